This is an optimization exercise on Yosys and OpenROAD, whose aim is small area, not a production implementation.
Only simulation tests tie the RTL to the original design; equivalence was not proved.
Runs are listed by start time; runs that overlapped did not see each other's results, and the first one shown may already differ from the original design.
The series may have gaps, and a smaller design here may also do less where the tests do not look.
Power and IR drop assume default switching activity.

## design/flow/flow/run.sh

```bash
#!/bin/bash
# Standard synthesis, then every a22oi/a222oi cell is set to its smallest
# drive strength (the hierarchical synthesis maps each buffer bit's next-state
# logic on its own and sizes it up for an assumed load), then the standard
# layout from floorplan to finish.
set -euo pipefail
R=$PWD/orfs/results/$FLOW_PLATFORM/hps_sample_capture_ctrl/base
bash standard.sh "$R/1_2_yosys.v" > synth.log 2>&1
python3 flow/downsize.py "$R/1_2_yosys.v" > downsize.log 2>&1
bash standard.sh > layout.log 2>&1
```

## design/flow/flow/downsize.py

```python
# Rewrites a Yosys netlist in place: a22oi_N and a222oi_N cells become _1.
import re, sys
path = sys.argv[1]
text = open(path).read()
pat = re.compile(r'\bsky130_fd_sc_hd__(a22oi|a222oi)_(2|4)\b')
count = len(pat.findall(text))
text = pat.sub(lambda m: 'sky130_fd_sc_hd__%s_1' % m.group(1), text)
open(path, 'w').write(text)
print('downsized %d cells' % count)
```

## design/flow/standard.sh

```bash
#!/bin/bash
# synth_recipe.tcl (not shown) runs the flow's synth.tcl, then flattens the netlist and writes it again
# the make line also repeats each setting of config.mk as NAME=value (left out here)
make -C /OpenROAD-flow-scripts/flow DESIGN_CONFIG=/design/flow/config.mk WORK_HOME=/design/flow/orfs CLKGATE_MAP_FILE= SYNTH_SCRIPT=/design/flow/synth_recipe.tcl "${@:-finish}"
```

## design/flow/config.mk

```make
export PLATFORM = sky130hd
export DESIGN_NAME = hps_sample_capture_ctrl
export DESIGN_NICKNAME = hps_sample_capture_ctrl
export VERILOG_FILES = /design/flow/design.v
export SDC_FILE = /design/flow/constraint.sdc
export NUM_CORES = 4
export LEC_CHECK = 0
export CAP_MARGIN = 20
export CORE_MARGIN = 2
export CORE_UTILIZATION = 45
export CTS_BUF_LIST = sky130_fd_sc_hd__clkbuf_8
export CTS_CLUSTER_DIAMETER = 80
export CTS_CLUSTER_SIZE = 16
export PLACE_DENSITY = 0.6
export SLEW_MARGIN = 20
export SYNTH_HIERARCHICAL = 1
export SYNTH_MINIMUM_KEEP_SIZE = 0
```

## design/flow/constraint.sdc

```tcl
create_clock -name core_clock -period 5.0 [get_ports {clk}]
set_input_delay 1.0000 -clock core_clock [delete_from_list [all_inputs] [get_ports {clk}]]
set_output_delay 1.0000 -clock core_clock [all_outputs]
set_load 0.01 [all_outputs]
```

## design/flow/design.v

```verilog
module hps_sample_capture_ctrl #(
  parameter int DATA_W = 9,
  parameter int DEPTH  = 256,
  parameter int CNT_W  = 13
) (
  input  logic                     clk,
  input  logic                     reset,
  input  logic [2:0]               avs_address,
  input  logic                     avs_read,
  input  logic                     avs_write,
  input  logic [31:0]              avs_writedata,
  output logic [31:0]              avs_readdata,
  input  logic [DATA_W-1:0]        sample_in,
  input  logic                     sample_valid,
  output logic                     irq
);
  localparam int AW = $clog2(DEPTH);
  localparam int SEG = 16;                  
  localparam int NSEG = DEPTH / SEG;
  localparam int SW = $clog2(SEG);
  localparam logic [1:0] S_IDLE    = 2'd0;
  localparam logic [1:0] S_ARMED   = 2'd1;
  localparam logic [1:0] S_CAPTURE = 2'd2;
  localparam logic [1:0] S_DONE    = 2'd3;
  logic [1:0]        state_q, state_d;
  logic [DATA_W-1:0] thresh_q, thresh_d;
  logic [AW-1:0]     len_q, len_d;      
  logic [AW-1:0]     count_q, count_d;  
  logic              below_q, below_d;
  logic              irq_en_q, irq_en_d;
  logic              irq_q, irq_d;
  logic [DATA_W-1:0] rdata_lo_q;        
  logic [AW-1:0]     rdata_cnt_q;       
  logic              rdata_msb_q;       
  logic [DATA_W-1:0] rdata_lo_d;
  logic [DATA_W-1:0] buf_q [DEPTH];
  logic [DATA_W-1:0] buf_d [DEPTH];
  logic              shift, keep;
  logic              phase_q;           
  logic [DATA_W-1:0] din;               
  logic              wr_ctrl, arm, abort, pop, store, en;
  logic              is_idle, is_armed, is_capture, is_done;
  logic              len_full, cnt_full;
  logic [AW-1:0]     last;              
  logic [NSEG-1:0]   inj;               
  logic [DATA_W-1:0] tap;
  assign is_idle    = (state_q == S_IDLE);
  assign is_armed   = (state_q == S_ARMED);
  assign is_capture = (state_q == S_CAPTURE);
  assign is_done    = (state_q == S_DONE);
  assign len_full = (len_q == '0);
  assign cnt_full = state_q[1] && (count_q == '0);
  assign wr_ctrl = avs_write && (avs_address == 3'd0);
  assign arm     = wr_ctrl && avs_writedata[0];
  assign abort   = wr_ctrl && avs_writedata[1];
  assign pop     = avs_read && (avs_address == 3'd4) && is_done;
  assign store   = sample_valid &&
                   (is_capture || (is_armed && below_q && !(sample_in < thresh_q)));
  assign shift = (sample_valid && !is_done) || pop;
  assign keep  = !shift;
  assign din   = sample_in ^ {DATA_W{phase_q}};
  always_comb begin
    state_d  = state_q;
    thresh_d = thresh_q;
    len_d    = len_q;
    count_d  = count_q;
    below_d  = below_q;
    if (is_idle && arm) begin
      below_d = 1'b0;
      count_d = '0;
      state_d = S_ARMED;
    end
    if (is_armed && sample_valid)
      below_d = sample_in < thresh_q;
    if (store) begin
      count_d = count_q + AW'(1);
      if (count_q + AW'(1) == len_q)
        state_d = S_DONE;
      else
        state_d = S_CAPTURE;
    end
    if (pop) begin
      count_d = count_q - AW'(1);
      if (count_q == AW'(1))
        state_d = S_IDLE;
    end
    if (abort) begin
      state_d = S_IDLE;
      count_d = '0;
      below_d = 1'b0;
    end
    if (avs_write && is_idle) begin
      if (avs_address == 3'd1)
        thresh_d = avs_writedata[DATA_W-1:0];
      if (avs_address == 3'd2) begin
        if (avs_writedata == 32'd0)
          len_d = AW'(1);
        else if (avs_writedata > 32'(DEPTH))
          len_d = '0;
        else
          len_d = avs_writedata[AW-1:0];
      end
    end
  end
  always_comb begin
    irq_en_d = irq_en_q;
    irq_d    = irq_q;
    if (wr_ctrl)
      irq_en_d = avs_writedata[2];
    en = irq_en_d;
    if (is_done && state_d != S_DONE)
      irq_d = 1'b0;
    if (wr_ctrl && avs_writedata[3])
      irq_d = 1'b0;
    if (!is_done && state_d == S_DONE)
      irq_d = 1'b1;
    if (abort || !en)
      irq_d = 1'b0;
  end
  assign last = len_q - AW'(1);
  always_comb begin
    for (int s = 0; s < NSEG; s++)
      inj[s] = (last[AW-1:SW] == SW'(NSEG - 1 - s));
  end
  assign tap = buf_q[SEG*(NSEG-1) + last[SW-1:0]] ^ {DATA_W{phase_q}};
  always_comb begin
    unique case (avs_address)
      3'd0:    rdata_lo_d = {6'b0, irq_en_q, 2'b0};
      3'd1:    rdata_lo_d = thresh_q;
      3'd2:    rdata_lo_d = {len_full, len_q};
      3'd3:    rdata_lo_d = {count_q[0], 6'b0, state_q};
      3'd4:    rdata_lo_d = is_done ? tap : '0;
      default: rdata_lo_d = '0;
    endcase
  end
  assign avs_readdata = {rdata_msb_q, 14'b0, rdata_cnt_q, rdata_lo_q};
  assign irq          = irq_q;
  always_ff @(posedge clk) begin
    rdata_lo_q  <= rdata_lo_d;
    rdata_cnt_q <= (avs_address == 3'd3) ? {cnt_full, count_q[AW-1:1]} : '0;
    rdata_msb_q <= ((avs_address == 3'd3) && irq_q) ||
                   ((avs_address == 3'd4) && is_done);
  end
  always_ff @(posedge clk) begin
    if (reset) begin
      state_q  <= S_IDLE;
      thresh_q <= '0;
      len_q    <= '0;
      count_q  <= '0;
      below_q  <= 1'b0;
      irq_en_q <= 1'b0;
      irq_q    <= 1'b0;
      phase_q  <= 1'b0;
    end else begin
      phase_q  <= !phase_q;
      state_q  <= state_d;
      thresh_q <= thresh_d;
      len_q    <= len_d;
      count_q  <= count_d;
      below_q  <= below_d;
      irq_en_q <= irq_en_d;
      irq_q    <= irq_d;
    end
  end
  logic [NSEG-1:0] sh_in, sh_up;
  assign sh_in = {NSEG{shift}} & inj;
  assign sh_up = {NSEG{shift}} & ~inj;
  for (genvar j = 0; j < DEPTH; j++) begin : g_word
    for (genvar b = 0; b < DATA_W; b++) begin : g_bit
      if (j % SEG == 0 && j != 0) begin : g_entry
        hps_sample_capture_entry_bit u_bit (
          .keep(keep), .shift_in(sh_in[j / SEG]), .shift_up(sh_up[j / SEG]),
          .q(buf_q[j][b]), .din(din[b]), .prev(buf_q[j-1][b]), .d(buf_d[j][b])
        );
      end else begin : g_plain
        hps_sample_capture_bit u_bit (
          .keep(keep), .shift(shift), .q(buf_q[j][b]),
          .prev(j == 0 ? din[b] : buf_q[j-1][b]), .d(buf_d[j][b])
        );
      end
    end
  end
  always_ff @(posedge clk) begin
    for (int j = 0; j < DEPTH; j++)
      buf_q[j] <= buf_d[j];
  end
endmodule
module hps_sample_capture_bit (
  input  logic keep,
  input  logic shift,
  input  logic q,
  input  logic prev,
  output logic d
);
  assign d = ~((keep & q) | (shift & prev));
endmodule
module hps_sample_capture_entry_bit (
  input  logic keep,
  input  logic shift_in,
  input  logic shift_up,
  input  logic q,
  input  logic din,
  input  logic prev,
  output logic d
);
  assign d = ~((keep & q) | (shift_in & din) | (shift_up & prev));
endmodule
```

==> impl_summary.txt, run 1 <==
----------------------------------------------------
[Worst setup path]
  Crit path max-delay cell type ... sky130_fd_sc_hd__buf_4
  Terminus of the critical flop-to-flop path ... buf_q[254][1]$_DFF_P_
  FF-to-FF setup slack ... 1500 ps
  Highest net fanout along the worst path ... 262
  Category of the worst setup path capture point ... register
  Worst R2R Path Depth ... 7
  Critical path destination ... buf_q[254][1]$_DFF_P_
  Data arrival time of the critical path ... 4420 ps
  Source of the worst register-to-register timing path ... state_q[1]$_SDFF_PP0_
  Delay contributed by the slowest stage of the critical path ... 860 ps
  Type of origin of the critical path ... input pin
  Startpoint of the worst setup timing path ... avs_address[1]
  Required time reported for the critical path endpoint ... 5760 ps
  Critical path start-end classification ... in -> reg
  Cell chain of the critical path ... clkdlybuf4s50_1 -> or2_4 -> nor3_4 -> a21oi_4 -> clkinvlp_4 -> buf_12 -> buf_4 -> a22oi_1

[Detailed routing]
  WL/cell ... 18.3 um
  Routed length on met3 ... 5130 um
  Routed Antenna Nets ... 0
  Detailed Route WL ... 138000 um
  Overall via count from detail_route ... 44700
  Length of the first detailed-routing pass in iterations ... 6
  Sum of met2 wire segment lengths after detailed routing ... 63200 um
  Number of vias per cell ... 5.92
  Uppermost routed layer ... met4
  Number of design-rule violations left by the first detailed-router iteration ... 4581
  Routed metal-1 wire length ... 66800 um
  DRC violations left ... 0

[Global routing]
  Vias in the first global route ... 40900
  First-pass GRT wire length ... 222000 um
  Global Route Usage Sum ... 17.1%
  Initial antenna violation count ... 3
  Residual overflow from global routing ... 0
  Pin count of the biggest net entering global routing ... 263

[STA]
  Transition time at the pin with the least slew margin ... 1170 ps
  Period utilization ... 73.1%
  Slew Limit Headroom ... 22.2%
  Count of endpoints failing setup in the final report ... 0
  Final-report hold violation count ... 0
  Max Slew Vio Count ... 0
  RSZ-0062 raised after global routing ... no
  Setup TNS ... 0 ps
  Min Clock Period, post-route ... 3660 ps
  Peak Freq ... 273 MHz
  Max Clock Skew ... 56.8 ps

[Clock network]
  Clk slew on worst S/H paths ... 100 ps
  CTS tree ... built
  TritonCTS Buffers ... 165
  Max Root-Sink Buffers ... 3
  Latest clock arrival within the worst-skew pair ... 920 ps
  Gates resized, CTS repair ... 0
  Cell chosen for the clock root ... sky130_fd_sc_hd__clkbuf_8
  H-tree level count ... 4
  Number of buffers added to fix hold violations after cts ... 0
  Post-CTS setup buffers ... 0
  CTS Sinks ... 2353

[Final layout]
  Final Net Count ... 5559
  Share of final-layout standard cells stronger than drive strength 1 ... 5.57%
  Signed area change from the synthesized netlist to the final layout ... 9.14%
  Leading cell type in the layout, fill and taps excluded ... sky130_fd_sc_hd__dfxtp_1
  Post-Route Utilization ... 49.4%
  Most frequent cells in the layout ... 2351 x sky130_fd_sc_hd__dfxtp_1, 2196 x sky130_fd_sc_hd__a22oi_1, 169 x sky130_fd_sc_hd__clkbuf_8

[Placed design]
  HPWL after detailed placement ... 78400 um
  IO Port Bufs ... 67
  Final Wtd Congestion ... 0.820

[Power]
  IR Drop Worst-Case VDD ... 292 uV
  Leakage power ... 29.1 nW
  Power density cells ... 467 mW/mm^2

[Outcome]
  Status ... no timing/DRC/antenna violations

[Floorplan]
  Effective utilization at floorplan ... 45.2%
  Number of top-level pins ... 82
  Area of the die ... 0.156 mm^2
  Die width ... 395 um
  Row Count ... 143
  Core ar. ... 0.152 mm^2
  Vertical die dimension ... 395 um

[Logic synthesis]
  Instance count of the mapped netlist ... 5253
  Synthesized cell area ... 0.0686 mm^2
  Number of warning messages in the yosys log ... 10
  Average instance area after synthesis ... 13.1 um^2

[Min path]
  Type of the worst min-delay path ... reg -> reg

[Run]
  Max-capacitance violation count ... 0

----------------------------------------------------
## critical path, delay by kind of cell
family / cells / cell delay, ps
and+or+nand+nor: 2 / 600
buffers and inverters: 4 / 2420
AOI/OAI and AO/OA: 2 / 280
## layer usage
metal	vias to the layer above	global-route usage (%)
met5	-	0
met4	0	5.15
met3	213	2.70
met2	656	26.2
met1	22000	24.7
li1	21800	-
## stage by stage
stage,hold slack [ps],std cells,cell area [um^2],setup slack (ps),power [mW]
6_report,405,7548,74900,1340,35.0
2_1_floorplan,413,5266,68700,-18010,26.7
3_5_place_dp,424,7360,72400,458,26.8
4_1_cts,397,7545,74900,1520,35.5
3_3_place_gp,421,7360,72400,531,26.6
5_1_grt,429,7547,74900,1180,36.9
## power breakdown
group	total (mW)	switching [mW]	leakage [nW]	internal (mW)
logic	2.87	1.35	7.95	1.52
clock network	8.71	5.62	1.27	3.09
registers	23.4	1.68	19.8	21.7
total	35.0	8.66	29.1	26.3
## sequential cells by signal, indices dropped and copies added, names as in the netlist
| name | flops |
|---|---|
| irq_en_q | 1 |
| rdata_msb_q | 1 |
| irq_q | 1 |
| thresh_q | 9 |
| len_q | 8 |
| phase_q | 1 |
| below_q | 1 |
| buf_q | 2304 |
| count_q | 8 |
| rdata_cnt_q | 8 |
| rdata_lo_q | 9 |
| state_q | 2 |
## area by class of cell
| class | count | area, um^2 |
|---|---|---|
| Fill cell | 13600 | 76800 |
| Tap cell | 2030 | 2540 |
| Inverter | 19 | 75.1 |
| Antenna cell | 2 | 5.00 |
| Clock buffer | 169 | 2330 |
| Sequential cell | 2353 | 47100 |
| Timing Repair Buffer | 133 | 1400 |
| Multi-Input combinational cell | 2826 | 21300 |
| Clock inverter | 16 | 149 |
## how the worst min path moves through the flow
stage	from	to	slack (ps)	cells after the start
5_1_grt	buf_q[104][3]$_DFF_P_	buf_q[105][3]$_DFF_P_	430	1
6_report	buf_q[104][3]$_DFF_P_	buf_q[105][3]$_DFF_P_	400	1
3_3_place_gp	buf_q[176][2]$_DFF_P_	buf_q[177][2]$_DFF_P_	420	1
2_1_floorplan	buf_q[112][0]$_DFF_P_	buf_q[113][0]$_DFF_P_	410	1
3_5_place_dp	buf_q[238][1]$_DFF_P_	buf_q[239][1]$_DFF_P_	420	1
4_1_cts	buf_q[104][3]$_DFF_P_	buf_q[105][3]$_DFF_P_	400	1
==> run 2, diff against run 1 <==
--- a/design/flow/design.v
+++ b/design/flow/design.v
@@ -36,6 +36,3 @@
   logic [DATA_W-1:0] buf_q [DEPTH];
-  logic [DATA_W-1:0] buf_d [DEPTH];
-  logic              shift, keep;
-  logic              phase_q;           
-  logic [DATA_W-1:0] din;               
+  logic              shift;
   logic              wr_ctrl, arm, abort, pop, store, en;
@@ -59,4 +56,2 @@
   assign shift = (sample_valid && !is_done) || pop;
-  assign keep  = !shift;
-  assign din   = sample_in ^ {DATA_W{phase_q}};
   always_comb begin
@@ -124,3 +119,3 @@
   end
-  assign tap = buf_q[SEG*(NSEG-1) + last[SW-1:0]] ^ {DATA_W{phase_q}};
+  assign tap = buf_q[SEG*(NSEG-1) + last[SW-1:0]];
   always_comb begin
@@ -152,5 +147,3 @@
       irq_q    <= 1'b0;
-      phase_q  <= 1'b0;
     end else begin
-      phase_q  <= !phase_q;
       state_q  <= state_d;
@@ -164,44 +157,9 @@
   end
-  logic [NSEG-1:0] sh_in, sh_up;
-  assign sh_in = {NSEG{shift}} & inj;
-  assign sh_up = {NSEG{shift}} & ~inj;
-  for (genvar j = 0; j < DEPTH; j++) begin : g_word
-    for (genvar b = 0; b < DATA_W; b++) begin : g_bit
-      if (j % SEG == 0 && j != 0) begin : g_entry
-        hps_sample_capture_entry_bit u_bit (
-          .keep(keep), .shift_in(sh_in[j / SEG]), .shift_up(sh_up[j / SEG]),
-          .q(buf_q[j][b]), .din(din[b]), .prev(buf_q[j-1][b]), .d(buf_d[j][b])
-        );
-      end else begin : g_plain
-        hps_sample_capture_bit u_bit (
-          .keep(keep), .shift(shift), .q(buf_q[j][b]),
-          .prev(j == 0 ? din[b] : buf_q[j-1][b]), .d(buf_d[j][b])
-        );
-      end
+  always_ff @(posedge clk) begin
+    if (shift) begin
+      buf_q[0] <= sample_in;
+      for (int j = 1; j < DEPTH; j++)
+        buf_q[j] <= (j % SEG == 0 && inj[j / SEG]) ? sample_in : buf_q[j-1];
     end
   end
-  always_ff @(posedge clk) begin
-    for (int j = 0; j < DEPTH; j++)
-      buf_q[j] <= buf_d[j];
-  end
 endmodule
-module hps_sample_capture_bit (
-  input  logic keep,
-  input  logic shift,
-  input  logic q,
-  input  logic prev,
-  output logic d
-);
-  assign d = ~((keep & q) | (shift & prev));
-endmodule
-module hps_sample_capture_entry_bit (
-  input  logic keep,
-  input  logic shift_in,
-  input  logic shift_up,
-  input  logic q,
-  input  logic din,
-  input  logic prev,
-  output logic d
-);
-  assign d = ~((keep & q) | (shift_in & din) | (shift_up & prev));
-endmodule
==> design/flow/run.sh (new file) <==
#!/bin/bash
# synth_recipe.tcl (not shown) runs the flow's synth.tcl, then flattens the netlist and writes it again
# the make line also repeats each setting of config.mk as NAME=value (left out here)
make -C /OpenROAD-flow-scripts/flow DESIGN_CONFIG=/design/flow/config.mk WORK_HOME=/design/flow/orfs CLKGATE_MAP_FILE= SYNTH_SCRIPT=/design/flow/synth_recipe.tcl finish
--- a/design/flow/config.mk
+++ b/design/flow/config.mk
@@ -15,3 +15 @@
 export SLEW_MARGIN = 20
-export SYNTH_HIERARCHICAL = 1
-export SYNTH_MINIMUM_KEEP_SIZE = 0
removed: design/flow/flow/run.sh
removed: design/flow/flow/downsize.py
removed: design/flow/standard.sh
==> run 2 against run 1 <==
  * Maximum frequency up 14%
  * Design area rose by 9.5%
  * Clock-buffer cell count stayed put
  * Utilization decreased by 0.089 points
  * Final cell count down 27%
  * Global-route usage decreased by 4.2 points
  * Critical path depth rose by 2
  * Combinational power is 77% lower
  * Clock skew shrank 5.0 ps
  * Wire length down 21%
  * Still clean on timing, DRC and antenna
  * Sequential power barely moved
  * Highest routed layer is now met5
  * Synthesized cell count shrank 42%
==> impl_summary.txt, run 2 <==
----------------------------------------------------
[Logic synthesis]
  EDFF count, synth ... 2304
  Fraction of registers with async set/reset ... 0%
  Count of unique library cells instantiated by Yosys ... 74
  #FFs+latches synth ... 2352
  Dominant synthesized flop cell ... sky130_fd_sc_hd__edfxtp_1
  Yosys top cell area share ... 92.0%
  Instance count of the mapped netlist ... 3029 (-42%)
  Synthesized cell area ... 0.0752 mm^2 (+9.5%)
  Average instance area after synthesis ... 24.8 um^2 (+90%)
  Commonest cells in the netlist ... 2304 x sky130_fd_sc_hd__edfxtp_1, 133 x sky130_fd_sc_hd__mux2_2, 58 x sky130_fd_sc_hd__nand2_1
  Cell types occupying the most area after synthesis ... sky130_fd_sc_hd__edfxtp_1 92%, sky130_fd_sc_hd__mux2_2 2.0%, sky130_fd_sc_hd__dfxtp_1 1.3%
  Post-synthesis sequential area ratio ... 93.3%
  Most instantiated library cell after synthesis ... sky130_fd_sc_hd__edfxtp_1
  Cell type with the largest total area after synthesis ... sky130_fd_sc_hd__edfxtp_1
  Number of warning messages in the yosys log ... 2 (-8)

[STA]
  Setup TNS ... 0 ps (unchanged)
  Min Clock Period, post-route ... 3200 ps (-461 ps)
  Count of endpoints failing setup in the final report ... 0 (unchanged)
  Max Clock Skew ... 51.8 ps (-5.00 ps)
  Period utilization ... 63.9% (-9.2 points)
  Transition time at the pin with the least slew margin ... 1050 ps (-119 ps)
  Final-report hold violation count ... 0 (unchanged)
  RSZ-0062 raised after global routing ... no
  Slew Limit Headroom ... 30.0% (+7.8 points)
  Worst hold slack ... 393 ps (-12.0 ps)
  Post-route worst setup slack ... 1800 ps (+461 ps)
  Peak Freq ... 313 MHz (+14%)
  Max Slew Vio Count ... 0 (unchanged)

[Final layout]
  Signed area change from the synthesized netlist to the final layout ... 9.12% (about the same)
  Most frequent cells in the layout ... 2304 x sky130_fd_sc_hd__edfxtp_1, 169 x sky130_fd_sc_hd__clkbuf_8, 133 x sky130_fd_sc_hd__mux2_2
  Leading registers by flop count ... buf_q: 2304 flops, rdata_lo_q: 9 flops, thresh_q: 9 flops
  Finished Cell Area ... 0.0820 mm^2 (+9.5%)
  Share of final-layout standard cells stronger than drive strength 1 ... 13.5% (+7.9 points)
  Post-Layout Cell Count ... 5536 (-27%)
  Leading cell type in the layout, fill and taps excluded ... sky130_fd_sc_hd__edfxtp_1
  Register name with the most flops ... buf_q
  Final Net Count ... 3350 (-40%)
  Number of flip-flops under the largest register name ... 2304 (unchanged)

[Worst setup path]
  FF-to-FF setup slack ... 1810 ps (+310 ps)
  Worst R2R Path Depth ... 10 (+3)
  Critical path start-end classification ... in -> reg
  Highest net fanout along the worst path ... 17 (-94%)
  Data arrival time of the critical path ... 3980 ps (-440 ps)
  Delay contributed by the slowest stage of the critical path ... 740 ps (-120 ps)
  Top delay family on crit path ... compound AO/OA/AOI/OAI gates
  Most used cell, CP ... sky130_fd_sc_hd__buf_4
  Required time reported for the critical path endpoint ... 5780 ps (+20 ps)
  Category of the worst setup path capture point ... register
  Source of the worst register-to-register timing path ... thresh_q[1]$_SDFFE_PP0P_
  Number of buffer and inverter stages on the critical path ... 3 (-1)
  Crit path max-delay cell type ... sky130_fd_sc_hd__o21ai_0
  Type of origin of the critical path ... input pin
  Terminus of the critical flop-to-flop path ... count_q[7]$_SDFFE_PP0P_
  Cell chain of the critical path ... clkdlybuf4s50_1 -> buf_4 -> nor2b_1 -> o21ai_0 -> buf_4 -> nand4_1 -> a21oi_1 -> or2_1 -> a31oi_1 -> o221a_2

[Floorplan]
  Core ar. ... 0.166 mm^2 (+9.7%)
  Area of the die ... 0.170 mm^2 (+9.4%)
  Vertical die dimension ... 413 um (+4.6%)
  Number of top-level pins ... 82 (unchanged)
  Effective utilization at floorplan ... 45.2% (-0.072 points)
  Row Count ... 150 (+4.9%)
  Die width ... 413 um (+4.6%)

[Clock network]
  Number of buffers added to fix hold violations after cts ... 0 (unchanged)
  H-tree level count ... 4 (unchanged)
  Max Root-Sink Buffers ... 3 (unchanged)
  Clk slew on worst S/H paths ... 110 ps (about the same)
  CTS Sinks ... 2352 (-0.042%)
  Cell chosen for the clock root ... sky130_fd_sc_hd__clkbuf_8
  CTS tree ... built
  Latest clock arrival within the worst-skew pair ... 900 ps (-20 ps)
  Gates resized, CTS repair ... 0 (unchanged)
  Post-CTS setup buffers ... 0 (unchanged)
  TritonCTS Buffers ... 166 (+0.61%)

[Global routing]
  Residual overflow from global routing ... 0 (unchanged)
  Vias in the first global route ... 26300 (-36%)
  Global Route Usage Sum ... 12.8% (-4.2 points)
  Pin count of the biggest net entering global routing ... 120 (-54%)
  First-pass GRT wire length ... 165000 um (-26%)
  Initial antenna violation count ... 15 (+12)

[Power]
  Leakage power ... 26.8 nW (-7.9%)
  IR Drop Worst-Case VDD ... 247 uV (-15%)
  Power density cells ... 396 mW/mm^2 (-15%)

[Placed design]
  Placed instance count ... 5325 (-28%)
  Final Wtd Congestion ... 0.810 (-1.2%)
  HPWL after detailed placement ... 59200 um (-24%)
  IO Port Bufs ... 67 (unchanged)
  Post-Place Cell Area ... 0.0794 mm^2 (+9.7%)
  Pre-CTS WS ... 929 ps (+471 ps)

[Detailed routing]
  Detailed Route WL ... 110000 um (-21%)
  Number of vias per cell ... 4.97 (-16%)
  Overall via count from detail_route ... 27500 (-38%)
  Routed Antenna Nets ... 0 (unchanged)
  Length of the first detailed-routing pass in iterations ... 5 (-1)
  Number of design-rule violations left by the first detailed-router iteration ... 2465 (-46%)
  WL/cell ... 19.8 um (+8.1%)
  DRC violations left ... 0 (unchanged)

[Min path]
  Startpoint of the most critical hold path ... buf_q[238][1]$_DFFE_PP_
  Type of the worst min-delay path ... reg -> reg
  Worst Hold End ... buf_q[239][1]$_DFFE_PP_
  Worst Hold Path Cells ... 0 (-1)

[Run]
  Max-capacitance violation count ... 0 (unchanged)

[Outcome]
  Status ... no timing/DRC/antenna violations

----------------------------------------------------
## run 2: worst max path at each step
stage	start	end	slack, ps	cells past startpoint
global placement	sample_in[1]	count_q[7]$_SDFFE_PP0P_	970	10
CTS	thresh_q[2]$_SDFFE_PP0P_	count_q[2]$_SDFFE_PP0P_	1840	10
finish	sample_in[0]	count_q[7]$_SDFFE_PP0P_	1800	10
detailed placement	sample_in[1]	count_q[2]$_SDFFE_PP0P_	930	10
floorplan	avs_address[0]	buf_q[0][0]$_DFFE_PP_	-6140	6
global route	thresh_q[2]$_SDFFE_PP0P_	count_q[7]$_SDFFE_PP0P_	1680	10
## run 2: layer usage
layer  vias up  routed length, um  part of all wire (%)  global-route usage (%)
met5         -                 21                 0.019                       0
met4         4               2610                   2.4                    4.09
met3       183               5230                   4.8                    2.53
met2       535              46400                    42                    17.2
met1     14300              55500                    51                    21.0
li1      12500                  -                     -                       -
## run 2: kinds of logic (layout without fill, tap and decap cells)
| group | count (synthesis) | count (layout) | synth area share [%] |
|---|---|---|---|
| mux | 167 | 167 | 2.60 |
| buf+inv | 92 | 377 | 0.601 |
| flops | 2352 | 2352 | 93.3 |
| simple gates | 226 | 226 | 1.57 |
| xor+xnor | 16 | 16 | 0.186 |
| fa+ha+maj | 12 | 12 | 0.200 |
| other cells | 1 | 19 | 0.00499 |
| compound gates | 163 | 163 | 1.52 |
## run 2: metrics by stage
stage,utilization (%),power [mW]
global route,49.3,33.8
finish,49.3,32.5
detailed placement,47.7,24.2
CTS,49.3,33.0
global placement,47.7,24.2
floorplan,-,24.2
## run 2: cell type report
type / instances / area [um^2]
multi-input cells: 598 / 4670
fillers: 13000 / 84400
diodes: 5 / 12.5
clock buffers: 169 / 2330
repair buffers: 157 / 1820
inverters: 14 / 52.6
well taps: 2204 / 2760
flip-flops and latches: 2352 / 70100
clock inverters: 37 / 244
## run 2: where the power goes
group	leakage [nW]	switching (mW)	total (mW)	internal, mW
combinational	2.49	0.487	0.673	0.186
sequential	22.9	0.300	23.1	22.8
clock	1.40	5.60	8.73	3.12
total	26.8	6.39	32.5	26.1
==> run 3, diff against run 2 <==
--- a/design/flow/design.v
+++ b/design/flow/design.v
@@ -36,3 +36,6 @@
   logic [DATA_W-1:0] buf_q [DEPTH];
-  logic              shift;
+  logic [DATA_W-1:0] buf_d [DEPTH];
+  logic              shift, keep;
+  logic              phase_q;           
+  logic [DATA_W-1:0] din;               
   logic              wr_ctrl, arm, abort, pop, store, en;
@@ -56,2 +59,4 @@
   assign shift = (sample_valid && !is_done) || pop;
+  assign keep  = !shift;
+  assign din   = sample_in ^ {DATA_W{phase_q}};
   always_comb begin
@@ -119,3 +124,3 @@
   end
-  assign tap = buf_q[SEG*(NSEG-1) + last[SW-1:0]];
+  assign tap = buf_q[SEG*(NSEG-1) + last[SW-1:0]] ^ {DATA_W{phase_q}};
   always_comb begin
@@ -147,3 +152,5 @@
       irq_q    <= 1'b0;
+      phase_q  <= 1'b0;
     end else begin
+      phase_q  <= !phase_q;
       state_q  <= state_d;
@@ -157,9 +164,44 @@
   end
+  logic [NSEG-1:0] sh_in, sh_up;
+  assign sh_in = {NSEG{shift}} & inj;
+  assign sh_up = {NSEG{shift}} & ~inj;
+  for (genvar j = 0; j < DEPTH; j++) begin : g_word
+    for (genvar b = 0; b < DATA_W; b++) begin : g_bit
+      if (j % SEG == 0 && j != 0) begin : g_entry
+        hps_sample_capture_entry_bit u_bit (
+          .keep(keep), .shift_in(sh_in[j / SEG]), .shift_up(sh_up[j / SEG]),
+          .q(buf_q[j][b]), .din(din[b]), .prev(buf_q[j-1][b]), .d(buf_d[j][b])
+        );
+      end else begin : g_plain
+        hps_sample_capture_bit u_bit (
+          .keep(keep), .shift(shift), .q(buf_q[j][b]),
+          .prev(j == 0 ? din[b] : buf_q[j-1][b]), .d(buf_d[j][b])
+        );
+      end
+    end
+  end
   always_ff @(posedge clk) begin
-    if (shift) begin
-      buf_q[0] <= sample_in;
-      for (int j = 1; j < DEPTH; j++)
-        buf_q[j] <= (j % SEG == 0 && inj[j / SEG]) ? sample_in : buf_q[j-1];
-    end
+    for (int j = 0; j < DEPTH; j++)
+      buf_q[j] <= buf_d[j];
   end
 endmodule
+module hps_sample_capture_bit (
+  input  logic keep,
+  input  logic shift,
+  input  logic q,
+  input  logic prev,
+  output logic d
+);
+  assign d = ~((q | shift) & (prev | keep));
+endmodule
+module hps_sample_capture_entry_bit (
+  input  logic keep,
+  input  logic shift_in,
+  input  logic shift_up,
+  input  logic q,
+  input  logic din,
+  input  logic prev,
+  output logic d
+);
+  assign d = ~((keep & q) | (shift_in & din) | (shift_up & prev));
+endmodule
--- a/design/flow/config.mk
+++ b/design/flow/config.mk
@@ -15 +15,3 @@
 export SLEW_MARGIN = 20
+export SYNTH_HIERARCHICAL = 1
+export SYNTH_MINIMUM_KEEP_SIZE = 0
==> run 3 against run 2 <==
  * Power rose by 7.9%
  * Die area decreased by 12%
  * Worst hold slack better by 13 ps
  * Clock power about the same
  * Critical path type unchanged
  * Largest power group unchanged
==> impl_summary.txt, run 3 <==
----------------------------------------------------
[STA]
  Final-report hold violation count ... 0 (unchanged)
  Period utilization ... 66.8% (+2.9 points)
  Max Slew Vio Count ... 0 (unchanged)
  Transition time at the pin with the least slew margin ... 1130 ps (+86.1 ps)
  Max Clock Skew ... 48.0 ps (-3.79 ps)
  Slew Limit Headroom ... 24.3% (-5.7 points)
  Min Clock Period, post-route ... 3340 ps (+146 ps)
  Count of endpoints failing setup in the final report ... 0 (unchanged)
  Setup TNS ... 0 ps (unchanged)
  Worst hold slack ... 405 ps (+12.6 ps)
  RSZ-0062 raised after global routing ... no
  Peak Freq ... 299 MHz (-4.4%)

[Worst setup path]
  Required time reported for the critical path endpoint ... 5770 ps (about the same)
  Worst R2R Path Depth ... 7 (-3)
  Data arrival time of the critical path ... 4110 ps (+130 ps)
  Type of origin of the critical path ... input pin
  Number of buffer and inverter stages on the critical path ... 4 (+1)
  FF-to-FF setup slack ... 1800 ps (about the same)
  Highest net fanout along the worst path ... 130 (+113)
  Source of the worst register-to-register timing path ... state_q[1]$_SDFF_PP0_
  Cell chain of the critical path ... clkdlybuf4s50_1 -> or2_4 -> nor3_4 -> a21oi_4 -> clkinvlp_4 -> buf_12 -> buf_4 -> o22ai_1
  Category of the worst setup path capture point ... register
  Crit path max-delay cell type ... sky130_fd_sc_hd__buf_4
  Terminus of the critical flop-to-flop path ... buf_q[89][2]$_DFF_P_
  Top delay family on crit path ... buffers and inverters
  Delay contributed by the slowest stage of the critical path ... 600 ps (-140 ps)
  Critical path start-end classification ... in -> reg

[Final layout]
  Fillcell total ... 13000 (+0.18%)
  Number of flip-flops under the largest register name ... 2304 (unchanged)
  Share of final-layout standard cells stronger than drive strength 1 ... 6.25% (-7.2 points)
  Leading registers by flop count ... buf_q: 2304 flops, rdata_lo_q: 9 flops, thresh_q: 9 flops
  Register name with the most flops ... buf_q
  Leading cell type in the layout, fill and taps excluded ... sky130_fd_sc_hd__dfxtp_1
  Signed area change from the synthesized netlist to the final layout ... 10.3%
  Most frequent cells in the layout ... 2351 x sky130_fd_sc_hd__dfxtp_1, 2183 x sky130_fd_sc_hd__o22ai_1, 167 x sky130_fd_sc_hd__clkbuf_8
  Post-Route Utilization ... 49.9% (+0.67 points)
  Final Net Count ... 5601 (+67%)

[Clock network]
  Post-CTS setup buffers ... 0 (unchanged)
  TritonCTS Buffers ... 165 (-0.60%)
  Max Root-Sink Buffers ... 3 (unchanged)
  H-tree level count ... 4 (unchanged)
  Gates resized, CTS repair ... 0 (unchanged)
  Number of buffers added to fix hold violations after cts ... 0 (unchanged)
  CTS tree ... built
  Cell chosen for the clock root ... sky130_fd_sc_hd__clkbuf_8
  Latest clock arrival within the worst-skew pair ... 950 ps (+50 ps)
  CTS Sinks ... 2353 (+0.043%)
  Clk slew on worst S/H paths ... 100 ps (about the same)

[Logic synthesis]
  Number of warning messages in the yosys log ... 10 (+8)
  Post-synthesis sequential area ratio ... 71.5% (-22 points)
  Instance count of the mapped netlist ... 5253 (+73%)
  Dominant synthesized flop cell ... sky130_fd_sc_hd__dfxtp_1
  Compound-gate portion of the synthesized area ... 24.4% (+23 points)
  Commonest cells in the netlist ... 2353 x sky130_fd_sc_hd__dfxtp_1, 2183 x sky130_fd_sc_hd__o22ai_1, 136 x sky130_fd_sc_hd__a222oi_1
  Cell types occupying the most area after synthesis ... sky130_fd_sc_hd__dfxtp_1 71%, sky130_fd_sc_hd__o22ai_1 21%, sky130_fd_sc_hd__a222oi_1 2.1%
  #FFs+latches synth ... 2353 (+0.043%)
  Xor/xnor share of the synthesized area ... 0.452% (+0.27 points)
  Simple-Gate Fraction of Synth Area ... 2.15% (+0.58 points)
  Most instantiated library cell after synthesis ... sky130_fd_sc_hd__dfxtp_1
  EDFF count, synth ... 0 (-100%)
  Average instance area after synthesis ... 12.5 um^2 (-49%)
  Main combinational cell family by area after synthesis ... compound AO/OA/AOI/OAI gates
  Synthesized cell area ... 0.0659 mm^2 (-12%)
  Count of unique library cells instantiated by Yosys ... 78 (+5.4%)
  Cell type with the largest total area after synthesis ... sky130_fd_sc_hd__dfxtp_1
  Yosys top cell area share ... 71.5% (-21 points)
  Post-synthesis share of cell area spent on full adders, half adders and majority gates ... 0.228% (+0.028 points)
  Fraction of registers with async set/reset ... 0% (unchanged)
  Post-synthesis mux area share ... 0.615% (-2.0 points)

[Run]
  Max-capacitance violation count ... 0 (unchanged)

[Detailed routing]
  Overall via count from detail_route ... 44000 (+60%)
  Number of vias per cell ... 5.89 (+19%)
  Routed Antenna Nets ... 0 (unchanged)
  Number of design-rule violations left by the first detailed-router iteration ... 2908 (+18%)
  Length of the first detailed-routing pass in iterations ... 6 (+1)
  WL/cell ... 17.9 um (-9.7%)
  DRC violations left ... 0 (unchanged)
  Detailed Route WL ... 134000 um (+22%)

[Min path]
  Worst Hold Path Cells ... 1 (+1)
  Startpoint of the most critical hold path ... buf_q[196][7]$_DFF_P_
  Type of the worst min-delay path ... reg -> reg
  Worst Hold End ... buf_q[197][7]$_DFF_P_

[Power]
  Leakage power ... 26.4 nW (-1.4%)
  Power density cells ... 482 mW/mm^2 (+22%)
  IR Drop Worst-Case VDD ... 285 uV (+16%)

[Global routing]
  Pin count of the biggest net entering global routing ... 214 (+78%)
  First-pass GRT wire length ... 219000 um (+33%)
  Vias in the first global route ... 40700 (+55%)
  Initial antenna violation count ... 5 (-10)
  Residual overflow from global routing ... 0 (unchanged)
  Global Route Usage Sum ... 17.4% (+4.6 points)

[Floorplan]
  Core ar. ... 0.146 mm^2 (-13%)
  Row Count ... 140 (-6.7%)
  Vertical die dimension ... 387 um (-6.3%)
  Number of top-level pins ... 82 (unchanged)
  Effective utilization at floorplan ... 45.3% (+0.12 points)
  Die width ... 387 um (-6.3%)
  Area of the die ... 0.150 mm^2 (-12%)

[Placed design]
  IO Port Bufs ... 67 (unchanged)
  Final Wtd Congestion ... 0.790 (-2.5%)
  HPWL after detailed placement ... 77900 um (+32%)

[Outcome]
  Status ... no timing/DRC/antenna violations

----------------------------------------------------
[run 3: cell count changes after synthesis, moves of 10 or more]
cell / previous run / this run
sky130_fd_sc_hd__a21oi_1: 32 / 42
sky130_fd_sc_hd__a222oi_1: 0 / 136
sky130_fd_sc_hd__dfxtp_1: 48 / 2353
sky130_fd_sc_hd__edfxtp_1: 2304 / 0
sky130_fd_sc_hd__mux2_2: 133 / 16
sky130_fd_sc_hd__o22ai_1: 18 / 2183
sky130_fd_sc_hd__xor2_1: 7 / 20
[run 3: final cells by class]
class / count / area [um^2] / share of cell area (%)
tap: 1917 / 2400 / 3.30
inverter: 19 / 75.1 / 0.103
sequential: 2353 / 47100 / 64.8
timing repair buffer: 175 / 2010 / 2.76
antenna: 2 / 5.00 / 0.00688
multi-input combinational: 2826 / 18600 / 25.6
clock buffer: 167 / 2300 / 3.16
clock inverter: 16 / 198 / 0.272
[run 3: how the worst max path moves through the flow]
stage / slack, ps / depth (start not counted) / endpoint / startpoint
after detailed placement: 780 / 8 / buf_q[81][3]$_DFF_P_ / avs_address[0]
final: 1660 / 8 / buf_q[89][2]$_DFF_P_ / avs_address[1]
after floorplan: -18640 / 8 / buf_q[16][0]$_DFF_P_ / avs_address[1]
after CTS: 1830 / 8 / buf_q[78][3]$_DFF_P_ / avs_address[0]
after global routing: 1490 / 8 / buf_q[82][3]$_DFF_P_ / avs_address[0]
after global placement: 850 / 8 / buf_q[88][3]$_DFF_P_ / avs_address[0]
[run 3: per-module statistics from Yosys (local to each module, per instance)]
module,cells inside,times used,area [um^2],flip-flops and latches
hps_sample_capture_ctrl,2949,1,51000,2353
hps_sample_capture_entry_bit,1,135,10.0,0
hps_sample_capture_bit,1,2169,6.26,0
[run 3: per-layer routing]
| metal | share of wire [%] | vias up | GRT usage, % | wire [um] |
|---|---|---|---|---|
| li1 | - | 22200 | - | - |
| met1 | 50 | 21000 | 25.5 | 67300 |
| met2 | 43 | 634 | 25.6 | 57000 |
| met3 | 4.4 | 213 | 3.44 | 5880 |
| met4 | 2.6 | 0 | 5.73 | 3500 |
| met5 | 0 | - | 0 | 0 |
[run 3: cell families (layout without fill, tap and decap cells)]
kind of cell / after synthesis / after routing
flops: 2353 / 2353
mux: 35 / 35
buf+inv: 87 / 377
fa+ha+maj: 12 / 12
compound gates: 2472 / 2472
other cells: 1 / 16
simple gates: 259 / 259
xor+xnor: 34 / 34
[run 3: report_power, final]
| part | leakage, nW | internal [mW] | total [mW] | switching (mW) |
|---|---|---|---|---|
| sequential | 19.8 | 21.7 | 23.4 | 1.66 |
| clock | 1.28 | 3.16 | 8.74 | 5.58 |
| combinational | 5.26 | 1.51 | 2.92 | 1.41 |
| total | 26.4 | 26.4 | 35.0 | 8.64 |
[run 3: stage by stage]
stage	power (mW)	setup WS, ps	instances	cell area (um^2)
2_1_floorplan	26.2	-18640	5266	66000
3_3_place_gp	26.6	849	7287	70100
3_5_place_dp	26.8	776	7290	70200
4_1_cts	35.5	1830	7473	72700
5_1_grt	36.8	1490	7475	72700
6_report	35.0	1660	7475	72700
[run 3: worst reg2reg max path, delay by kind of cell (launching register included)]
kind,cells,cell delay [ps]
DFF,1,550
AOI/OAI and AO/OA,2,340
and+or+nand+nor,2,650
buffers and inverters,3,1490
==> run 4, diff against run 3 <==
--- a/design/flow/design.v
+++ b/design/flow/design.v
@@ -61,2 +61,3 @@
   assign din   = sample_in ^ {DATA_W{phase_q}};
+  assign below_d = is_armed && (sample_valid ? (sample_in < thresh_q) : below_q);
   always_comb begin
@@ -66,10 +67,4 @@
     count_d  = count_q;
-    below_d  = below_q;
-    if (is_idle && arm) begin
-      below_d = 1'b0;
-      count_d = '0;
+    if (is_idle && arm)
       state_d = S_ARMED;
-    end
-    if (is_armed && sample_valid)
-      below_d = sample_in < thresh_q;
     if (store) begin
@@ -89,3 +84,2 @@
       count_d = '0;
-      below_d = 1'b0;
     end
@@ -124,3 +118,9 @@
   end
-  assign tap = buf_q[SEG*(NSEG-1) + last[SW-1:0]] ^ {DATA_W{phase_q}};
+  always_comb begin
+    tap = '0;
+    for (int k = 0; k < SEG; k++)
+      if (len_q[SW-1:0] == SW'(k + 1))
+        tap = buf_q[SEG*(NSEG-1) + k];
+    tap = tap ^ {DATA_W{phase_q}};
+  end
   always_comb begin
==> design/flow/flow/run.sh (new file) <==
#!/bin/bash
# Standard synthesis, then every o22ai/a22oi/a222oi cell is set to its smallest
# drive strength, then the standard layout from floorplan to finish, with
# the smallest buffer on the ports and no dummy clock loads in CTS.
set -euo pipefail
R=$PWD/orfs/results/$FLOW_PLATFORM/hps_sample_capture_ctrl/base
bash standard.sh "$R/1_2_yosys.v" > synth.log 2>&1
python3 flow/downsize.py "$R/1_2_yosys.v" > downsize.log 2>&1
export BUFFER_PORTS_ARGS="-buffer_cell sky130_fd_sc_hd__buf_1"
export CTS_ARGS="-sink_clustering_enable -repair_clock_nets -dont_use_dummy_load -buf_list sky130_fd_sc_hd__clkbuf_8 -sink_clustering_size 16 -sink_clustering_max_diameter 80"
bash standard.sh > layout.log 2>&1
==> design/flow/flow/downsize.py (new file) <==
# Rewrites a Yosys netlist in place: o22ai_N, a22oi_N and a222oi_N cells become _1.
import re, sys
path = sys.argv[1]
text = open(path).read()
pat = re.compile(r'\bsky130_fd_sc_hd__(o22ai|a22oi|a222oi)_(2|4)\b')
count = len(pat.findall(text))
text = pat.sub(lambda m: 'sky130_fd_sc_hd__%s_1' % m.group(1), text)
open(path, 'w').write(text)
print('downsized %d cells' % count)
==> design/flow/standard.sh (new file) <==
#!/bin/bash
# synth_recipe.tcl (not shown) runs the flow's synth.tcl, then flattens the netlist and writes it again
# the make line also repeats each setting of config.mk as NAME=value (left out here)
make -C /OpenROAD-flow-scripts/flow DESIGN_CONFIG=/design/flow/config.mk WORK_HOME=/design/flow/orfs CLKGATE_MAP_FILE= SYNTH_SCRIPT=/design/flow/synth_recipe.tcl "${@:-finish}"
removed: design/flow/run.sh
==> run 4 against run 3 <==
  * Still clean
  * Clock skew is 16 ps higher
  * Final cell count is 0.59% lower
  * Sequential power hardly changed
  * Area after synthesis is 0.21% lower
  * Sequential share of layout area is 0.95 points higher
  * Maximum frequency is 1.6% higher
  * Die area is 0.20% lower
  * Synthesized cell count is 0.15% lower
  * Register-to-register slack worse by 90 ps
==> impl_summary.txt, run 4 <==
----------------------------------------------------
[Global routing]
  Pin count of the biggest net entering global routing ... 217 (+1.4%)
  GR Util met3 ... 2.51% (-0.92 points)
  Global Route Usage Sum ... 17.4% (+0.029 points)
  M1 GR Usage ... 25.3% (-0.26 points)
  First-pass GRT wire length ... 216000 um (-1.2%)
  Initial antenna violation count ... 2 (-3)
  Vias in the first global route ... 40300 (-0.99%)
  Met2 track demand over resource in global routing ... 26.9% (+1.3 points)
  Grt peak-use layer ... met2
  Residual overflow from global routing ... 0 (unchanged)

[Logic synthesis]
  EDFF count, synth ... 0 (unchanged)
  Cell type with the largest total area after synthesis ... sky130_fd_sc_hd__dfxtp_1
  Count of unique library cells instantiated by Yosys ... 74 (-5.1%)
  Yosys top cell area share ... 71.6% (+0.15 points)
  Instance count of the mapped netlist ... 5245 (-0.15%)
  Synthesized cell area ... 0.0658 mm^2 (-0.21%)
  Average instance area after synthesis ... 12.5 um^2 (about the same)
  Number of warning messages in the yosys log ... 10 (unchanged)
  Cell types occupying the most area after synthesis ... sky130_fd_sc_hd__dfxtp_1 72%, sky130_fd_sc_hd__o22ai_1 21%, sky130_fd_sc_hd__a222oi_1 2.1%
  Commonest cells in the netlist ... 2353 x sky130_fd_sc_hd__dfxtp_1, 2187 x sky130_fd_sc_hd__o22ai_1, 137 x sky130_fd_sc_hd__a222oi_1
  #FFs+latches synth ... 2353 (unchanged)
  Most instantiated library cell after synthesis ... sky130_fd_sc_hd__dfxtp_1
  Fraction of registers with async set/reset ... 0% (unchanged)
  Dominant synthesized flop cell ... sky130_fd_sc_hd__dfxtp_1
  Post-synthesis sequential area ratio ... 71.6% (+0.15 points)

[Clock network]
  Max Root-Sink Buffers ... 3 (unchanged)
  Number of buffers added to fix hold violations after cts ... 0 (unchanged)
  Gates resized, CTS repair ... 0 (unchanged)
  Clk slew on worst S/H paths ... 100 ps (about the same)
  TritonCTS Buffers ... 165 (unchanged)
  CTS tree ... built
  Post-CTS setup buffers ... 0 (unchanged)
  CTS Sinks ... 2353 (unchanged)
  Latest clock arrival within the worst-skew pair ... 930 ps (-20 ps)
  H-tree level count ... 4 (unchanged)
  Cell chosen for the clock root ... sky130_fd_sc_hd__clkbuf_8

[Final layout]
  Share of final-layout standard cells stronger than drive strength 1 ... 5.35% (-0.89 points)
  Post-Route Utilization ... 49.3% (-0.66 points)
  Final Net Count ... 5574 (-0.48%)
  Leading cell type in the layout, fill and taps excluded ... sky130_fd_sc_hd__dfxtp_1
  Register name with the most flops ... buf_q
  Number of flip-flops under the largest register name ... 2304 (unchanged)
  Most frequent cells in the layout ... 2350 x sky130_fd_sc_hd__dfxtp_1, 2187 x sky130_fd_sc_hd__o22ai_1, 165 x sky130_fd_sc_hd__clkbuf_8
  Signed area change from the synthesized netlist to the final layout ... 8.94%
  Leading registers by flop count ... buf_q: 2304 flops, rdata_lo_q: 9 flops, thresh_q: 9 flops

[Worst setup path]
  Delay contributed by the slowest stage of the critical path ... 780 ps (+180 ps)
  Crit path max-delay cell type ... sky130_fd_sc_hd__nor2b_1
  Cell chain of the critical path ... or2_1 -> nor3_2 -> xnor2_1 -> nor2b_1 -> a31oi_1 -> a222oi_1
  Type of origin of the critical path ... register
  Data arrival time of the critical path ... 4070 ps (-40 ps)
  Category of the worst setup path capture point ... register
  Critical path start-end classification ... reg -> reg
  Required time reported for the critical path endpoint ... 5780 ps (about the same)
  Highest net fanout along the worst path ... 12 (-91%)

[Detailed routing]
  WL/cell ... 18.0 um (+0.74%)
  DRC violations left ... 0 (unchanged)
  Routed Antenna Nets ... 0 (unchanged)
  Number of design-rule violations left by the first detailed-router iteration ... 3324 (+14%)
  Detailed Route WL ... 134000 um (+0.15%)
  Number of vias per cell ... 5.91 (+0.45%)
  Length of the first detailed-routing pass in iterations ... 6 (unchanged)
  Overall via count from detail_route ... 43900 (-0.14%)

[Placed design]
  IO Port Bufs ... 67 (unchanged)
  Final Wtd Congestion ... 0.805 (+1.9%)
  HPWL after detailed placement ... 76000 um (-2.4%)
  Pre-CTS WS ... 1170 ps (+394 ps)

[Min path]
  Type of the worst min-delay path ... in -> reg

[STA]
  Max Slew Vio Count ... 0 (unchanged)
  Peak Freq ... 304 MHz (+1.6%)
  Worst hold slack ... 395 ps (-9.79 ps)
  Max Clock Skew ... 63.6 ps (+15.6 ps)
  Count of endpoints failing setup in the final report ... 0 (unchanged)
  Slew Limit Headroom ... 24.5% (+0.21 points)
  Final-report hold violation count ... 0 (unchanged)
  RSZ-0062 raised after global routing ... no
  Period utilization ... 65.8% (-1.1 points)
  Transition time at the pin with the least slew margin ... 1130 ps (-3.08 ps)
  Post-route worst setup slack ... 1710 ps (+53.4 ps)
  Min Clock Period, post-route ... 3290 ps (-53.4 ps)

[Outcome]
  Status ... no timing/DRC/antenna violations

[Run]
  Max-capacitance violation count ... 0 (unchanged)

[Floorplan]
  Die width ... 386 um (-0.10%)
  Effective utilization at floorplan ... 45.2% (about the same)
  Area of the die ... 0.149 mm^2 (-0.20%)
  Number of top-level pins ... 82 (unchanged)
  Vertical die dimension ... 386 um (-0.10%)
  Core ar. ... 0.145 mm^2 (-0.12%)
  Row Count ... 140 (unchanged)

[Power]
  Power density cells ... 481 mW/mm^2 (-0.24%)
  IR Drop Worst-Case VDD ... 300 uV (+5.1%)
  Leakage power ... 25.8 nW (-2.1%)
  Total design power ... 34.5 mW (-1.7%)

----------------------------------------------------
[run 4: cell count changes after synthesis, moves of 5 or more]
cell                       change
sky130_fd_sc_hd__nor3_1        -8
sky130_fd_sc_hd__a211o_1       +5
sky130_fd_sc_hd__nor2b_1       -8
sky130_fd_sc_hd__a32oi_1       -8
sky130_fd_sc_hd__xor2_1        -6
sky130_fd_sc_hd__mux2_2        -9
sky130_fd_sc_hd__nor2_1       +12
sky130_fd_sc_hd__nand2b_1      +5
sky130_fd_sc_hd__o211ai_1      +5
sky130_fd_sc_hd__nand3_1       -9
[run 4: through the flow]
step / area (um^2) / setup TNS [ps] / std cells
2_1_floorplan: 65900 / -2865180 / 5258
3_3_place_gp: 69400 / 0 / 7263
3_5_place_dp: 69400 / 0 / 7263
4_1_cts: 71600 / 0 / 7428
5_1_grt: 71700 / 0 / 7431
6_report: 71700 / 0 / 7431
[run 4: cell families (layout without fill, tap and decap cells)]
family / count (synthesis) / in the layout / share of synthesized area, %
simple gates: 238 / 238 / 1.86
fa+ha+maj: 12 / 12 / 0.228
xor+xnor: 29 / 29 / 0.386
flops: 2353 / 2353 / 71.6
other cells: 1 / 17 / 0.00570
compound gates: 2498 / 2498 / 24.7
buf+inv: 87 / 340 / 0.689
mux: 27 / 27 / 0.500
[run 4: area by class of cell]
cell class	instances	area, um^2
fillers	13100	73700
flip-flops and latches	2353	47100
multi-input cells	2818	18500
well taps	1917	2400
clock buffers	165	2270
repair buffers	153	1300
inverters	22	109
diodes	3	7.51
[run 4: power breakdown]
| part | leakage [nW] | internal, mW | switching (mW) |
|---|---|---|---|
| logic | 4.81 | 1.42 | 1.35 |
| clock network | 1.19 | 2.96 | 5.42 |
| registers | 19.8 | 21.7 | 1.63 |
| total | 25.8 | 26.1 | 8.41 |
[run 4: worst max-delay path: cells and delay by family, from the launching register on]
kind	cells	cell delay, ps
xor gates and xnor gates	1	320
and+or+nand+nor	3	1230
AOI/OAI and AO/OA	2	970
DFF	1	670
[run 4: final timing paths]
check / start / end / slack [ps] / cells past startpoint
setup / recovery: len_q[1]$_SDFFE_PP0P_ / buf_q[48][7]$_DFF_P_ / 1710 / 6
hold / removal: avs_writedata[7] / thresh_q[7]$_SDFFE_PP0P_ / 400 / 3
setup reg to reg: len_q[1]$_SDFFE_PP0P_ / buf_q[48][7]$_DFF_P_ / 1710 / 6
hold reg to reg: buf_q[154][4]$_DFF_P_ / buf_q[155][4]$_DFF_P_ / 400 / 1
[run 4: per-module statistics from Yosys (local to each module, per instance)]
module                        cells inside  flip-flops and latches  area (um^2)  times used
hps_sample_capture_ctrl               2941                    2353        50900           1
hps_sample_capture_bit                   1                       0         6.26        2169
hps_sample_capture_entry_bit             1                       0         10.0         135
[run 4: layer usage]
layer / wire (um) / vias to the layer above / share of wire, %
met1: 66000 / 21100 / 49
li1: - / 22100 / -
met5: 0 / - / 0
met3: 5160 / 195 / 3.8
met2: 59900 / 594 / 45
met4: 2930 / 0 / 2.2
==> run 5, diff against run 4 <==
--- a/design/flow/flow/run.sh
+++ b/design/flow/flow/run.sh
@@ -3,3 +3,5 @@
 # drive strength, then the standard layout from floorplan to finish, with
-# the smallest buffer on the ports and no dummy clock loads in CTS.
+# Yosys's buffers removed at floorplan (the placer's repair buffers the
+# nets again), the smallest buffer on the ports and no dummy clock loads in
+# CTS.
 set -euo pipefail
@@ -8,2 +10,3 @@
 python3 flow/downsize.py "$R/1_2_yosys.v" > downsize.log 2>&1
+export REMOVE_ABC_BUFFERS=1
 export BUFFER_PORTS_ARGS="-buffer_cell sky130_fd_sc_hd__buf_1"
==> run 5 against run 4 <==
  * Clock skew up 20 ps
  * Sequential cell count unchanged
  * Via count down 0.16%
  * Final cell count about the same
  * Worst hold slack worse by 20 ps
  * Clock power about the same
  * Critical endpoint is now buf_q[16][6]$_DFF_P_
  * Largest cell class unchanged
==> impl_summary.txt, run 5 <==
----------------------------------------------------
[Outcome]
  Status ... no timing/DRC/antenna violations

[Logic synthesis]
  Fraction of registers with async set/reset ... 0% (unchanged)
  Instance count of the mapped netlist ... 5245 (unchanged)
  Cell type with the largest total area after synthesis ... sky130_fd_sc_hd__dfxtp_1
  Cell types occupying the most area after synthesis ... sky130_fd_sc_hd__dfxtp_1 72%, sky130_fd_sc_hd__o22ai_1 21%, sky130_fd_sc_hd__a222oi_1 2.1%
  Simple-Gate Fraction of Synth Area ... 1.86% (unchanged)
  #FFs+latches synth ... 2353 (unchanged)
  Synthesized cell area ... 0.0658 mm^2 (unchanged)
  Number of warning messages in the yosys log ... 10 (unchanged)
  Average instance area after synthesis ... 12.5 um^2 (unchanged)
  EDFF count, synth ... 0 (unchanged)
  Post-synthesis mux area share ... 0.500% (unchanged)
  Xor/xnor share of the synthesized area ... 0.386% (unchanged)
  Compound-gate portion of the synthesized area ... 24.7% (unchanged)
  Dominant synthesized flop cell ... sky130_fd_sc_hd__dfxtp_1
  Main combinational cell family by area after synthesis ... compound AO/OA/AOI/OAI gates
  Post-synthesis share of cell area spent on full adders, half adders and majority gates ... 0.228% (unchanged)
  Post-synthesis sequential area ratio ... 71.6% (unchanged)
  Most instantiated library cell after synthesis ... sky130_fd_sc_hd__dfxtp_1
  Yosys top cell area share ... 71.6% (unchanged)
  Count of unique library cells instantiated by Yosys ... 74 (unchanged)
  Commonest cells in the netlist ... 2353 x sky130_fd_sc_hd__dfxtp_1, 2187 x sky130_fd_sc_hd__o22ai_1, 137 x sky130_fd_sc_hd__a222oi_1

[Global routing]
  Pin count of the biggest net entering global routing ... 253 (+17%)
  Vias in the first global route ... 40000 (-0.87%)
  Global Route Usage Sum ... 17.2% (-0.24 points)
  First-pass GRT wire length ... 214000 um (-1.1%)
  Residual overflow from global routing ... 0 (unchanged)
  Initial antenna violation count ... 2 (unchanged)

[Final layout]
  Final Net Count ... 5574 (unchanged)
  Share of final-layout standard cells stronger than drive strength 1 ... 5.39% (+0.036 points)
  Register name with the most flops ... buf_q
  Number of flip-flops under the largest register name ... 2304 (unchanged)
  Post-Route Utilization ... 49.2% (about the same)
  Fillcell total ... 13100 (+0.20%)
  Leading cell type in the layout, fill and taps excluded ... sky130_fd_sc_hd__dfxtp_1
  Post-Layout Cell Count ... 7429 (-0.027%)
  Leading registers by flop count ... buf_q: 2304 flops, rdata_lo_q: 9 flops, thresh_q: 9 flops
  Signed area change from the synthesized netlist to the final layout ... 8.85% (about the same)
  Most frequent cells in the layout ... 2350 x sky130_fd_sc_hd__dfxtp_1, 2187 x sky130_fd_sc_hd__o22ai_1, 166 x sky130_fd_sc_hd__clkbuf_8

[Floorplan]
  Effective utilization at floorplan ... 45.2% (unchanged)
  Core ar. ... 0.145 mm^2 (unchanged)
  Die width ... 386 um (unchanged)
  Row Count ... 140 (unchanged)
  Vertical die dimension ... 386 um (unchanged)
  Number of top-level pins ... 82 (unchanged)
  Area of the die ... 0.149 mm^2 (unchanged)

[Clock network]
  Post-CTS setup buffers ... 0 (unchanged)
  Gates resized, CTS repair ... 0 (unchanged)
  Max Root-Sink Buffers ... 3 (unchanged)
  TritonCTS Buffers ... 166 (+0.61%)
  Cell chosen for the clock root ... sky130_fd_sc_hd__clkbuf_8
  Number of buffers added to fix hold violations after cts ... 0 (unchanged)
  CTS tree ... built
  Clk slew on worst S/H paths ... 100 ps (about the same)
  H-tree level count ... 4 (unchanged)
  CTS Sinks ... 2353 (unchanged)
  Latest clock arrival within the worst-skew pair ... 900 ps (-30 ps)

[STA]
  Count of endpoints failing setup in the final report ... 0 (unchanged)
  Max Clock Skew ... 83.9 ps (+20.2 ps)
  Transition time at the pin with the least slew margin ... 1220 ps (+93.9 ps)
  Worst hold slack ... 375 ps (-20.0 ps)
  Peak Freq ... 281 MHz (-7.6%)
  RSZ-0062 raised after global routing ... no
  Period utilization ... 71.2% (+5.4 points)
  Setup TNS ... 0 ps (unchanged)
  Final-report hold violation count ... 0 (unchanged)
  Slew Limit Headroom ... 18.4% (-6.1 points)
  Max Slew Vio Count ... 0 (unchanged)
  Min Clock Period, post-route ... 3560 ps (+271 ps)

[Detailed routing]
  Number of design-rule violations left by the first detailed-router iteration ... 2954 (-11%)
  Overall via count from detail_route ... 43900 (-0.16%)
  Detailed Route WL ... 132000 um (-1.6%)
  DRC violations left ... 0 (unchanged)
  Number of vias per cell ... 5.90 (-0.13%)
  WL/cell ... 17.7 um (-1.6%)
  Length of the first detailed-routing pass in iterations ... 6 (unchanged)
  Routed Antenna Nets ... 0 (unchanged)

[Worst setup path]
  Required time reported for the critical path endpoint ... 5680 ps (-100 ps)
  Highest net fanout along the worst path ... 12 (unchanged)
  Category of the worst setup path capture point ... register
  Type of origin of the critical path ... register
  Data arrival time of the critical path ... 4240 ps (+170 ps)
  Critical path start-end classification ... reg -> reg

[Power]
  Leakage power ... 25.8 nW (about the same)
  Power density cells ... 481 mW/mm^2 (about the same)
  IR Drop Worst-Case VDD ... 266 uV (-11%)
  Total design power ... 34.4 mW (-0.12%)

[Placed design]
  Placed instance count ... 7262 (-0.014%)
  HPWL after detailed placement ... 73600 um (-3.2%)
  IO Port Bufs ... 67 (unchanged)
  Final Wtd Congestion ... 0.809 (+0.55%)

[Min path]
  Type of the worst min-delay path ... reg -> reg

[Run]
  Max-capacitance violation count ... 0 (unchanged)

----------------------------------------------------
[run 5: changes by cell type in the layout (fill, tap and decap cells not counted), sizes merged]
cell | before | now
buf | 153 | 152
clkbuf | 165 | 166
clkinv | 1 | 0
diode | 3 | 1
inv | 21 | 22
[run 5: Yosys stat by module (local to each module, per instance)]
module / flops+latches / cells inside / cell area (um^2)
hps_sample_capture_entry_bit: 0 / 1 / 10.0
hps_sample_capture_ctrl: 2353 / 2941 / 50900
hps_sample_capture_bit: 0 / 1 / 6.26
[run 5: worst paths after layout]
check                                            from                   end  slack [ps]  cells after the start
worst max-delay path            len_q[0]$_SDFFE_PP0P_  buf_q[16][6]$_DFF_P_        1440                      6
worst min-delay path             buf_q[86][5]$_DFF_P_  buf_q[87][5]$_DFF_P_         380                      1
worst max register to register  len_q[0]$_SDFFE_PP0P_  buf_q[16][6]$_DFF_P_        1440                      6
worst min register to register   buf_q[86][5]$_DFF_P_  buf_q[87][5]$_DFF_P_         380                      1
[run 5: cells by family after synthesis]
group,after synthesis
compound gates,2498
xor+xnor,29
fa+ha+maj,12
buf+inv,87
flops,2353
mux,27
other cells,1
simple gates,238
[run 5: layout make-up]
cell class	count	area [um^2]	area share (%)
diodes	1	2.50	0.00350
clock buffers	166	2280	3.19
inverters	22	90.1	0.126
multi-input cells	2818	18400	25.8
flip-flops and latches	2353	47100	65.8
well taps	1917	2400	3.35
repair buffers	152	1270	1.77
[run 5: critical path: stages (launching register included)]
cell	delay (ps)
sky130_fd_sc_hd__dfxtp_2	410
sky130_fd_sc_hd__or2_1	370
sky130_fd_sc_hd__nor3_2	850
sky130_fd_sc_hd__xnor2_1	240
sky130_fd_sc_hd__and2_1	380
sky130_fd_sc_hd__a31oi_2	920
sky130_fd_sc_hd__a222oi_1	200
[run 5: per-layer routing]
| metal | vias to the layer above | routed length [um] | GRT usage (%) | share of wire (%) |
|---|---|---|---|---|
| li1 | 22100 | - | - | - |
| met1 | 21000 | 66300 | 25.4 | 50 |
| met2 | 566 | 57000 | 25.5 | 43 |
| met3 | 197 | 5230 | 2.87 | 4.0 |
| met4 | 0 | 3290 | 5.61 | 2.5 |
| met5 | - | 0 | 0 | 0 |
[run 5: through the flow]
stage	worst slack, ps	cell area (um^2)
after global placement	1130	69200
after CTS	1530	71600
after floorplan	-242130	65500
after detailed placement	1040	69300
final	1440	71600
after global routing	1330	71600
[run 5: power breakdown]
part | total (mW) | internal [mW] | switching [mW] | leakage, nW
Clock | 8.38 | 2.98 | 5.40 | 1.19
Combinational | 2.78 | 1.42 | 1.36 | 4.80
Sequential | 23.3 | 21.7 | 1.59 | 19.8
Total | 34.4 | 26.1 | 8.35 | 25.8
==> run 6, diff against run 5 <==
--- a/design/flow/design.v
+++ b/design/flow/design.v
@@ -118,9 +118,16 @@
   end
-  always_comb begin
-    tap = '0;
+  logic [SEG-1:0] tap_sel;
+  logic [DATA_W-1:0] tap_raw;
+  always_comb begin
     for (int k = 0; k < SEG; k++)
-      if (len_q[SW-1:0] == SW'(k + 1))
-        tap = buf_q[SEG*(NSEG-1) + k];
-    tap = tap ^ {DATA_W{phase_q}};
-  end
+      tap_sel[k] = (len_q[SW-1:0] == SW'(k + 1));
+  end
+  for (genvar b = 0; b < DATA_W; b++) begin : g_tap
+    logic [SEG-1:0] col;
+    for (genvar k = 0; k < SEG; k++) begin : g_col
+      assign col[k] = buf_q[SEG*(NSEG-1) + k][b];
+    end
+    hps_sample_capture_tap u_tap (.sel(tap_sel), .d(col), .q(tap_raw[b]));
+  end
+  assign tap = tap_raw ^ {DATA_W{phase_q}};
   always_comb begin
@@ -207 +214,8 @@
 endmodule
+module hps_sample_capture_tap (
+  input  logic [15:0] sel,
+  input  logic [15:0] d,
+  output logic        q
+);
+  assign q = |(sel & d);
+endmodule
--- a/design/flow/flow/run.sh
+++ b/design/flow/flow/run.sh
@@ -1,3 +1,3 @@
 #!/bin/bash
-# Standard synthesis, then every o22ai/a22oi/a222oi cell is set to its smallest
+# Standard synthesis, then every combinational cell is set to its smallest
 # drive strength, then the standard layout from floorplan to finish, with
@@ -9,3 +9,3 @@
 bash standard.sh "$R/1_2_yosys.v" > synth.log 2>&1
-python3 flow/downsize.py "$R/1_2_yosys.v" > downsize.log 2>&1
+python3 flow/downsize.py "$R/1_2_yosys.v" "$FLOW_HOME/platforms/$FLOW_PLATFORM/lib/sky130_fd_sc_hd__tt_025C_1v80.lib" > downsize.log 2>&1
 export REMOVE_ABC_BUFFERS=1
==> design/flow/flow/downsize.py (replaced) <==
# Rewrites a Yosys netlist in place: every combinational cell that ABC sized
# above drive strength 1 becomes its _1 (or _0) variant, so the placer's
# repair sizes cells from the smallest up. Flip-flops, buffers, inverters and
# tie cells are left as they are.
import re, sys

LIB = sys.argv[2]
path = sys.argv[1]

cells = set(re.findall(r'\n\s*cell\s*\(\s*"?(sky130_fd_sc_hd__\w+)"?\s*\)', open(LIB).read()))
keep = re.compile(r'__(df|edf|sdf|dl|buf|clk|inv|conb|tap|fill|decap|diode|probe|lpflow)')

text = open(path).read()
count = 0

def swap(m):
    global count
    name, base = m.group(0), m.group(1)
    if keep.search(name):
        return name
    for small in (base + '_1', base + '_0'):
        if small in cells:
            count += 1
            return small
    return name

text = re.sub(r'\b(sky130_fd_sc_hd__\w+?)_(?:2|3|4|6|8|12|16)\b(?=\s+\S+\s*\()', swap, text)
open(path, 'w').write(text)
print('downsized %d cells' % count)
==> run 6 against run 5 <==
  * Highest routed layer unchanged
  * Largest cell class unchanged
  * Wire length decreased by 1.2%
  * Non-clock buffer count decreased by 5
  * Setup slack got worse by 46 ps
  * Critical path type unchanged
  * Sequential power about the same
  * Sequential share of layout area increased by 0.69 points
==> impl_summary.txt, run 6 <==
----------------------------------------------------
[Outcome]
  Status ... no timing/DRC/antenna violations

[Clock network]
  H-tree level count ... 4 (unchanged)
  Number of buffers added to fix hold violations after cts ... 0 (unchanged)
  CTS Sinks ... 2353 (unchanged)
  Cell chosen for the clock root ... sky130_fd_sc_hd__clkbuf_8
  Max Root-Sink Buffers ... 3 (unchanged)
  Post-CTS setup buffers ... 0 (unchanged)
  TritonCTS Buffers ... 165 (-0.60%)
  Latest clock arrival within the worst-skew pair ... 890 ps (about the same)
  CTS tree ... built
  Gates resized, CTS repair ... 0 (unchanged)
  Clk slew on worst S/H paths ... 110 ps (about the same)

[Worst setup path]
  Critical path start-end classification ... reg -> reg
  Data arrival time of the critical path ... 4320 ps (+80 ps)
  Type of origin of the critical path ... register
  Worst R2R Path Depth ... 7 (+1)
  Category of the worst setup path capture point ... register
  Source of the worst register-to-register timing path ... len_q[1]$_SDFFE_PP0P_
  Terminus of the critical flop-to-flop path ... buf_q[96][8]$_DFF_P_
  Highest net fanout along the worst path ... 10 (-2)
  FF-to-FF setup slack ... 1400 ps (-50 ps)
  Startpoint of the worst setup timing path ... len_q[1]$_SDFFE_PP0P_
  Required time reported for the critical path endpoint ... 5710 ps (+30 ps)

[Detailed routing]
  Number of design-rule violations left by the first detailed-router iteration ... 3434 (+16%)
  Number of vias per cell ... 5.93 (+0.37%)
  Overall via count from detail_route ... 43300 (-1.2%)
  Length of the first detailed-routing pass in iterations ... 6 (unchanged)
  WL/cell ... 17.8 um (+0.34%)
  Routed Antenna Nets ... 0 (unchanged)
  DRC violations left ... 0 (unchanged)
  Detailed Route WL ... 130000 um (-1.2%)

[Logic synthesis]
  Commonest cells in the netlist ... 2353 x sky130_fd_sc_hd__dfxtp_1, 2178 x sky130_fd_sc_hd__o22ai_1, 135 x sky130_fd_sc_hd__a222oi_1
  Count of unique library cells instantiated by Yosys ... 69 (-6.8%)
  #FFs+latches synth ... 2353 (unchanged)
  Instance count of the mapped netlist ... 5126 (-2.3%)
  Cell types occupying the most area after synthesis ... sky130_fd_sc_hd__dfxtp_1 72%, sky130_fd_sc_hd__o22ai_1 21%, sky130_fd_sc_hd__a222oi_1 2.1%
  EDFF count, synth ... 0 (unchanged)
  Yosys top cell area share ... 72.1% (+0.46 points)
  Summed standard-cell area reported by yosys ... 0.0654 mm^2
  Fraction of registers with async set/reset ... 0% (unchanged)
  Post-synthesis sequential area ratio ... 72.1% (+0.46 points)
  Dominant synthesized flop cell ... sky130_fd_sc_hd__dfxtp_1
  Most instantiated library cell after synthesis ... sky130_fd_sc_hd__dfxtp_1
  Average instance area after synthesis ... 12.7 um^2 (+1.2%)
  Cell type with the largest total area after synthesis ... sky130_fd_sc_hd__dfxtp_1
  Number of warning messages in the yosys log ... 10 (unchanged)
  Synthesized cell area ... 0.0650 mm^2 (-1.1%)

[STA]
  RSZ-0062 raised after global routing ... no
  Max Clock Skew ... 71.1 ps (-12.7 ps)
  Final-report hold violation count ... 0 (unchanged)
  Period utilization ... 72.1% (+0.91 points)
  Slew Limit Headroom ... 19.2% (+0.77 points)
  Min Clock Period, post-route ... 3600 ps (+45.7 ps)
  Max Slew Vio Count ... 0 (unchanged)
  Peak Freq ... 277 MHz (-1.3%)
  Count of endpoints failing setup in the final report ... 0 (unchanged)
  Post-route worst setup slack ... 1400 ps (-45.7 ps)
  Setup TNS ... 0 ps (unchanged)
  Transition time at the pin with the least slew margin ... 1210 ps (-16.0 ps)

[Min path]
  Startpoint of the most critical hold path ... buf_q[170][7]$_DFF_P_
  Worst Hold Path Cells ... 1 (unchanged)
  Type of the worst min-delay path ... reg -> reg
  Worst Hold End ... buf_q[171][7]$_DFF_P_

[Placed design]
  Final Wtd Congestion ... 0.825 (+2.0%)
  Pre-CTS WS ... 1050 ps (+4.41 ps)
  IO Port Bufs ... 67 (unchanged)
  HPWL after detailed placement ... 72400 um (-1.7%)

[Final layout]
  Share of final-layout standard cells stronger than drive strength 1 ... 4.94% (-0.45 points)
  Signed area change from the synthesized netlist to the final layout ... 8.93% (about the same)
  Most frequent cells in the layout ... 2353 x sky130_fd_sc_hd__dfxtp_1, 2178 x sky130_fd_sc_hd__o22ai_1, 165 x sky130_fd_sc_hd__clkbuf_8
  Fillcell total ... 12900 (-2.2%)
  Leading registers by flop count ... buf_q: 2304 flops, rdata_lo_q: 9 flops, thresh_q: 9 flops
  Final Net Count ... 5471 (-1.8%)
  Leading cell type in the layout, fill and taps excluded ... sky130_fd_sc_hd__dfxtp_1
  Number of flip-flops under the largest register name ... 2304 (unchanged)
  Register name with the most flops ... buf_q

[Global routing]
  First-pass GRT wire length ... 211000 um (-1.2%)
  Pin count of the biggest net entering global routing ... 229 (-9.5%)
  Vias in the first global route ... 39500 (-1.2%)
  Initial antenna violation count ... 3 (+1)
  Global Route Usage Sum ... 17.1% (-0.085 points)
  Residual overflow from global routing ... 0 (unchanged)

[Floorplan]
  Row Count ... 139 (-0.71%)
  Vertical die dimension ... 384 um (-0.56%)
  Number of top-level pins ... 82 (unchanged)
  Area of the die ... 0.148 mm^2 (-1.1%)
  Core ar. ... 0.143 mm^2 (-1.3%)
  Die width ... 384 um (-0.56%)
  Effective utilization at floorplan ... 45.3% (+0.086 points)

[Power]
  Leakage power ... 25.6 nW (-0.72%)
  IR Drop Worst-Case VDD ... 286 uV (+7.6%)
  Power density cells ... 485 mW/mm^2 (+0.94%)

[Run]
  Max-capacitance violation count ... 0 (unchanged)

----------------------------------------------------
run 6: per-module statistics from Yosys, one instance, submodules excluded:
module	flip-flops and latches	area (um^2)
hps_sample_capture_bit	0	6.26
hps_sample_capture_ctrl	2353	49500
hps_sample_capture_tap	0	101
hps_sample_capture_entry_bit	0	10.0
run 6: report_power, final:
| part | switching [mW] | internal, mW | leakage, nW |
|---|---|---|---|
| Clock | 5.40 | 2.96 | 1.19 |
| Combinational | 1.33 | 1.39 | 4.62 |
| Sequential | 1.61 | 21.7 | 19.8 |
| Total | 8.35 | 26.0 | 25.6 |
run 6: routing by layer:
| metal | vias to the layer above | routed length, um | part of all wire (%) | GRT usage [%] |
|---|---|---|---|---|
| met3 | 202 | 5700 | 4.4 | 2.98 |
| met4 | 0 | 2770 | 2.1 | 5.00 |
| met5 | - | 0 | 0 | 0 |
| li1 | 21700 | - | - | - |
| met2 | 637 | 56500 | 43 | 25.3 |
| met1 | 20800 | 65300 | 50 | 25.5 |
run 6: worst max-delay path by stage:
| stage | slack [ps] | cells after the start | to |
|---|---|---|---|
| floorplan | -721180 | 7 | buf_q[160][0]$_DFF_P_ |
| global placement | 1140 | 7 | buf_q[112][4]$_DFF_P_ |
| detailed placement | 1050 | 8 | buf_q[224][4]$_DFF_P_ |
| CTS | 1300 | 7 | buf_q[80][8]$_DFF_P_ |
| global route | 1140 | 7 | buf_q[80][8]$_DFF_P_ |
| finish | 1400 | 7 | buf_q[96][8]$_DFF_P_ |
run 6: critical path, stage by stage, from the launching register on:
cell                       delay [ps]
sky130_fd_sc_hd__dfxtp_1          500
sky130_fd_sc_hd__nor4_2           780
sky130_fd_sc_hd__nand2_1          220
sky130_fd_sc_hd__nor2_1           560
sky130_fd_sc_hd__nor2_1           130
sky130_fd_sc_hd__and2_1           250
sky130_fd_sc_hd__a21oi_2          770
sky130_fd_sc_hd__a222oi_1         200
run 6: kinds of logic (layout without fill, tap and decap cells):
group | after synthesis | after routing | synth area share, %
buf+inv | 57 | 326 | 0.488
flops | 2353 | 2353 | 72.1
fa+ha+maj | 12 | 12 | 0.230
xor+xnor | 32 | 32 | 0.440
mux | 8 | 8 | 0.134
compound gates | 2471 | 2471 | 25.1
other cells | 1 | 16 | 0.00574
simple gates | 192 | 192 | 1.55
run 6: final cells by class:
cell class,instances,area (um^2),area share (%)
diodes,2,5.00,0.00706
clock buffers,165,2270,3.21
well taps,1903,2380,3.36
repair buffers,147,1230,1.73
multi-input cells,2729,17800,25.1
inverters,14,60.1,0.0848
flip-flops and latches,2353,47100,66.5
run 6: metrics by stage:
step | cells | power (mW) | instance area (um^2) | hold slack [ps] | util (%)
floorplan | 5096 | 26.0 | 64800 | 410 | -
global placement | 7146 | 26.3 | 68600 | 416 | 47.8
detailed placement | 7146 | 26.5 | 68600 | 422 | 47.8
CTS | 7311 | 34.8 | 70800 | 301 | 49.4
global route | 7313 | 36.2 | 70800 | 352 | 49.4
finish | 7313 | 34.4 | 70800 | 380 | 49.4
==> run 7, diff against run 6 <==
--- a/design/flow/flow/run.sh
+++ b/design/flow/flow/run.sh
@@ -12,3 +12,3 @@
 export BUFFER_PORTS_ARGS="-buffer_cell sky130_fd_sc_hd__buf_1"
-export CTS_ARGS="-sink_clustering_enable -repair_clock_nets -dont_use_dummy_load -buf_list sky130_fd_sc_hd__clkbuf_8 -sink_clustering_size 16 -sink_clustering_max_diameter 80"
+export CTS_ARGS="-sink_clustering_enable -repair_clock_nets -dont_use_dummy_load -buf_list sky130_fd_sc_hd__clkbuf_8 -sink_clustering_size 18 -sink_clustering_max_diameter 70"
 bash standard.sh > layout.log 2>&1
==> run 7 against run 6 <==
  * Clock power shrank 3.3%
  * Setup slack lost 23 ps
  * Critical path type unchanged
  * Clock-buffer cell count shrank 14
  * Final cell count shrank 0.16%
  * Maximum frequency shrank 0.64%
  * Clock skew grew 10 ps
  * Largest power group unchanged
  * Synthesized cell count is the same
  * Wire length shrank 0.26%
  * Register-to-register slack lost 20 ps
  * First-iteration DRC count grew 1.0%
==> impl_summary.txt, run 7 <==
----------------------------------------------------
[Outcome]
  Status ... no timing/DRC/antenna violations

[Min path]
  Type of the worst min-delay path ... reg -> reg
  Worst Hold Path Cells ... 1 (unchanged)
  Startpoint of the most critical hold path ... buf_q[173][6]$_DFF_P_
  Worst Hold End ... buf_q[174][6]$_DFF_P_

[Floorplan]
  Vertical die dimension ... 384 um (unchanged)
  Number of top-level pins ... 82 (unchanged)
  Area of the die ... 0.148 mm^2 (unchanged)
  Core ar. ... 0.143 mm^2 (unchanged)
  Die width ... 384 um (unchanged)
  Row Count ... 139 (unchanged)
  Effective utilization at floorplan ... 45.3% (unchanged)

[Clock network]
  Latest clock arrival within the worst-skew pair ... 890 ps (about the same)
  CTS Sinks ... 2353 (unchanged)
  Clk slew on worst S/H paths ... 110 ps (about the same)
  CTS tree ... built
  Number of buffers added to fix hold violations after cts ... 0 (unchanged)
  Cell chosen for the clock root ... sky130_fd_sc_hd__clkbuf_8
  Max Root-Sink Buffers ... 3 (unchanged)
  Gates resized, CTS repair ... 0 (unchanged)
  TritonCTS Buffers ... 151 (-8.5%)
  H-tree level count ... 4 (unchanged)
  Post-CTS setup buffers ... 0 (unchanged)

[Final layout]
  Number of flip-flops under the largest register name ... 2304 (unchanged)
  Final Net Count ... 5457 (-0.26%)
  Leading cell type in the layout, fill and taps excluded ... sky130_fd_sc_hd__dfxtp_1
  Leading registers by flop count ... buf_q: 2304 flops, rdata_lo_q: 9 flops, thresh_q: 9 flops
  Share of final-layout standard cells stronger than drive strength 1 ... 4.69% (-0.25 points)
  Register name with the most flops ... buf_q
  Signed area change from the synthesized netlist to the final layout ... 8.64%
  Post-Route Utilization ... 49.2% (-0.13 points)
  Fillcell total ... 12900 (+0.039%)
  Most frequent cells in the layout ... 2353 x sky130_fd_sc_hd__dfxtp_1, 2178 x sky130_fd_sc_hd__o22ai_1, 151 x sky130_fd_sc_hd__clkbuf_8

[Logic synthesis]
  Cell types occupying the most area after synthesis ... sky130_fd_sc_hd__dfxtp_1 72%, sky130_fd_sc_hd__o22ai_1 21%, sky130_fd_sc_hd__a222oi_1 2.1%
  Instance count of the mapped netlist ... 5126 (unchanged)
  Average instance area after synthesis ... 12.7 um^2 (unchanged)
  Count of unique library cells instantiated by Yosys ... 69 (unchanged)
  Fraction of registers with async set/reset ... 0% (unchanged)
  Cell type with the largest total area after synthesis ... sky130_fd_sc_hd__dfxtp_1
  Dominant synthesized flop cell ... sky130_fd_sc_hd__dfxtp_1
  Most instantiated library cell after synthesis ... sky130_fd_sc_hd__dfxtp_1
  Post-synthesis sequential area ratio ... 72.1% (unchanged)
  Number of warning messages in the yosys log ... 10 (unchanged)
  EDFF count, synth ... 0 (unchanged)
  Synthesized cell area ... 0.0650 mm^2 (unchanged)
  Summed standard-cell area reported by yosys ... 0.0654 mm^2 (unchanged)
  Commonest cells in the netlist ... 2353 x sky130_fd_sc_hd__dfxtp_1, 2178 x sky130_fd_sc_hd__o22ai_1, 135 x sky130_fd_sc_hd__a222oi_1
  Yosys top cell area share ... 72.1% (unchanged)
  #FFs+latches synth ... 2353 (unchanged)

[Worst setup path]
  Required time reported for the critical path endpoint ... 5710 ps (about the same)
  Highest net fanout along the worst path ... 10 (unchanged)
  Worst R2R Path Depth ... 7 (unchanged)
  Terminus of the critical flop-to-flop path ... buf_q[80][6]$_DFF_P_
  FF-to-FF setup slack ... 1370 ps (-20 ps)
  Type of origin of the critical path ... register
  Source of the worst register-to-register timing path ... len_q[1]$_SDFFE_PP0P_
  Critical path start-end classification ... reg -> reg
  Data arrival time of the critical path ... 4340 ps (+20 ps)
  Category of the worst setup path capture point ... register

[Power]
  Leakage power ... 25.5 nW (-0.39%)
  Comb power frac ... 8.0% (about the same)
  Internal power summed over all cells ... 25.8 mW (-0.91%)
  Part of the power in the clock network ... 23.7% (-0.6 points)
  Power density cells ... 483 mW/mm^2 (-0.56%)
  IR Drop Worst-Case VDD ... 290 uV (+1.3%)
  Net switching component of the power ... 8.31 mW (-0.53%)
  Net switching share of the total power ... 24.4% (+0.072 points)
  Seq pwr share ... 68.3% (+0.6 points)

[Detailed routing]
  DRC violations left ... 0 (unchanged)
  Routed Antenna Nets ... 0 (unchanged)
  WL/cell ... 17.8 um (about the same)
  Length of the first detailed-routing pass in iterations ... 8 (+2)
  Detailed Route WL ... 130000 um (-0.26%)
  Overall via count from detail_route ... 43200 (-0.29%)
  Number of vias per cell ... 5.92 (-0.12%)
  Number of design-rule violations left by the first detailed-router iteration ... 3469 (+1.0%)

[STA]
  Setup TNS ... 0 ps (unchanged)
  Max Slew Vio Count ... 0 (unchanged)
  Peak Freq ... 276 MHz (-0.64%)
  Final-report hold violation count ... 0 (unchanged)
  Max Clock Skew ... 81.3 ps (+10.1 ps)
  Transition time at the pin with the least slew margin ... 1180 ps (-24.8 ps)
  Slew Limit Headroom ... 20.8% (+1.7 points)
  Min Clock Period, post-route ... 3630 ps (+23.3 ps)
  Period utilization ... 72.6% (+0.47 points)
  Count of endpoints failing setup in the final report ... 0 (unchanged)
  RSZ-0062 raised after global routing ... no

[Global routing]
  Pin count of the biggest net entering global routing ... 229 (unchanged)
  Vias in the first global route ... 39400 (-0.17%)
  Residual overflow from global routing ... 0 (unchanged)
  Initial antenna violation count ... 2 (-1)
  Global Route Usage Sum ... 17.1% (about the same)
  First-pass GRT wire length ... 211000 um (about the same)

[Placed design]
  HPWL after detailed placement ... 72400 um (unchanged)
  IO Port Bufs ... 67 (unchanged)
  Final Wtd Congestion ... 0.825 (unchanged)

[Run]
  Max-capacitance violation count ... 0 (unchanged)

----------------------------------------------------
run 7: cell type report:
type | count | area [um^2] | area share (%)
sequential | 2353 | 47100 | 66.7
clock buffer | 151 | 2080 | 2.94
timing repair buffer | 147 | 1230 | 1.74
inverter | 14 | 60.1 | 0.0850
tap | 1903 | 2380 | 3.37
multi-input combinational | 2729 | 17800 | 25.2
antenna | 4 | 10.0 | 0.0142
run 7: worst max path at each step:
stage,start,end,slack [ps]
global placement,avs_address[1],buf_q[112][4]$_DFF_P_,1140
CTS,len_q[1]$_SDFFE_PP0P_,buf_q[80][8]$_DFF_P_,1310
floorplan,avs_address[0],buf_q[160][0]$_DFF_P_,-721180
detailed placement,avs_address[1],buf_q[224][4]$_DFF_P_,1050
finish,len_q[1]$_SDFFE_PP0P_,buf_q[80][6]$_DFF_P_,1370
global route,len_q[1]$_SDFFE_PP0P_,buf_q[208][5]$_DFF_P_,1160
run 7: cell families (layout without fill, tap and decap cells):
family / after synthesis / count (layout) / synth area share (%)
AOI/OAI and AO/OA: 2471 / 2471 / 25.1
muxes: 8 / 8 / 0.134
buffers and inverters: 57 / 312 / 0.488
adders and majority gates: 12 / 12 / 0.230
xor gates and xnor gates: 32 / 32 / 0.440
and+or+nand+nor: 192 / 192 / 1.55
DFF: 2353 / 2353 / 72.1
other: 1 / 18 / 0.00574
run 7: power by group through the flow:
stage	clock network (mW)	registers, mW	logic (mW)
final	8.09	23.3	2.73
after global routing	9.16	23.7	3.07
after CTS	8.44	23.3	2.74
after global placement	0	23.6	2.61
after detailed placement	0	23.7	2.74
after floorplan	0	22.8	3.14
run 7: worst max-delay path, stage by stage (launching register included):
cell and delay [ps]:
sky130_fd_sc_hd__dfxtp_1 480, sky130_fd_sc_hd__nor4_2 800, sky130_fd_sc_hd__nand2_1 210, sky130_fd_sc_hd__nor2_1 580
sky130_fd_sc_hd__nor2_1 140, sky130_fd_sc_hd__and2_1 250, sky130_fd_sc_hd__a21oi_2 770, sky130_fd_sc_hd__a222oi_1 190
run 7: metal layers:
layer,share of wire (%),vias to the layer above,global-route usage [%],wire length (um)
li1,-,21700,-,-
met1,50,20700,25.6,65400
met2,43,625,25.3,56200
met3,4.2,207,2.87,5470
met4,2.1,0,4.90,2770
met5,0,-,0,0
run 7: Yosys stat by module, one instance, submodules excluded:
module	times used	cells inside	flops+latches
hps_sample_capture_entry_bit	135	1	0
hps_sample_capture_tap	9	9	0
hps_sample_capture_ctrl	1	2741	2353
hps_sample_capture_bit	2169	1	0
run 7: through the flow:
stage	instances	instance area (um^2)	total power, mW	hold WS [ps]	setup WS (ps)
CTS	7297	70600	34.5	325	1310
global route	7298	70600	35.9	381	1160
global placement	7146	68600	26.3	416	1140
detailed placement	7146	68600	26.5	422	1050
floorplan	5096	64800	26.0	410	-721180
finish	7301	70700	34.1	389	1370
==> run 8, diff against run 7 <==
--- a/design/flow/config.mk
+++ b/design/flow/config.mk
@@ -9,3 +9,3 @@
 export CORE_MARGIN = 2
-export CORE_UTILIZATION = 45
+export CORE_UTILIZATION = 65
 export CTS_BUF_LIST = sky130_fd_sc_hd__clkbuf_8
@@ -13,3 +13,3 @@
 export CTS_CLUSTER_SIZE = 16
-export PLACE_DENSITY = 0.6
+export PLACE_DENSITY = 0.85
 export SLEW_MARGIN = 20
==> run 8 against run 7 <==
  * Global-route usage rose by 6.8 points
  * Sequential power barely moved
  * Utilization rose by 21 points
  * Via count rose by 1.2%
  * Wire length fell by 1.8%
  * Final cell count fell by 8.6%
  * Power fell by 0.24%
  * Clock skew fell by 9.6 ps
  * Synthesized cell count did not move
  * Design area fell by 1.4%
  * Sequential share of layout area rose by 0.98 points
  * Highest routed layer unchanged
==> impl_summary.txt, run 8 <==
----------------------------------------------------
[Final layout]
  Fillcell total ... 6759 (-47%)
  Number of flip-flops under the largest register name ... 2304 (unchanged)
  Leading cell type in the layout, fill and taps excluded ... sky130_fd_sc_hd__dfxtp_1
  Post-Route Utilization ... 69.9% (+21 points)
  Most frequent cells in the layout ... 2353 x sky130_fd_sc_hd__dfxtp_1, 2178 x sky130_fd_sc_hd__o22ai_1, 149 x sky130_fd_sc_hd__clkbuf_8
  Share of final-layout standard cells stronger than drive strength 1 ... 4.30% (-0.39 points)
  Signed area change from the synthesized netlist to the final layout ... 7.07%
  Footprint of the flip-flops and latches ... 0.0471 mm^2 (unchanged)
  Register name with the most flops ... buf_q
  Final Net Count ... 5438 (-0.35%)
  Leading registers by flop count ... buf_q: 2304 flops, rdata_lo_q: 9 flops, thresh_q: 9 flops
  Area of the multi-input gates ... 0.0178 mm^2 (about the same)

[Logic synthesis]
  Most instantiated library cell after synthesis ... sky130_fd_sc_hd__dfxtp_1
  Summed standard-cell area reported by yosys ... 0.0654 mm^2 (unchanged)
  Number of warning messages in the yosys log ... 10 (unchanged)
  Cell type with the largest total area after synthesis ... sky130_fd_sc_hd__dfxtp_1
  Commonest cells in the netlist ... 2353 x sky130_fd_sc_hd__dfxtp_1, 2178 x sky130_fd_sc_hd__o22ai_1, 135 x sky130_fd_sc_hd__a222oi_1
  Count of unique library cells instantiated by Yosys ... 69 (unchanged)
  EDFF count, synth ... 0 (unchanged)
  Dominant synthesized flop cell ... sky130_fd_sc_hd__dfxtp_1
  Post-synthesis sequential area ratio ... 72.1% (unchanged)
  Average instance area after synthesis ... 12.7 um^2 (unchanged)
  Cell types occupying the most area after synthesis ... sky130_fd_sc_hd__dfxtp_1 72%, sky130_fd_sc_hd__o22ai_1 21%, sky130_fd_sc_hd__a222oi_1 2.1%
  Yosys top cell area share ... 72.1% (unchanged)
  #FFs+latches synth ... 2353 (unchanged)
  Instance count of the mapped netlist ... 5126 (unchanged)
  Fraction of registers with async set/reset ... 0% (unchanged)
  Synthesized cell area ... 0.0650 mm^2 (unchanged)

[Clock network]
  Post-CTS setup buffers ... 0 (unchanged)
  Latest clock arrival within the worst-skew pair ... 880 ps (about the same)
  H-tree level count ... 4 (unchanged)
  Number of buffers added to fix hold violations after cts ... 0 (unchanged)
  CTS Sinks ... 2353 (unchanged)
  Cell chosen for the clock root ... sky130_fd_sc_hd__clkbuf_8
  Max Root-Sink Buffers ... 3 (unchanged)
  Gates resized, CTS repair ... 0 (unchanged)
  Clk slew on worst S/H paths ... 100 ps (about the same)
  TritonCTS Buffers ... 149 (-1.3%)
  CTS tree ... built

[Floorplan]
  Number of top-level pins ... 82 (unchanged)
  Die width ... 320 um (-17%)
  Vertical die dimension ... 320 um (-17%)
  Row Count ... 116 (-17%)
  Area of the die ... 0.103 mm^2 (-30%)
  Effective utilization at floorplan ... 65.3% (+20 points)
  Core ar. ... 0.0996 mm^2 (-31%)

[Global routing]
  Residual overflow from global routing ... 0 (unchanged)
  First-pass GRT wire length ... 207000 um (-2.3%)
  Initial antenna violation count ... 3 (+1)
  Pin count of the biggest net entering global routing ... 260 (+14%)
  Vias in the first global route ... 40900 (+3.8%)
  Global Route Usage Sum ... 24.0% (+6.8 points)

[Worst setup path]
  Highest net fanout along the worst path ... 84 (+74)
  Required time reported for the critical path endpoint ... 5690 ps (-20 ps)
  FF-to-FF setup slack ... 1570 ps (+200 ps)
  Terminus of the critical flop-to-flop path ... buf_q[32][6]$_DFF_P_
  Type of origin of the critical path ... register
  Source of the worst register-to-register timing path ... state_q[1]$_SDFF_PP0_
  Cell chain of the critical path ... and4bb_1 -> and3_1 -> a21oi_4 -> inv_8 -> nand2_1 -> nor2_1 -> a222oi_1
  Data arrival time of the critical path ... 4120 ps (-220 ps)
  Crit path max-delay cell type ... sky130_fd_sc_hd__nor2_1
  Delay contributed by the slowest stage of the critical path ... 790 ps (about the same)
  Critical path start-end classification ... reg -> reg
  Worst R2R Path Depth ... 7 (unchanged)
  Category of the worst setup path capture point ... register

[Min path]
  Worst Hold Path Cells ... 1 (unchanged)
  Type of the worst min-delay path ... reg -> reg
  Worst Hold End ... buf_q[155][1]$_DFF_P_
  Startpoint of the most critical hold path ... buf_q[154][1]$_DFF_P_

[Placed design]
  Final Wtd Congestion ... 0.861 (+4.3%)
  HPWL after detailed placement ... 71300 um (-1.5%)
  IO Port Bufs ... 67 (unchanged)

[Detailed routing]
  Overall via count from detail_route ... 43700 (+1.2%)
  Number of vias per cell ... 6.55 (+11%)
  DRC violations left ... 0 (unchanged)
  Routed Antenna Nets ... 0 (unchanged)
  Number of design-rule violations left by the first detailed-router iteration ... 3993 (+15%)
  Detailed Route WL ... 127000 um (-1.8%)
  Length of the first detailed-routing pass in iterations ... 6 (-2)
  WL/cell ... 19.1 um (+7.4%)

[STA]
  Setup TNS ... 0 ps (unchanged)
  Count of endpoints failing setup in the final report ... 0 (unchanged)
  Peak Freq ... 292 MHz (+5.8%)
  Period utilization ... 68.6% (-4.0 points)
  Final-report hold violation count ... 0 (unchanged)
  Min Clock Period, post-route ... 3430 ps (-198 ps)
  Transition time at the pin with the least slew margin ... 1140 ps (-46.1 ps)
  Slew Limit Headroom ... 24.2% (+3.4 points)
  RSZ-0062 raised after global routing ... no
  Max Slew Vio Count ... 0 (unchanged)
  Max Clock Skew ... 71.7 ps (-9.57 ps)

[Power]
  Leakage power ... 25.4 nW (-0.55%)
  Power density cells ... 489 mW/mm^2 (+1.2%)
  IR Drop Worst-Case VDD ... 251 uV (-13%)

[Outcome]
  Status ... no timing/DRC/antenna violations

[Run]
  Max-capacitance violation count ... 0 (unchanged)

----------------------------------------------------
run 8: cell counts after synthesis:
Identical to the previous run, type by type.
run 8: how the worst max path moves through the flow:
| stage | to | startpoint | depth (start not counted) | slack [ps] |
|---|---|---|---|---|
| 2_1_floorplan | buf_q[160][0]$_DFF_P_ | avs_address[0] | 7 | -721180 |
| 3_3_place_gp | buf_q[192][8]$_DFF_P_ | avs_address[1] | 7 | 1020 |
| 3_5_place_dp | buf_q[16][3]$_DFF_P_ | avs_address[1] | 7 | 980 |
| 4_1_cts | buf_q[32][3]$_DFF_P_ | state_q[1]$_SDFF_PP0_ | 7 | 1680 |
| 5_1_grt | buf_q[32][7]$_DFF_P_ | state_q[1]$_SDFF_PP0_ | 7 | 1430 |
| 6_report | buf_q[32][6]$_DFF_P_ | state_q[1]$_SDFF_PP0_ | 7 | 1570 |
run 8: cell families after synthesis:
group	count (synthesis)	share of synthesized area, %
AOI/OAI and AO/OA	2471	25.1
DFF	2353	72.1
other	1	0.00574
xor gates and xnor gates	32	0.440
adders and majority gates	12	0.230
and+or+nand+nor	192	1.55
buffers and inverters	57	0.488
muxes	8	0.134
run 8: worst max-delay path: cells and delay by family (launching register included):
kind,cells,cell delay [ps]
buf+inv,1,440
flops,1,650
simple gates,4,1830
compound gates,2,310
run 8: area by class of cell:
class                      count  share of cell area, %
clock buffer                 149                   2.94
inverter                      14                 0.0862
sequential                  2353                   67.6
antenna                        1                0.00359
timing repair buffer         130                   1.42
multi-input combinational   2729                   25.6
tap                         1298                   2.33
run 8: layer usage:
metal  track usage [%]  part of all wire (%)  vias up
li1                  -                     -    21600
met1              33.1                    44    20900
met2              38.5                    47      958
met3              3.38                   5.0      261
met4              9.12                   3.2        0
met5                 0                     0        -
run 8: per-module statistics from Yosys (local to each module, per instance):
module	area [um^2]	flops+latches	copies in the design	cells
hps_sample_capture_tap	101	0	9	9
hps_sample_capture_ctrl	49500	2353	1	2741
hps_sample_capture_entry_bit	10.0	0	135	1
hps_sample_capture_bit	6.26	0	2169	1
run 8: power breakdown:
| part | switching (mW) | total, mW | internal, mW |
|---|---|---|---|
| Clock | 5.20 | 7.89 | 2.69 |
| Combinational | 1.39 | 2.77 | 1.38 |
| Sequential | 1.68 | 23.4 | 21.7 |
run 8: stage by stage:
stage	total power [mW]	setup WS (ps)	hold WS, ps	area (um^2)	cells
final	34.0	1570	387	69600	6674
after global routing	35.5	1430	405	69600	6674
after CTS	34.1	1680	391	69600	6673
after detailed placement	26.5	978	422	67600	6524
after global placement	26.1	1020	416	67600	6524
after floorplan	26.0	-721180	410	64800	5096
==> run 9, diff against run 8 <==
--- a/design/flow/flow/run.sh
+++ b/design/flow/flow/run.sh
@@ -12,3 +12,3 @@
 export BUFFER_PORTS_ARGS="-buffer_cell sky130_fd_sc_hd__buf_1"
-export CTS_ARGS="-sink_clustering_enable -repair_clock_nets -dont_use_dummy_load -buf_list sky130_fd_sc_hd__clkbuf_8 -sink_clustering_size 18 -sink_clustering_max_diameter 70"
+export CTS_ARGS="-sink_clustering_enable -repair_clock_nets -dont_use_dummy_load -buf_list sky130_fd_sc_hd__clkbuf_8 -sink_clustering_size 20 -sink_clustering_max_diameter 60"
 bash standard.sh > layout.log 2>&1
==> run 9 against run 8 <==
  * Maximum frequency shrank 1.6%
  * Final cell count shrank 0.13%
  * Global-route usage shrank 0.25 points
  * Sequential share of layout area grew 0.12 points
  * Via count shrank 0.14%
  * Die area is the same
  * Register-to-register slack lost 50 ps
  * Utilization shrank 0.12 points
==> impl_summary.txt, run 9 <==
----------------------------------------------------
[Final layout]
  Fillcell total ... 6806 (+0.70%)
  Signed area change from the synthesized netlist to the final layout ... 6.88%
  Most frequent cells in the layout ... 2353 x sky130_fd_sc_hd__dfxtp_1, 2178 x sky130_fd_sc_hd__o22ai_1, 140 x sky130_fd_sc_hd__clkbuf_8
  Final Net Count ... 5429 (-0.17%)
  Leading cell type in the layout, fill and taps excluded ... sky130_fd_sc_hd__dfxtp_1
  Number of flip-flops under the largest register name ... 2304 (unchanged)
  Share of final-layout standard cells stronger than drive strength 1 ... 4.14% (-0.16 points)
  Post-Layout Cell Count ... 6665 (-0.13%)
  Leading registers by flop count ... buf_q: 2304 flops, rdata_lo_q: 9 flops, thresh_q: 9 flops
  Register name with the most flops ... buf_q

[Floorplan]
  Core ar. ... 0.0996 mm^2 (unchanged)
  Effective utilization at floorplan ... 65.3% (unchanged)
  Row Count ... 116 (unchanged)
  Number of top-level pins ... 82 (unchanged)
  Die width ... 320 um (unchanged)
  Vertical die dimension ... 320 um (unchanged)
  Area of the die ... 0.103 mm^2 (unchanged)

[Global routing]
  Global Route Usage Sum ... 23.7% (-0.25 points)
  First-pass GRT wire length ... 205000 um (-0.90%)
  Vias in the first global route ... 40600 (-0.79%)
  Pin count of the biggest net entering global routing ... 260 (unchanged)
  Initial antenna violation count ... 3 (unchanged)
  Residual overflow from global routing ... 0 (unchanged)

[Worst setup path]
  Data arrival time of the critical path ... 4170 ps (+50 ps)
  Critical path start-end classification ... reg -> reg
  Cell chain of the critical path ... and4bb_1 -> and3_1 -> a21oi_4 -> inv_8 -> nand2_1 -> nor2_1 -> a222oi_1
  Critical path destination ... buf_q[240][0]$_DFF_P_
  Startpoint of the worst setup timing path ... state_q[1]$_SDFF_PP0_
  Delay contributed by the slowest stage of the critical path ... 820 ps (+30 ps)
  Crit path max-delay cell type ... sky130_fd_sc_hd__nor2_1
  Source of the worst register-to-register timing path ... state_q[1]$_SDFF_PP0_
  FF-to-FF setup slack ... 1520 ps (-50 ps)
  Worst R2R Path Depth ... 7 (unchanged)
  Highest net fanout along the worst path ... 84 (unchanged)
  Type of origin of the critical path ... register
  Required time reported for the critical path endpoint ... 5690 ps (about the same)
  Terminus of the critical flop-to-flop path ... buf_q[240][0]$_DFF_P_
  Category of the worst setup path capture point ... register

[Clock network]
  Number of buffers added to fix hold violations after cts ... 0 (unchanged)
  Max Root-Sink Buffers ... 3 (unchanged)
  Cell chosen for the clock root ... sky130_fd_sc_hd__clkbuf_8
  CTS Sinks ... 2353 (unchanged)
  Clk slew on worst S/H paths ... 110 ps (about the same)
  Latest clock arrival within the worst-skew pair ... 830 ps (-50 ps)
  CTS tree ... built
  Gates resized, CTS repair ... 0 (unchanged)
  H-tree level count ... 4 (unchanged)
  TritonCTS Buffers ... 140 (-6.0%)
  Post-CTS setup buffers ... 0 (unchanged)

[Power]
  Leakage power ... 25.3 nW (-0.25%)
  IR Drop Worst-Case VDD ... 236 uV (-5.8%)
  Power density cells ... 486 mW/mm^2 (-0.42%)

[Logic synthesis]
  Dominant synthesized flop cell ... sky130_fd_sc_hd__dfxtp_1
  Instance count of the mapped netlist ... 5126 (unchanged)
  Cell types occupying the most area after synthesis ... sky130_fd_sc_hd__dfxtp_1 72%, sky130_fd_sc_hd__o22ai_1 21%, sky130_fd_sc_hd__a222oi_1 2.1%
  Number of warning messages in the yosys log ... 10 (unchanged)
  Count of unique library cells instantiated by Yosys ... 69 (unchanged)
  Yosys top cell area share ... 72.1% (unchanged)
  EDFF count, synth ... 0 (unchanged)
  Cell type with the largest total area after synthesis ... sky130_fd_sc_hd__dfxtp_1
  Summed standard-cell area reported by yosys ... 0.0654 mm^2 (unchanged)
  Average instance area after synthesis ... 12.7 um^2 (unchanged)
  #FFs+latches synth ... 2353 (unchanged)
  Commonest cells in the netlist ... 2353 x sky130_fd_sc_hd__dfxtp_1, 2178 x sky130_fd_sc_hd__o22ai_1, 135 x sky130_fd_sc_hd__a222oi_1
  Most instantiated library cell after synthesis ... sky130_fd_sc_hd__dfxtp_1
  Fraction of registers with async set/reset ... 0% (unchanged)
  Post-synthesis sequential area ratio ... 72.1% (unchanged)
  Synthesized cell area ... 0.0650 mm^2 (unchanged)

[STA]
  Final-report hold violation count ... 0 (unchanged)
  Period utilization ... 69.7% (+1.1 points)
  Transition time at the pin with the least slew margin ... 1200 ps (+63.0 ps)
  Max Clock Skew ... 90.6 ps (+18.9 ps)
  Min Clock Period, post-route ... 3480 ps (+54.5 ps)
  Max Slew Vio Count ... 0 (unchanged)
  Slew Limit Headroom ... 20.0% (-4.2 points)
  Setup TNS ... 0 ps (unchanged)
  Peak Freq ... 287 MHz (-1.6%)
  RSZ-0062 raised after global routing ... no
  Count of endpoints failing setup in the final report ... 0 (unchanged)

[Placed design]
  IO Port Bufs ... 67 (unchanged)
  Placed instance count ... 6524 (unchanged)
  HPWL after detailed placement ... 71300 um (unchanged)
  Final Wtd Congestion ... 0.861 (unchanged)

[Run]
  Max-capacitance violation count ... 0 (unchanged)

[Min path]
  Type of the worst min-delay path ... reg -> reg

[Detailed routing]
  Routed Antenna Nets ... 0 (unchanged)
  Number of vias per cell ... 6.55 (about the same)
  Overall via count from detail_route ... 43700 (-0.14%)
  DRC violations left ... 0 (unchanged)
  Length of the first detailed-routing pass in iterations ... 8 (+2)
  Detailed Route WL ... 127000 um (-0.66%)
  WL/cell ... 19.0 um (-0.53%)
  Number of design-rule violations left by the first detailed-router iteration ... 3966 (-0.68%)

[Outcome]
  Status ... no timing/DRC/antenna violations

----------------------------------------------------
## run 9: cell counts after synthesis
No cell type changed its count.
## run 9: power by group
part           switching, mW  internal (mW)  leakage [nW]
clock                   5.17           2.54          1.01
combinational           1.38           1.38          4.50
sequential              1.67           21.7          19.8
total                   8.22           25.6          25.3
## run 9: how the worst min path moves through the flow
stage / from / to / slack [ps] / cells after the start
global route: buf_q[161][7]$_DFF_P_ / buf_q[162][7]$_DFF_P_ / 370 / 1
global placement: buf_q[170][4]$_DFF_P_ / buf_q[171][4]$_DFF_P_ / 420 / 1
detailed placement: buf_q[7][0]$_DFF_P_ / buf_q[8][0]$_DFF_P_ / 420 / 1
floorplan: buf_q[112][0]$_DFF_P_ / buf_q[113][0]$_DFF_P_ / 410 / 1
finish: buf_q[161][7]$_DFF_P_ / buf_q[162][7]$_DFF_P_ / 370 / 1
CTS: buf_q[161][7]$_DFF_P_ / buf_q[162][7]$_DFF_P_ / 360 / 1
## run 9: Yosys stat by module (local to each module, per instance)
module / cells / area (um^2)
hps_sample_capture_entry_bit: 1 / 10.0
hps_sample_capture_bit: 1 / 6.26
hps_sample_capture_tap: 9 / 101
hps_sample_capture_ctrl: 2741 / 49500
## run 9: final cells by class
cell class                 count  area, um^2  share of cell area [%]
antenna                        1        2.50                 0.00360
clock buffer                 140        1930                    2.77
inverter                      14        60.1                  0.0864
multi-input combinational   2729       17800                    25.6
sequential                  2353       47100                    67.8
tap                         1298        1620                    2.34
timing repair buffer         130         987                    1.42
## run 9: critical path, delay by kind of cell (launching register included)
kind                   cells  cell delay, ps
and+or+nand+nor            4            1860
DFF                        1             660
buffers and inverters      1             460
AOI/OAI and AO/OA          2             300
## run 9: metal layers
metal / global-route usage, % / wire [um] / up-vias
li1: - / - / 21600
met3: 3.30 / 6340 / 244
met1: 32.7 / 56500 / 20900
met5: 0 / 0 / -
met4: 7.74 / 3340 / 0
met2: 38.8 / 60500 / 911
## run 9: kinds of logic (layout without fill, tap and decap cells)
family | count (synthesis) | after routing | synth area share [%]
AOI/OAI and AO/OA | 2471 | 2471 | 25.1
xor gates and xnor gates | 32 | 32 | 0.440
adders and majority gates | 12 | 12 | 0.230
buffers and inverters | 57 | 284 | 0.488
DFF | 2353 | 2353 | 72.1
muxes | 8 | 8 | 0.134
other | 1 | 15 | 0.00574
and+or+nand+nor | 192 | 192 | 1.55
## run 9: per-stage QoR
| stage | cell area, um^2 | utilization [%] | hold WS (ps) | setup WS, ps | power, mW |
|---|---|---|---|---|---|
| 2_1_floorplan | 64800 | - | 410 | -721180 | 26.0 |
| 3_3_place_gp | 67600 | 67.9 | 416 | 1020 | 26.1 |
| 3_5_place_dp | 67600 | 67.9 | 422 | 978 | 26.5 |
| 4_1_cts | 69500 | 69.8 | 363 | 1650 | 33.9 |
| 5_1_grt | 69500 | 69.8 | 374 | 1380 | 35.3 |
| 6_report | 69500 | 69.8 | 370 | 1520 | 33.8 |

-- port drivers added, routing unchanged --
No port has a modelled driver above. Below, the same layouts with a new extraction and two added sets of constraints.
Step 1: set_driving_cell puts a clkbuf_16 on clk and a buf_2 on each other input, an assumption about the parent block.
Step 2 adds t to the input delays and takes it off the output delays; t is the mean of the earliest and latest rising clock arrival at the registers after step 1. Input paths then give back, and output paths get back, about the clock's delay inside the block.
a / b / c = ideal / step 1 / step 2; a / b = the first two.
| run | t (ns) | slack for setup (ns) | clock arrival spread, ns |
|---|---|---|---|
| run 1 | 0.967 | 1.344 / 1.386 / 0.420 | 0.059 / 0.059 |
| run 2 | 0.947 | 1.805 / 1.812 / 0.903 | 0.066 / 0.065 |
| run 3 | 0.991 | 1.658 / 1.697 / 0.705 | 0.051 / 0.051 |
| run 4 | 0.960 | 1.712 / 1.712 / 1.139 | 0.083 / 0.083 |
| run 5 | 0.916 | 1.441 / 1.441 / 0.985 | 0.101 / 0.102 |
| run 6 | 0.930 | 1.395 / 1.395 / 1.063 | 0.095 / 0.095 |
| run 7 | 0.927 | 1.372 / 1.372 / 1.051 | 0.106 / 0.106 |
| run 8 | 0.901 | 1.571 / 1.570 / 0.866 | 0.077 / 0.076 |
| run 9 | 0.877 | 1.516 / 1.516 / 0.876 | 0.135 / 0.136 |
After both steps setup and hold are still met in every run listed. For run 3, which loses most, drivers alone change the setup slack by +0.039 ns; drivers and shift together by -0.953 ns.
